What follows belongs to an exercise in optimizing a design on an open flow for small area; a production flow would make more cautious choices. RTL that was checked went through simulation tests only; none was proved equivalent to the original. The runs stand in the order in which they began. Some may have run side by side, so a run need not build on the results above it, and the first need not be the original design. Not every run is shown, and edits may drop behaviour that the tests do not exercise. Function not checked in runs 2 to 4 and 10: the RTL went through the layout flow alone. Power figures rest on the tool's default switching activity, not on a simulated workload. No driver is modelled on the clock port, so clocking that relies on it looks cheaper here than on a real chip.

[design.v]
module dmem_responder (
    input  logic                   clk,
    input  logic                   rst,
    input  logic                   req_valid,
    output logic                   req_ready,
    input  logic                   req_we,
    input  logic [31:0]            req_addr,
    input  logic [31:0]            req_wdata,
    input  logic [3:0]             req_be,
    output logic                   rsp_valid,
    input  logic                   rsp_ready,
    output logic [31:0]            rsp_rdata,
    output logic                   rsp_err,
    output logic [15:0]            test_value
);
    localparam int N  = 63;    
    localparam int WP = 5;     
    localparam int RT = 3;     
    localparam logic [2:0] ST_IDLE = 3'd0;
    localparam logic [2:0] ST_W2   = 3'd1;
    localparam logic [2:0] ST_W1   = 3'd2;
    localparam logic [2:0] ST_W0   = 3'd3;
    localparam logic [2:0] ST_RESP = 3'd4;
    logic [2:0]  st;
    logic        ready_en;
    logic        hs;
    logic        win;
    logic        exec;
    logic [5:0]  idx_q;
    logic        fault_q;
    logic        we_q;
    logic [31:0] wdata_q;
    logic [3:0]  be_q;
    logic        store_act;    
    logic [5:0]  off;
    logic [31:0] rdata_q;
    logic [31:0] w0;
    logic [31:0] ring [N];
    logic [N-1:0] rv;
    logic        fault_in;
    assign fault_in = (req_addr[1:0] != 2'b00) || (req_addr[31:8] != '0);
    assign hs        = req_valid && ready_en && (st == ST_IDLE);
    assign win       = (st == ST_W2) || (st == ST_W1) || (st == ST_W0);
    assign exec      = (st == ST_W0);
    assign req_ready = ready_en && (st == ST_IDLE);
    assign rsp_valid = (st == ST_RESP);
    always_ff @(posedge clk or negedge rst) begin
        if (!rst) begin
            st       <= ST_IDLE;
            ready_en <= 1'b0;
        end else begin
            ready_en <= 1'b1;
            case (st)
                ST_IDLE: if (hs) st <= ST_W2;
                ST_W2:   st <= ST_W1;
                ST_W1:   st <= ST_W0;
                ST_W0:   st <= ST_RESP;
                ST_RESP: if (rsp_ready) st <= ST_IDLE;
                default: st <= ST_IDLE;
            endcase
        end
    end
    always_ff @(posedge clk) begin
        if (hs) begin
            idx_q   <= req_addr[7:2];
            fault_q <= fault_in;
            we_q    <= req_we;
            wdata_q <= req_wdata;
            be_q    <= req_be;
        end
    end
    always_ff @(posedge clk or negedge rst) begin
        if (!rst) begin
            store_act <= 1'b0;
            off       <= '0;
        end else begin
            if (hs) store_act <= req_we && !fault_in && (req_addr[7:2] != 6'd0);
            off <= (off == 6'(N-1)) ? 6'd0 : off + 6'd1;
        end
    end
    logic [6:0] psum;
    logic [5:0] tpos;
    assign psum = {1'b0, idx_q} + {1'b0, off};
    assign tpos = psum[5:0] + {5'd0, psum[6]};
    logic [N-1:0] at_pos;
    always_comb begin
        for (int i = 0; i < N; i++) at_pos[i] = (tpos == i[5:0]);
        at_pos[0] = at_pos[0] || (tpos == 6'd63);
    end
    for (genvar p = 0; p < N; p++) begin : g_ring
        localparam int PREV = (p + N - 1) % N;
        if ((PREV % WP) == 0) begin : g_port
            logic hit;
            assign hit = store_act && at_pos[PREV];
            always_ff @(posedge clk) begin
                for (int b = 0; b < 4; b++) begin
                    if (hit && be_q[b])
                        ring[p][8*b +: 8] <= wdata_q[8*b +: 8];
                    else if (hit && !rv[PREV])
                        ring[p][8*b +: 8] <= 8'h00;
                    else
                        ring[p][8*b +: 8] <= ring[PREV][8*b +: 8];
                end
            end
            always_ff @(posedge clk or negedge rst) begin
                if (!rst) rv[p] <= 1'b0;
                else      rv[p] <= rv[PREV] || hit;
            end
        end else begin : g_shift
            always_ff @(posedge clk) ring[p] <= ring[PREV];
            always_ff @(posedge clk or negedge rst) begin
                if (!rst) rv[p] <= 1'b0;
                else      rv[p] <= rv[PREV];
            end
        end
    end
    always_ff @(posedge clk or negedge rst) begin
        if (!rst) begin
            w0 <= '0;
        end else if (exec && we_q && !fault_q && idx_q == 6'd0) begin
            for (int b = 0; b < 4; b++)
                if (be_q[b]) w0[8*b +: 8] <= wdata_q[8*b +: 8];
        end
    end
    logic        ring_load;
    logic        tap_phase;
    logic [31:0] tap_data;
    assign ring_load = !we_q && !fault_q && (idx_q != 6'd0);
    always_comb begin
        tap_data  = '0;
        tap_phase = 1'b0;
        for (int j = 0; j < N / RT; j++) begin
            if (at_pos[RT * j]) begin
                tap_phase = 1'b1;
                if (rv[RT * j]) tap_data = tap_data | ring[RT * j];
            end
        end
    end
    always_ff @(posedge clk) begin
        if (win && ring_load && tap_phase)
            rdata_q <= tap_data;
        else if (exec && !ring_load)
            rdata_q <= (!we_q && !fault_q) ? w0 : 32'h0;
    end
    assign rsp_rdata  = rdata_q;
    assign rsp_err    = fault_q;
    assign test_value = w0[15:0];
endmodule
[run.sh]
#!/bin/bash
# synth_recipe.tcl (not shown) runs the flow's synth.tcl, then flattens the netlist and writes it again
# the make line also repeats each setting of config.mk as NAME=value (left out here)
make -C /OpenROAD-flow-scripts/flow DESIGN_CONFIG=/design/flow/config.mk WORK_HOME=/design/flow/orfs CLKGATE_MAP_FILE= SYNTH_SCRIPT=/design/flow/synth_recipe.tcl finish
[config.mk]
export PLATFORM = sky130hd
export DESIGN_NAME = dmem_responder
export DESIGN_NICKNAME = dmem_responder
export VERILOG_FILES = /design/flow/design.v
export SDC_FILE = /design/flow/constraint.sdc
export NUM_CORES = 4
export LEC_CHECK = 0
export CAP_MARGIN = 20
export CORE_MARGIN = 2
export CORE_UTILIZATION = 40
export SLEW_MARGIN = 20
[constraint.sdc]
create_clock -name core_clock -period 5.0 [get_ports {clk}]
set_input_delay 1.0000 -clock core_clock [delete_from_list [all_inputs] [get_ports {clk}]]
set_output_delay 1.0000 -clock core_clock [all_outputs]
set_load 0.01 [all_outputs]
==> impl_metrics.tcl, run 1 <==
set metrics [dict create \
    ys_seq_elements 2198 \
    track_usage_pct 23.1 \
    synth_warnings 2 \
    layout_common_cells "2016 x dfxtp_1, 506 x nand2_1, 385 x o21ai_0" \
    maxCapViolCount 0 \
    cellPowerDensity_nw_per_um2 512 \
    fillerInstances 12381 \
    placed_area_sq_um 61500 \
    start_util_pct 40.2 \
    tns_ps 0 \
    drt_drc_violations_left 0 \
    synth_fp_nets 4281 \
    min_period_ps 4790 \
    dieArea_sq_um 144000 \
    tightest_slew_ps 1210 \
    drt_iter0_markers 3557 \
    fin_crit_sh_pct 95.8 \
    io_buffers 123 \
    status "timing/DRC/antenna clean" \
    endpoint_kind "flip-flop" \
    cts_root_buf "clkbuf_16" \
    synth_ff_type "dfxtp_1" \
    final_layout_size_suffix_gt1_share_pct 14.2 \
    avgSynthCellArea_sq_um 13.5 \
    synth_edf_count 76 \
    netlist_area_sq_um 56600 \
    cts_tree "done" \
    drtPass1Iterations 7 \
    finalMaxSlewViolations 0 \
    rsz0062_at_grt "true" \
    syn_to_final_growth_pct 20.7 \
    hold_violations 0 \
    die_h_microns 380 \
    die_w_microns 380 \
    clock_latency_ps 830 \
    numCtsBuffers 194 \
    setup_viol 0 \
    grt_max_degree 79 \
    synthArstFlopShare_pct 4.82 \
    coreArea_sq_um 141000 \
    relSlewSlack_pct 19.0 \
    final_area_sq_um 68300 \
    totalWireLength_microns 171000 \
    worst_path_largest_cell_delay_ps 650 \
    peakVddDrop_mv 0.343 \
    rows 138 \
    overflow 0 \
    r2r_slack_ps 210 \
    n_antenna_cell 0 \
    syn_inst 4197 \
    fin_skew_ps 43.8 \
    dpl.hpwl_microns 111000 \
    ant_nets 0 \
    htree_num_levels 4 \
    crit_chain "ha_2 > fa_1 > a21o_1 > a21oi_4 > nor2_1 > o21ai_0 > nand2b_1 > ha_1 > ha_1 > buf_4 > xnor2_2 > buf_12 > nand4_1 > a21boi_4 > buf_4 > a222oi_1 > and3_1 > o221ai_1 > a211oi_2 > o21ai_1" \
    min_path_type "input port to asynchronous set/reset pin" \
    grt_pass1_vias 33994 \
    yosysUniqueCellTypes 79 \
    critPathSlowestCell "a21boi_4" \
    clock_path_buffers 3 \
    max_freq_ghz 0.209 \
    final_common_cell "dfxtp_1" \
    yosysSeqAreaShare_pct 80.0 \
    start_kind "flip-flop" \
    hold_buffers 0 \
    crit_type "flip-flop to flip-flop" \
    cp.arrival_ps 5470 \
    leakage_nw 26.2 \
    antenna_found_initial 3 \
    grt_pass1_wl_microns 241000 \
    fin_nets 4625 \
    wl_per_cell_microns 25.9 \
    critical_path.max_fanout 26 \
    clk_pin_slew_worst_paths_ps 70 \
    required_ps 5680 \
    vias_per_cell 5.18 \
    num_vias 34156 \
    place_congestion 0.953 \
    io_pins 124 \
    fin_hold_ws_ps 209 \
    cts_sinks 2198 \
]
cell families (layout without fill, tap and decap cells):
family                   Yosys count  after routing  synth area share (%)
other                              1              1               0.00663
flip-flops                      2198           2198                  80.0
buffers and inverters            235            742                  1.91
AO/OA/AOI/OAI                    938            938                  10.8
XOR/XNOR                          17             17                 0.460
multiplexers                      35             35                 0.690
adder cells (fa/ha/maj)           11             11                 0.257
AND/OR/NAND/NOR                  762            762                  5.87
registers in the layout (all words and copies together), names as in the netlist, 3 cells and up:
register,flops
be_q,4
idx_q,6
off,6
rdata_q,32
ring,2016
rv,63
st,3
w0,32
wdata_q,32
final cells by class:
| cell class | count | area (sq um) | area share, % |
|---|---|---|---|
| Clock buffer | 287 | 5670 | 8.30 |
| Clock inverter | 72 | 817 | 1.20 |
| Inverter | 19 | 71.3 | 0.104 |
| Multi-Input combinational cell | 1764 | 10600 | 15.5 |
| Sequential cell | 2198 | 45300 | 66.3 |
| Tap cell | 1890 | 2360 | 3.46 |
| Timing Repair Buffer | 364 | 3510 | 5.14 |
what timing repair did:
action                                 4_1_cts  5_1_grt
resized for setup                            7       34
endpoints found under the hold margin        0        0
setup buffers                                3        4
pin swaps                                    3        6
gates cloned                                 0        1
setup endpoints to repair                   12       80
Yosys cell counts (4+ instances only):
cell type | n | share of area [%]
a2111oi_0 | 7 | 0.11
a2111oi_2 | 4 | 0.11
a211oi_1 | 13 | 0.17
a21o_1 | 14 | 0.19
a21oi_1 | 83 | 0.73
a221o_1 | 14 | 0.25
a221oi_1 | 78 | 1.2
a222oi_1 | 69 | 1.2
a22o_1 | 13 | 0.20
a22oi_1 | 70 | 0.93
a31oi_1 | 11 | 0.12
a32oi_1 | 8 | 0.12
and2_1 | 8 | 0.088
and3_1 | 28 | 0.31
buf_1 | 12 | 0.080
buf_2 | 50 | 0.44
buf_4 | 22 | 0.29
buf_6 | 7 | 0.14
clkbuf_1 | 125 | 0.83
dfrtp_1 | 106 | 4.7
dfxtp_1 | 2016 | 71
edfxtp_1 | 76 | 4.0
ha_1 | 10 | 0.22
inv_1 | 19 | 0.13
mux2_2 | 32 | 0.64
nand2_1 | 507 | 3.4
nand2b_1 | 8 | 0.088
nand3_1 | 88 | 0.78
nand4_1 | 22 | 0.24
nor2_1 | 42 | 0.28
nor3_1 | 20 | 0.18
nor3_2 | 4 | 0.071
nor4_1 | 11 | 0.12
o211ai_1 | 5 | 0.066
o21ai_0 | 386 | 3.4
o21ai_1 | 92 | 0.81
o22ai_1 | 5 | 0.055
o2bb2ai_1 | 32 | 0.50
o31ai_1 | 6 | 0.080
or4_1 | 5 | 0.066
xnor2_1 | 5 | 0.077
xnor3_1 | 4 | 0.16
routing by layer:
| metal | track usage, % | vias to the layer above | wire length [microns] |
|---|---|---|---|
| met2 | 35.1 | 1569 | 74900 |
| li1 | - | 15257 | - |
| met3 | 5.07 | 343 | 13800 |
| met5 | 0 | - | 12 |
| met4 | 9.76 | 2 | 7110 |
| met1 | 31.8 | 16985 | 75000 |
through the flow:
stage | util, % | total power [mW] | cells | setup WS (ps)
3_5_place_dp | 43.7 | 20.2 | 6227 | -266
3_3_place_gp | 43.7 | 20.2 | 6227 | -134
4_1_cts | 48.3 | 35.0 | 6589 | 2.75
2_1_floorplan | - | 19.2 | 4197 | 157
5_1_grt | 48.5 | 35.9 | 6594 | -49.6
6_report | 48.5 | 34.9 | 6594 | 211
power breakdown:
group | switching (mW) | total (mW) | internal [mW]
logic | 1.32 | 2.05 | 0.733
clock network | 6.54 | 15.0 | 8.44
registers | 0.140 | 17.9 | 17.8
critical path: cells and delay by family (launching register included):
kind            cells  cell delay (ps)
simple gates        4              640
buf+inv             3              680
compound gates      8             1680
xor+xnor            1              190
fa+ha+maj           4             1050
flops               1              410
final timing paths:
check | from | to | cells after the start
worst max-delay path | idx_q[0]$_DFFE_PP_ | rdata_q[1]$_DFFE_PP_ | 20
worst min-delay path | rst | w0[26]$_DFFE_PN0P_ | 1
worst max register to register | idx_q[0]$_DFFE_PP_ | rdata_q[1]$_DFFE_PP_ | 20
worst min register to register | ring[14][17]$_DFF_P_ | ring[15][17]$_DFF_P_ | 0
max in group asynchronous | rst | w0[13]$_DFFE_PN0P_ | 2
min in group core_clock | ring[14][17]$_DFF_P_ | ring[15][17]$_DFF_P_ | 0
==> run 2, diff against run 1 <==
--- a/design.v
+++ b/design.v
@@ -38,3 +38,5 @@
     logic [31:0] ring [N];
-    logic [N-1:0] rv;
+    logic [2:0]  clr_c;        
+    logic        clr;
+    assign clr = (clr_c != 3'd5);
     logic        fault_in;
@@ -75,11 +77,20 @@
             off       <= '0;
+            clr_c     <= '0;
         end else begin
+            if (clr) clr_c <= clr_c + 3'd1;
             if (hs) store_act <= req_we && !fault_in && (req_addr[7:2] != 6'd0);
-            off <= (off == 6'(N-1)) ? 6'd0 : off + 6'd1;
+            off <= off_n;
         end
     end
+    logic [5:0] off_n;
     logic [6:0] psum;
+    logic [5:0] tpos_in;
     logic [5:0] tpos;
-    assign psum = {1'b0, idx_q} + {1'b0, off};
-    assign tpos = psum[5:0] + {5'd0, psum[6]};
+    assign off_n   = (off == 6'(N-1)) ? 6'd0 : off + 6'd1;
+    assign psum    = {1'b0, req_addr[7:2]} + {1'b0, off_n};
+    assign tpos_in = (psum >= 7'(N)) ? 6'(psum - 7'(N)) : psum[5:0];
+    always_ff @(posedge clk) begin
+        if (hs) tpos <= tpos_in;
+        else    tpos <= (tpos == 6'(N-1)) ? 6'd0 : tpos + 6'd1;
+    end
     logic [N-1:0] at_pos;
@@ -87,3 +98,2 @@
         for (int i = 0; i < N; i++) at_pos[i] = (tpos == i[5:0]);
-        at_pos[0] = at_pos[0] || (tpos == 6'd63);
     end
@@ -92,17 +102,12 @@
         if ((PREV % WP) == 0) begin : g_port
-            logic hit;
-            assign hit = store_act && at_pos[PREV];
+            logic       hit;
+            logic [3:0] wsel;    
+            logic [3:0] keep;    
+            assign hit  = store_act && at_pos[PREV];
+            assign wsel = {4{hit}} & be_q;
+            assign keep = ~wsel & {4{!clr}};
             always_ff @(posedge clk) begin
-                for (int b = 0; b < 4; b++) begin
-                    if (hit && be_q[b])
-                        ring[p][8*b +: 8] <= wdata_q[8*b +: 8];
-                    else if (hit && !rv[PREV])
-                        ring[p][8*b +: 8] <= 8'h00;
-                    else
-                        ring[p][8*b +: 8] <= ring[PREV][8*b +: 8];
-                end
-            end
-            always_ff @(posedge clk or negedge rst) begin
-                if (!rst) rv[p] <= 1'b0;
-                else      rv[p] <= rv[PREV] || hit;
+                for (int b = 0; b < 4; b++)
+                    ring[p][8*b +: 8] <= ({8{wsel[b]}} & wdata_q[8*b +: 8])
+                                       | ({8{keep[b]}} & ring[PREV][8*b +: 8]);
             end
@@ -110,6 +115,2 @@
             always_ff @(posedge clk) ring[p] <= ring[PREV];
-            always_ff @(posedge clk or negedge rst) begin
-                if (!rst) rv[p] <= 1'b0;
-                else      rv[p] <= rv[PREV];
-            end
         end
@@ -128,2 +129,8 @@
     assign ring_load = !we_q && !fault_q && (idx_q != 6'd0);
+    logic [N/RT-1:0] tap_ok;
+    for (genvar j = 0; j < N / RT; j++) begin : g_tap
+        localparam int Q  = RT * j;
+        localparam int PD = (Q == 0) ? (N - 1) % WP : (Q - 1) % WP;
+        assign tap_ok[j] = (clr_c > 3'(PD));
+    end
     always_comb begin
@@ -134,3 +141,3 @@
                 tap_phase = 1'b1;
-                if (rv[RT * j]) tap_data = tap_data | ring[RT * j];
+                if (tap_ok[j]) tap_data = tap_data | ring[RT * j];
             end
--- a/config.mk
+++ b/config.mk
@@ -9,3 +9,5 @@
 export CORE_MARGIN = 2
-export CORE_UTILIZATION = 40
+export CORE_UTILIZATION = 60
+export CTS_BUF_LIST = sky130_fd_sc_hd__clkbuf_4
+export GPL_TIMING_DRIVEN = 0
 export SLEW_MARGIN = 20
==> impl_metrics.tcl, run 2 <==
set metrics [dict create \
    status "finished with violations" \
    so.violations "setup timing" \
    crit_chain "inv_1 > ha_1 > clkbuf_1 > nand3b_1 > nor2_1 > buf_2 > buf_2 > a22oi_1 > a21oi_1 > nor4_1 > o21ai_0" \
    placed_area_sq_um 61400 \
    synthMostInstantiatedCell "dfxtp_1" \
    p_sw_mw 9.21 \
    required_ps 6040 \
    clockPowerShare_pct 41.2 \
    endpoint_kind "flip-flop" \
    sw_frac_of_total_pct 26.3 \
    grt_pass1_vias 41021 \
    fin_hold_ws_ps 241 \
    critical_path.max_fanout 11 \
    die_w_microns 314 \
    avgSynthCellArea_sq_um 12.1 \
    yosys-top-cells-count "2022 x dfxtp_1, 942 x nand2_1, 461 x nand3_1, 203 x clkbuf_1, 166 x a22oi_1" \
    layout_common_cells "2022 x dfxtp_1, 941 x nand2_1, 753 x clkbuf_4" \
    finalMaxSlewViolations 0 \
    crit_end "rdata_q[19]$_DFFE_PP_" \
    final_common_cell "dfxtp_1" \
    io_buffers 123 \
    max_freq_ghz 0.195 \
    min_path_type "input port to flip-flop" \
    final_area_sq_um 68100 \
    cpMostUsedCell "buf_2" \
    worst_path_largest_cell_delay_ps 1020 \
    power_frac_seq_pct 50.0 \
    cp.arrival_ps 6170 \
    synth_edf_count 76 \
    antenna_found_initial 37 \
    synth_fp_nets 4853 \
    crit_family "buffers and inverters" \
    r2r_slack_ps -130 \
    cp_num_buf_inv 4 \
    netlist_area_sq_um 57700 \
    htree_num_levels 6 \
    maxCapViolCount 0 \
    tns_ps -238 \
    grt_pass1_wl_microns 305000 \
    overflow 0 \
    setup_viol 3 \
    dieArea_sq_um 98600 \
    drtPass1Iterations 8 \
    place_ws_ps 447 \
    hold_violations 0 \
    synth_ff_type "dfxtp_1" \
    rsz0062_at_grt "false" \
    synth_top_area_share_pct 70.2 \
    syn_inst 4761 \
    crit_type "flip-flop to flip-flop" \
    r2r-end "rdata_q[19]$_DFFE_PP_" \
    ff2ff_path_depth 11 \
    place_inst 6188 \
    fin_nets 5552 \
    fillerInstances 6997 \
    wl_per_cell_microns 32.4 \
    final_layout_size_suffix_gt1_share_pct 18.3 \
    peakVddDrop_mv 0.371 \
    clk_pin_slew_worst_paths_ps 60 \
    numCtsBuffers 531 \
    yosys.area.top_type "dfxtp_1" \
    syn_to_final_growth_pct 18.1 \
    tightest_slew_ps 1410 \
    totalWireLength_microns 229000 \
    yosysSeqAreaShare_pct 76.2 \
    synth_warnings 2 \
    p_int_mw 25.8 \
    synthArstFlopShare_pct 2.15 \
    post_cts_buffers 0 \
    drt_iter0_markers 6634 \
    num_vias 43194 \
    coreArea_sq_um 95200 \
    critPathLaunch "tpos[0]$_DFF_P_" \
    ant_nets 0 \
    io_pins 124 \
    cts_root_buf "clkbuf_4" \
    leakage_nw 29.0 \
    track_usage_pct 45.9 \
    fin_skew_ps 114 \
    cp.depth 11 \
    vias_per_cell 6.10 \
    drt_drc_violations_left 0 \
    critPathSlowestCell "nor2_1" \
    fin_cells 7079 \
    p_comb_share_pct 8.8 \
    clock_latency_ps 1310 \
    largest_register "ring" \
    largest_reg_flops 2016 \
    synthTopCellsByArea "dfxtp_1 70%, nand2_1 6.1%, nand3_1 4.0%" \
    relSlewSlack_pct 6.30 \
    start_kind "flip-flop" \
    worst_slack_ps -134 \
    yosysUniqueCellTypes 84 \
    die_h_microns 314 \
    cts_tree "done" \
    min_period_ps 5130 \
    rows 113 \
    cts_sinks 2144 \
    ys_seq_elements 2144 \
    grt_max_degree 42 \
    cellPowerDensity_nw_per_um2 515 \
    clock_path_buffers 4 \
    start_util_pct 60.6 \
    dpl.hpwl_microns 146000 \
    place_congestion 1.01 \
    fin_crit_sh_pct 103 \
    reg2reg_from "tpos[0]$_DFF_P_" \
]
-- run 2: cell types whose count changed after synthesis, moves of 60 or more --
cell and change:
o21ai_0 -319, nand2_1 +435, a222oi_1 -64, nand3_1 +373, o21ai_1 -90, clkbuf_1 +78, dfrtp_1 -60, and3_1 +81
a22oi_1 +96
-- run 2: cell families after synthesis --
group | synth area share, %
other | 0.00650
xor gates and xnor gates | 0.182
adders and majority gates | 0.425
AOI/OAI and AO/OA | 6.55
buffers and inverters | 2.24
DFF | 76.2
and+or+nand+nor | 13.7
muxes | 0.718
-- run 2: how the worst min path moves through the flow --
stage | startpoint | end | slack (ps) | depth (start not counted)
after detailed placement | ring[23][12]$_DFF_P_ | ring[24][12]$_DFF_P_ | 310 | 0
after global routing | req_wdata[15] | wdata_q[15]$_DFFE_PP_ | 200 | 1
after global placement | ring[31][31]$_DFF_P_ | ring[32][31]$_DFF_P_ | 310 | 0
after floorplan | ring[62][0]$_DFF_P_ | ring[0][0]$_DFF_P_ | 310 | 0
after CTS | req_wdata[15] | wdata_q[15]$_DFFE_PP_ | 200 | 1
final | req_be[3] | be_q[3]$_DFFE_PP_ | 240 | 1
-- run 2: final cells by class --
class	instances	area [sq um]	area share, %
multi-input cells	2321	12600	18.5
clock inverters	104	875	1.28
flip-flops and latches	2144	43900	64.5
diodes	30	75.1	0.110
inverters	15	58.8	0.0864
repair buffers	166	2030	2.98
plain buffers	281	1320	1.94
well taps	1265	1580	2.32
clock buffers	753	5650	8.30
-- run 2: power groups by stage --
stage	registers (mW)	logic, mW	clock network [mW]
floorplan	17.9	0.986	0
global route	17.5	3.01	15.4
finish	17.5	3.10	14.4
detailed placement	17.9	2.87	0
global placement	17.9	2.67	0
CTS	17.5	2.88	14.4
-- run 2: what timing repair did --
item,CTS,global route
hold buffers,1,0
resized for setup,0,0
hold endpoints to repair,20,0
-- run 2: metal layers --
layer	share of wire, %	up-vias	wire, microns	GRT usage (%)
li1	-	17855	-	-
met1	36	20645	83300	57.5
met2	41	3690	93100	63.5
met3	15	983	34500	19.6
met4	8.0	21	18200	33.0
met5	0.082	-	189	0.290
-- run 2: through the flow --
step | power [mW] | util (%)
6_report | 35.1 | 71.6
4_1_cts | 34.8 | 71.4
2_1_floorplan | 18.9 | -
3_5_place_dp | 20.8 | 64.6
3_3_place_gp | 20.6 | 63.5
5_1_grt | 35.9 | 71.5
==> run 3, diff against run 2 <==
--- a/config.mk
+++ b/config.mk
@@ -9,5 +9,3 @@
 export CORE_MARGIN = 2
-export CORE_UTILIZATION = 60
-export CTS_BUF_LIST = sky130_fd_sc_hd__clkbuf_4
-export GPL_TIMING_DRIVEN = 0
+export CORE_UTILIZATION = 40
 export SLEW_MARGIN = 20
==> impl_metrics.tcl, run 3 <==
set metrics [dict create \
    multi_input_comb_area_sq_um 12700 \
    track_usage_pct 24.9 \
    peakVddDrop_mv 0.302 \
    clock_path_buffers 3 \
    syn_to_final_growth_pct 17.3 \
    min_path_type "input port to asynchronous set/reset pin" \
    grt_pass1_vias 35751 \
    yosys.area.top_type "dfxtp_1" \
    dieArea_sq_um 147000 \
    wl_per_cell_microns 26.9 \
    overflow 0 \
    totalWireLength_microns 187000 \
    critical_path.max_fanout 26 \
    hold_violations 0 \
    relSlewSlack_pct 16.1 \
    htree_num_levels 4 \
    tns_ps 0 \
    synth_warnings 2 \
    ff_latch_area_sq_um 43900 \
    vias_per_cell 5.34 \
    cts_resized 0 \
    fin_skew_ps 33.7 \
    top_usage_layer "met2" \
    start_util_pct 40.2 \
    cts_tree "done" \
    syn_inst 4761 \
    num_vias 37120 \
    final_layout_size_suffix_gt1_share_pct 9.70 \
    start_kind "flip-flop" \
    status "timing/DRC/antenna clean" \
    grt_util_met3_pct 5.91 \
    largest_register "ring" \
    die_h_microns 384 \
    grt_use_met2_pct 38.2 \
    antenna_found_initial 15 \
    max_freq_ghz 0.245 \
    crit_type "flip-flop to flip-flop" \
    layout_common_cells "2022 x dfxtp_1, 941 x nand2_1, 461 x nand3_1" \
    fin_crit_sh_pct 81.6 \
    die_w_microns 384 \
    yosysSeqAreaShare_pct 76.2 \
    drtPass1Iterations 6 \
    dpl.hpwl_microns 116000 \
    use_met1_pct 32.8 \
    drt_drc_violations_left 0 \
    ant_nets 0 \
    endpoint_kind "flip-flop" \
    synthArstFlopShare_pct 2.15 \
    post_cts_buffers 0 \
    final_common_cell "dfxtp_1" \
    io_pins 124 \
    fillerInstances 12822 \
    fin_util_pct 47.2 \
    coreArea_sq_um 143000 \
    yosysUniqueCellTypes 84 \
    largest_reg_flops 2016 \
    clock_latency_ps 810 \
    rsz0062_at_grt "false" \
    ys_seq_elements 2144 \
    min_period_ps 4080 \
    required_ps 5640 \
    leakage_nw 27.6 \
    grt_pass1_wl_microns 259000 \
    synth_top_area_share_pct 70.2 \
    maxCapViolCount 0 \
    cts_root_buf "clkbuf_16" \
    synthTopCellsByArea "dfxtp_1 70%, nand2_1 6.1%, nand3_1 4.0%" \
    cts_sinks 2144 \
    hold_buffers 0 \
    tightest_slew_ps 1260 \
    setup_viol 0 \
    rows 139 \
    finalMaxSlewViolations 0 \
    numCtsBuffers 193 \
    avgSynthCellArea_sq_um 12.1 \
    synthMostInstantiatedCell "dfxtp_1" \
    synth_fp_nets 4853 \
    fin_nets 4971 \
    yosys-top-cells-count "2022 x dfxtp_1, 942 x nand2_1, 461 x nand3_1, 203 x clkbuf_1, 166 x a22oi_1" \
    synth_edf_count 76 \
    io_buffers 123 \
    place_congestion 0.888 \
    grt_max_degree 78 \
    netlist_area_sq_um 57700 \
    cellPowerDensity_nw_per_um2 522 \
    cp.arrival_ps 4720 \
    synth_ff_type "dfxtp_1" \
    clk_pin_slew_worst_paths_ps 60 \
    drt_iter0_markers 4671 \
]
==> run 3: cell count changes in the layout (fill, tap and decap cells not counted), moves of 42 or more <==
cell / delta
buf_4: +42
buf_2: -48
clkinv_1: -57
clkbuf_1: -93
clkbuf_16: +211
clkbuf_4: -753
clkbuf_2: -66
==> run 3: cells by family (layout without fill, tap and decap cells) <==
| logic type | Yosys count | count (layout) | synth area share (%) |
|---|---|---|---|
| AO/OA/AOI/OAI | 523 | 523 | 6.55 |
| flip-flops | 2144 | 2144 | 76.2 |
| adder cells (fa/ha/maj) | 19 | 19 | 0.425 |
| XOR/XNOR | 12 | 12 | 0.182 |
| AND/OR/NAND/NOR | 1729 | 1729 | 13.7 |
| other | 1 | 2 | 0.00650 |
| multiplexers | 37 | 37 | 0.718 |
| buffers and inverters | 296 | 578 | 2.24 |
==> run 3: through the flow <==
| stage | cells | power, mW | hold slack (ps) | setup slack, ps | area [sq um] |
|---|---|---|---|---|---|
| 3_3_place_gp | 6586 | 20.3 | 309 | 1230 | 60900 |
| 3_5_place_dp | 6587 | 20.3 | 312 | 1190 | 60900 |
| 6_report | 6947 | 35.3 | 131 | 919 | 67600 |
| 4_1_cts | 6946 | 35.3 | 115 | 1150 | 67600 |
| 2_1_floorplan | 4761 | 18.9 | 310 | 1340 | 57700 |
| 5_1_grt | 6946 | 36.2 | 133 | 1020 | 67600 |
==> run 3: worst paths after layout <==
path                                       from                    end  slack (ps)  cells after the start
setup / recovery                tpos[4]$_DFF_P_  rdata_q[26]$_DFFE_PP_         920                      7
min in group core_clock    ring[41][11]$_DFF_P_   ring[42][11]$_DFF_P_         310                      0
max in group asynchronous                   rst     w0[19]$_DFFE_PN0P_        3860                      2
setup reg to reg                tpos[4]$_DFF_P_  rdata_q[26]$_DFFE_PP_         920                      7
hold reg to reg            ring[41][11]$_DFF_P_   ring[42][11]$_DFF_P_         310                      0
hold / removal                              rst      w0[4]$_DFFE_PN0P_         130                      1
==> run 3: layout make-up <==
class                           count  share of cell area, %
Inverter                           15                 0.0851
Sequential cell                  2144                   65.0
Antenna cell                        1                0.00370
Multi-Input combinational cell   2321                   18.7
Clock inverter                     67                   1.08
Timing Repair Buffer              204                   2.83
Tap cell                         1903                   3.52
Clock buffer                      292                   8.81
==> run 3: metal layers <==
layer / vias to the layer above / part of all wire [%]
met5: - / 0.025
met4: 6 / 5.2
met3: 508 / 9.4
met2: 1987 / 44
met1: 18249 / 41
li1: 16370 / -
==> run 3: critical path, stage by stage, from the launching register on <==
cell and delay, ps:
dfxtp_1 1010, nor2b_2 830, and2_1 920, buf_4 460, a32o_1 220, a221oi_1 50
and4b_1 260, o21ai_0 150
==> run 3: power by group <==
group	internal (mW)	switching, mW	leakage (nW)	total [mW]
Sequential	17.4	0.417	17.6	17.8
Clock	8.95	6.34	3.31	15.3
Combinational	0.560	1.66	6.74	2.22
Total	26.9	8.42	27.6	35.3
==> run 4, diff against run 3 <==
--- a/design.v
+++ b/design.v
@@ -28,3 +28,3 @@
     logic        exec;
-    logic [5:0]  idx_q;
+    logic        w0_q;         
     logic        fault_q;
@@ -66,3 +66,3 @@
         if (hs) begin
-            idx_q   <= req_addr[7:2];
+            w0_q    <= (req_addr[7:2] == 6'd0);
             fault_q <= fault_in;
@@ -120,3 +120,3 @@
             w0 <= '0;
-        end else if (exec && we_q && !fault_q && idx_q == 6'd0) begin
+        end else if (exec && we_q && !fault_q && w0_q) begin
             for (int b = 0; b < 4; b++)
@@ -128,3 +128,3 @@
     logic [31:0] tap_data;
-    assign ring_load = !we_q && !fault_q && (idx_q != 6'd0);
+    assign ring_load = !we_q && !fault_q && !w0_q;
     logic [N/RT-1:0] tap_ok;
==> flow/run.sh (new file) <==
#!/bin/bash
# Own layout flow: the standard synthesis, an area re-map of its combinational logic (the
# flip-flops are kept exactly as synthesized), then the standard layout with smaller port
# buffers and a clock tree built from larger sink clusters without dummy loads.
set -euo pipefail
W=$PWD
R=$W/orfs/results/$FLOW_PLATFORM/dmem_responder/base

bash standard.sh synth > "$W/synth.log" 2>&1

cp "$R/1_2_yosys.v" "$W/standard_synth.v"
FLOW_HOME=$FLOW_HOME FLOW_TOP=$FLOW_TOP bash flow/remap.sh "$W/standard_synth.v" "$W/remapped.v" > "$W/remap.log" 2>&1
cp "$W/remapped.v" "$R/1_2_yosys.v"
touch "$R/1_2_yosys.v"

bash standard.sh \
  "BUFFER_PORTS_ARGS=-buffer_cell sky130_fd_sc_hd__buf_1" \
  "CTS_ARGS=-sink_clustering_enable -repair_clock_nets -dont_use_dummy_load -sink_clustering_size 25 -sink_clustering_max_diameter 60" \
  finish > "$W/layout.log" 2>&1
==> flow/remap.sh (new file) <==
#!/bin/bash
# remap.sh IN.v OUT.v: map the combinational logic of the standard synthesis's netlist again,
# for area, with ABC's area mapper, trying a few ABC scripts and keeping the smallest result.
# Every flip-flop instance keeps its name, cell and pins.
set -euo pipefail
IN=$1; OUT=$2
LIB=$FLOW_HOME/platforms/sky130hd/lib/sky130_fd_sc_hd__tt_025C_1v80.lib
D=$(dirname "$OUT")/remap
mkdir -p "$D"
SCRIPTS=(
  "strash; dch; amap; topo"
  "strash; dc2; dch -f; amap; topo"
  "strash; dch; amap; strash; dch; amap; topo"
  "strash; dch -f; map -a; topo"
  "strash; dch; amap; strash; dch; amap; strash; dch; amap; topo"
  "strash; balance; rewrite; refactor; balance; rewrite; rewrite -z; balance; refactor -z; rewrite -z; balance; dch -f; amap; topo"
)
SEQ=$(grep -o 'sky130_fd_sc_hd__[a-z0-9_]*' "$IN" | sort -u | grep -E '__(e|s)?df|__dl' | tr '\n' ' ')
for i in "${!SCRIPTS[@]}"; do
  echo "${SCRIPTS[$i]}" | tr ';' '\n' | sed 's/^ *//' > "$D/s$i.abc"
  cat > "$D/s$i.ys" <<EOY
read_liberty -ignore_miss_func $LIB
read_verilog $IN
hierarchy -top $FLOW_TOP
setattr -mod -set keep_hierarchy 1 $SEQ
flatten
rename -hide w:*.*
blackbox $SEQ
hierarchy -top $FLOW_TOP
opt_clean -purge
abc -liberty $LIB -dont_use *probe* -dont_use *lpflow* -script $D/s$i.abc
opt_clean -purge
hilomap -singleton -hicell sky130_fd_sc_hd__conb_1 HI -locell sky130_fd_sc_hd__conb_1 LO
insbuf -buf sky130_fd_sc_hd__buf_2 A X
splitnets
opt_clean -purge
tee -o $D/s$i.stat stat -liberty $LIB
write_verilog -noattr -noexpr -nohex -nodec $D/s$i.v
EOY
  yosys -l "$D/s$i.log" "$D/s$i.ys" > /dev/null &
done
wait
best=""; bestarea=""
for i in "${!SCRIPTS[@]}"; do
  [[ -f "$D/s$i.stat" && -f "$D/s$i.v" ]] || { echo "script $i (${SCRIPTS[$i]}): failed"; continue; }
  a=$(grep -o "Chip area for module.*: [0-9.]*" "$D/s$i.stat" | awk '{print $NF}')
  echo "script $i (${SCRIPTS[$i]}): area $a"
  if [[ -z "$best" ]] || awk "BEGIN{exit !($a < $bestarea)}"; then best=$i; bestarea=$a; fi
done
echo "kept script $best: area $bestarea"
cp "$D/s$best.v" "$OUT"
==> standard.sh (new file) <==
#!/bin/bash
# synth_recipe.tcl (not shown) runs the flow's synth.tcl, then flattens the netlist and writes it again
# the make line also repeats each setting of config.mk as NAME=value (left out here)
make -C /OpenROAD-flow-scripts/flow DESIGN_CONFIG=/design/flow/config.mk WORK_HOME=/design/flow/orfs CLKGATE_MAP_FILE= SYNTH_SCRIPT=/design/flow/synth_recipe.tcl "${@:-finish}"
removed: run.sh
==> impl_metrics.tcl, run 4 <==
set metrics [dict create \
    power_mw 29.4 \
    cp.arrival_ps 4780 \
    ant_nets 0 \
    reg2reg_from "tpos[3]$_DFF_P_" \
    cts_root_buf "clkbuf_16" \
    r2r_slack_ps 740 \
    clock_latency_ps 740 \
    track_usage_pct 22.2 \
    drtPass1Iterations 8 \
    met3WireLength_microns 11800 \
    start_util_pct 40.3 \
    relSlewSlack_pct 13.9 \
    p_int_mw 22.5 \
    rsz0062_at_grt "false" \
    cellPowerDensity_nw_per_um2 489 \
    totalWireLength_microns 156000 \
    drt_drc_violations_left 0 \
    overflow 0 \
    r2r-end "rdata_q[27]$_DFFE_PP_" \
    die_w_microns 371 \
    endpoint_kind "flip-flop" \
    coreArea_sq_um 133000 \
    wl_met2_microns 70100 \
    post_cts_buffers 0 \
    clk_pin_slew_worst_paths_ps 90 \
    crit_end "rdata_q[27]$_DFFE_PP_" \
    wl_per_cell_microns 25.7 \
    place_congestion 0.878 \
    status "timing/DRC/antenna clean" \
    required_ps 5520 \
    wl_met1_microns 67800 \
    fin_crit_sh_pct 85.2 \
    cts_resized 0 \
    fin_skew_ps 66.4 \
    p_sw_mw 6.91 \
    p_comb_share_pct 5.9 \
    power_frac_seq_pct 63.5 \
    finalMaxSlewViolations 0 \
    synth_warnings 2 \
    tns_ps 0 \
    final_layout_size_suffix_gt1_share_pct 5.76 \
    grt_pass1_wl_microns 218000 \
    min_path_type "flip-flop to flip-flop" \
    sw_frac_of_total_pct 23.5 \
    dpl.hpwl_microns 101000 \
    hold_buffers 0 \
    tightest_slew_ps 1290 \
    clock_path_buffers 3 \
    synth_fp_nets 4064 \
    clockPowerShare_pct 30.7 \
    min_period_ps 4260 \
    io_pins 124 \
    fin_nets 4382 \
    maxCapViolCount 0 \
    leakage_nw 22.1 \
    io_buffers 123 \
    syn_to_final_growth_pct 11.9 \
    num_vias 32265 \
    htree_num_levels 3 \
    layout_common_cells "2022 x dfxtp_1, 344 x o21ai_0, 340 x nand3_1" \
    hold_violations 0 \
    antenna_found_initial 10 \
    fin_cells 6077 \
    netlist_area_sq_um 53800 \
    topRoutingLayerUsed "met5" \
    avgSynthCellArea_sq_um 13.5 \
    largest_register "ring" \
    setup_viol 0 \
    numCtsBuffers 113 \
    place_inst 5962 \
    die_h_microns 371 \
    cts_tree "done" \
    grt_max_degree 79 \
    cts_sinks 2139 \
    final_common_cell "dfxtp_1" \
    fillerInstances 12219 \
    dieArea_sq_um 137000 \
    critical_path.max_fanout 32 \
    drt_iter0_markers 3553 \
    critPathLaunch "tpos[3]$_DFF_P_" \
    largest_reg_flops 2016 \
    vias_per_cell 5.31 \
    max_freq_ghz 0.235 \
    ff2ff_path_depth 10 \
    peakVddDrop_mv 0.318 \
    syn_inst 3991 \
    rows 134 \
    crit_type "flip-flop to flip-flop" \
    grt_pass1_vias 30536 \
    start_kind "flip-flop" \
]
## run 4: layout make-up
cell class / count / area, sq um / share of cell area, %
sequential: 2139 / 43800 / 72.7
multi-input combinational: 1602 / 9280 / 15.4
clock buffer: 113 / 2830 / 4.70
tap: 1768 / 2210 / 3.68
timing repair buffer: 219 / 1220 / 2.03
inverter: 234 / 880 / 1.46
antenna: 2 / 5.00 / 0.00832
## run 4: stage by stage
stage | cell area [sq um] | setup WS, ps | utilization (%) | hold WS [ps]
floorplan | 53800 | -147 | - | 310
global placement | 57300 | 1040 | 43.0 | 310
detailed placement | 57400 | 885 | 43.0 | 312
CTS | 60200 | 868 | 45.1 | 288
global route | 60200 | 462 | 45.1 | 292
finish | 60200 | 738 | 45.1 | 287
## run 4: layer usage
metal | vias up | global-route usage, %
li1 | 14615 | -
met1 | 15963 | 30.3
met2 | 1348 | 35.0
met3 | 333 | 3.90
met4 | 6 | 8.74
met5 | - | 0
## run 4: critical path, stage by stage (launching register included)
cell and delay [ps]:
dfxtp_1 720, clkinv_1 460, nand2_1 380, nor2_4 190, a2111oi_0 340, o21ai_0 150
o21ai_0 220, nor3_1 70, buf_4 200, or3_2 920, o22ai_1 400
## run 4: how the worst min path moves through the flow
stage / start / end / slack [ps] / cells after the start
6_report: ring[37][12]$_DFF_P_ / ring[38][12]$_DFF_P_ / 290 / 0
5_1_grt: ring[37][12]$_DFF_P_ / ring[38][12]$_DFF_P_ / 290 / 0
4_1_cts: ring[37][12]$_DFF_P_ / ring[38][12]$_DFF_P_ / 290 / 0
3_5_place_dp: ring[16][23]$_DFF_P_ / ring[17][23]$_DFF_P_ / 310 / 0
3_3_place_gp: ring[43][2]$_DFF_P_ / ring[44][2]$_DFF_P_ / 310 / 0
2_1_floorplan: ring[62][0]$_DFF_P_ / ring[0][0]$_DFF_P_ / 310 / 0
## run 4: power by group through the flow
| stage | sequential, mW | combinational (mW) | clock [mW] |
|---|---|---|---|
| 6_report | 18.7 | 1.73 | 9.02 |
| 5_1_grt | 18.7 | 1.82 | 9.80 |
| 4_1_cts | 18.7 | 1.69 | 9.17 |
| 3_5_place_dp | 19.1 | 1.69 | 0 |
| 3_3_place_gp | 19.0 | 1.67 | 0 |
| 2_1_floorplan | 18.8 | 0.766 | 0 |
==> run 5, diff against run 4 <==
--- a/design.v
+++ b/design.v
@@ -31,3 +31,3 @@
     logic        we_q;
-    logic [31:0] wdata_q;
+    logic [31:0] data_q;       
     logic [3:0]  be_q;
@@ -35,3 +35,2 @@
     logic [5:0]  off;
-    logic [31:0] rdata_q;
     logic [31:0] w0;
@@ -69,3 +68,2 @@
             we_q    <= req_we;
-            wdata_q <= req_wdata;
             be_q    <= req_be;
@@ -110,3 +108,3 @@
                 for (int b = 0; b < 4; b++)
-                    ring[p][8*b +: 8] <= ({8{wsel[b]}} & wdata_q[8*b +: 8])
+                    ring[p][8*b +: 8] <= ({8{wsel[b]}} & data_q[8*b +: 8])
                                        | ({8{keep[b]}} & ring[PREV][8*b +: 8]);
@@ -122,3 +120,3 @@
             for (int b = 0; b < 4; b++)
-                if (be_q[b]) w0[8*b +: 8] <= wdata_q[8*b +: 8];
+                if (be_q[b]) w0[8*b +: 8] <= data_q[8*b +: 8];
         end
@@ -146,8 +144,10 @@
     always_ff @(posedge clk) begin
-        if (win && ring_load && tap_phase)
-            rdata_q <= tap_data;
-        else if (exec && !ring_load)
-            rdata_q <= (!we_q && !fault_q) ? w0 : 32'h0;
+        if (hs)
+            data_q <= req_wdata;
+        else if (win && ring_load && tap_phase)
+            data_q <= tap_data;
+        else if (exec && !we_q && !ring_load)
+            data_q <= fault_q ? 32'h0 : w0;
     end
-    assign rsp_rdata  = rdata_q;
+    assign rsp_rdata  = we_q ? 32'h0 : data_q;
     assign rsp_err    = fault_q;
==> impl_metrics.tcl, run 5 <==
set metrics [dict create \
    vias_per_cell 5.38 \
    io_pins 124 \
    cts_root_buf "clkbuf_16" \
    final_layout_size_suffix_gt1_share_pct 6.14 \
    fin_cells 6092 \
    critPathSlowestCell "dfxtp_1" \
    netlist_area_sq_um 53200 \
    drtPass1Iterations 6 \
    syn_inst 4002 \
    drt_iter0_markers 4153 \
    status "timing/DRC/antenna clean" \
    totalWireLength_microns 163000 \
    wl_per_cell_microns 26.7 \
    grt_pass1_vias 31212 \
    fin_util_pct 45.4 \
    clock_path_buffers 3 \
    coreArea_sq_um 132000 \
    start_kind "flip-flop" \
    critical_path.max_fanout 11 \
    syn_to_final_growth_pct 12.3 \
    tightest_slew_ps 1120 \
    overflow 0 \
    p_comb_share_pct 7.7 \
    power_frac_seq_pct 61.6 \
    die_w_microns 369 \
    hold_violations 0 \
    antenna_found_initial 8 \
    start_util_pct 40.4 \
    cts_tree "done" \
    final_common_cell "dfxtp_1" \
    drt_drc_violations_left 0 \
    post_cts_buffers 0 \
    required_ps 5490 \
    dieArea_sq_um 136000 \
    r2r-end "data_q[17]$_DFFE_PP_" \
    avgSynthCellArea_sq_um 13.3 \
    num_vias 32772 \
    ant_nets 0 \
    grt_max_degree 60 \
    dpl.hpwl_microns 103000 \
    min_path_type "flip-flop to flip-flop" \
    tns_ps 0 \
    endpoint_kind "flip-flop" \
    cts_sinks 2107 \
    fin_skew_ps 66.7 \
    fin_hold_ws_ps 269 \
    cellPowerDensity_nw_per_um2 494 \
    fin_crit_sh_pct 85.7 \
    die_h_microns 369 \
    peakVddDrop_mv 0.313 \
    multi_input_comb_area_sq_um 9610 \
    grt_pass1_wl_microns 226000 \
    layout_common_cells "2022 x dfxtp_1, 343 x o21ai_0, 298 x nand3_1" \
    sw_frac_of_total_pct 24.6 \
    synth_warnings 2 \
    synth_fp_nets 4075 \
    hold_buffers 0 \
    placed_area_sq_um 56800 \
    rows 133 \
    largest_register "ring" \
    relSlewSlack_pct 25.1 \
    ff2ff_path_depth 12 \
    place_congestion 0.883 \
    largest_registers "ring (2016), data_q (32), w0 (32)" \
    whs_path_depth 0 \
    ff_latch_area_sq_um 42800 \
    worst_path_largest_cell_delay_ps 570 \
    final_area_sq_um 59700 \
    finalMaxSlewViolations 0 \
    fin_nets 4408 \
    io_buffers 123 \
    crit_type "flip-flop to flip-flop" \
    place_inst 5973 \
    reg2reg_from "tpos[5]$_DFF_P_" \
    r2r_slack_ps 720 \
    clock_latency_ps 730 \
    cts_resized 0 \
    htree_num_levels 3 \
    critPathLaunch "tpos[5]$_DFF_P_" \
    maxCapViolCount 0 \
    largest_reg_flops 2016 \
    rsz0062_at_grt "false" \
    clockPowerShare_pct 30.7 \
    cp.arrival_ps 4770 \
    clk_pin_slew_worst_paths_ps 80 \
    max_freq_ghz 0.233 \
    p_sw_mw 7.25 \
    crit_end "data_q[17]$_DFFE_PP_" \
    fillerInstances 11815 \
    leakage_nw 22.0 \
    crit_chain "clkinv_1 > nand2_1 > nor3_4 > or4_1 > or4_1 > nor3_1 > nor4b_2 > buf_4 > nor3_2 > buf_4 > clkinv_1 > o221ai_1" \
    min_period_ps 4280 \
    p_int_mw 22.3 \
    setup_viol 0 \
    numCtsBuffers 114 \
    track_usage_pct 23.3 \
]
run 5: worst max-delay path: cells and delay by family, from the launching register on:
family	cells	cell delay (ps)
simple gates	7	1780
buf+inv	4	1310
flops	1	570
compound gates	1	390
run 5: worst min path at each step:
stage	from	to	slack, ps
after CTS	ring[61][23]$_DFF_P_	ring[62][23]$_DFF_P_	280
after global routing	ring[16][23]$_DFF_P_	ring[17][23]$_DFF_P_	280
after detailed placement	ring[62][17]$_DFF_P_	ring[0][17]$_DFF_P_	310
after floorplan	ring[62][0]$_DFF_P_	ring[0][0]$_DFF_P_	310
after global placement	ring[52][10]$_DFF_P_	ring[53][10]$_DFF_P_	310
final	ring[16][23]$_DFF_P_	ring[17][23]$_DFF_P_	270
run 5: routing by layer:
layer  share of wire, %  wire length (microns)  global-route usage [%]  vias to the layer above
met3                8.5                  13800                    4.64                      296
met4                3.5                   5610                    8.30                        2
li1                   -                      -                       -                    14676
met2                 44                  71200                    35.9                     1521
met5             0.0080                     13                       0                        -
met1                 44                  71900                    32.7                    16277
run 5: power by group through the flow:
stage	Combinational, mW	Clock [mW]	Sequential, mW
after floorplan	1.00	0	18.4
after global placement	2.20	0	18.5
after detailed placement	2.21	0	18.6
after CTS	2.22	9.15	18.2
after global routing	2.37	9.76	18.3
final	2.28	9.06	18.2
run 5: cell type report:
type	instances	share of cell area (%)
diodes	4	0.0168
multi-input cells	1644	16.1
clock buffers	114	4.78
inverters	235	1.48
flip-flops and latches	2107	71.7
repair buffers	233	2.26
well taps	1755	3.68
run 5: metrics by stage:
step                setup slack, ps  total power [mW]
floorplan                      72.3              19.4
global placement                726              20.7
detailed placement              843              20.8
CTS                             813              29.5
global route                    621              30.4
finish                          715              29.5
==> run 6, diff against run 5 <==
--- a/design.v
+++ b/design.v
@@ -125,3 +125,2 @@
     logic        tap_phase;
-    logic [31:0] tap_data;
     assign ring_load = !we_q && !fault_q && !w0_q;
@@ -133,19 +132,23 @@
     end
+    logic [N/RT-1:0]   at_tap;
+    for (genvar j = 0; j < N / RT; j++) begin : g_at_tap
+        assign at_tap[j] = at_pos[RT * j];
+    end
+    logic              rd_win;
+    logic [N/RT-1:0]   sel_tap;
+    logic              sel_w0;
+    logic              data_en;
+    logic [31:0]       data_d;
+    assign rd_win    = win && ring_load;
+    assign tap_phase = |at_tap;
+    assign sel_tap   = {(N/RT){rd_win}} & at_tap & tap_ok;
+    assign sel_w0    = exec && !we_q && !fault_q && w0_q;
+    assign data_en   = hs || (rd_win && tap_phase) || (exec && !we_q && !ring_load);
     always_comb begin
-        tap_data  = '0;
-        tap_phase = 1'b0;
-        for (int j = 0; j < N / RT; j++) begin
-            if (at_pos[RT * j]) begin
-                tap_phase = 1'b1;
-                if (tap_ok[j]) tap_data = tap_data | ring[RT * j];
-            end
-        end
+        data_d = ({32{hs}} & req_wdata) | ({32{sel_w0}} & w0);
+        for (int j = 0; j < N / RT; j++)
+            data_d = data_d | ({32{sel_tap[j]}} & ring[RT * j]);
     end
     always_ff @(posedge clk) begin
-        if (hs)
-            data_q <= req_wdata;
-        else if (win && ring_load && tap_phase)
-            data_q <= tap_data;
-        else if (exec && !we_q && !ring_load)
-            data_q <= fault_q ? 32'h0 : w0;
+        if (data_en) data_q <= data_d;
     end
--- a/flow/run.sh
+++ b/flow/run.sh
@@ -17,3 +17,3 @@
   "BUFFER_PORTS_ARGS=-buffer_cell sky130_fd_sc_hd__buf_1" \
-  "CTS_ARGS=-sink_clustering_enable -repair_clock_nets -dont_use_dummy_load -sink_clustering_size 25 -sink_clustering_max_diameter 60" \
+  "CTS_ARGS=-sink_clustering_enable -repair_clock_nets -dont_use_dummy_load -sink_clustering_size 30 -sink_clustering_max_diameter 60" \
   finish > "$W/layout.log" 2>&1
--- a/config.mk
+++ b/config.mk
@@ -10,2 +10,3 @@
 export CORE_UTILIZATION = 40
+export PLACE_DENSITY = 0.8
 export SLEW_MARGIN = 20
==> impl_metrics.tcl, run 6 <==
set metrics [dict create \
    crit_type "flip-flop to flip-flop" \
    cts_tree "done" \
    cp.arrival_ps 5090 \
    antenna_found_initial 8 \
    synth_fp_nets 4050 \
    drtPass1Iterations 10 \
    tns_ps 0 \
    fin_crit_sh_pct 90.3 \
    vias_per_cell 5.55 \
    hold_buffers 0 \
    status "timing/DRC/antenna clean" \
    drt_drc_violations_left 0 \
    die_h_microns 368 \
    io_pins 124 \
    largest_registers "ring (2016), data_q (32), w0 (32)" \
    htree_num_levels 3 \
    r2r-end "data_q[25]$_DFFE_PP_" \
    cts_root_buf "clkbuf_16" \
    start_kind "flip-flop" \
    min_period_ps 4520 \
    die_w_microns 368 \
    clock_latency_ps 710 \
    rsz0062_at_grt "false" \
    wl_per_cell_microns 25.7 \
    largest_reg_flops 2016 \
    io_buffers 123 \
    avgSynthCellArea_sq_um 13.3 \
    worst_slack_ps 483 \
    netlist_area_sq_um 53000 \
    reg2reg_from "st[2]$_DFFE_PN0P_" \
    layout_common_cells "2022 x dfxtp_1, 379 x o21ai_0, 353 x nand3_1" \
    totalWireLength_microns 156000 \
    sw_frac_of_total_pct 23.4 \
    min_path_type "input port to asynchronous set/reset pin" \
    setup_viol 0 \
    cellPowerDensity_nw_per_um2 477 \
    grt_max_degree 109 \
    overflow 0 \
    rows 133 \
    post_cts_buffers 0 \
    place_congestion 0.951 \
    start_util_pct 40.3 \
    fin_nets 4369 \
    power_frac_seq_pct 64.4 \
    max_freq_ghz 0.221 \
    syn_inst 3977 \
    track_usage_pct 22.2 \
    coreArea_sq_um 131000 \
    maxCapViolCount 0 \
    clk_pin_slew_worst_paths_ps 110 \
    cts_sinks 2107 \
    synth_warnings 2 \
    p_sw_mw 6.61 \
    p_comb_share_pct 6.0 \
    drt_iter0_markers 5118 \
    num_vias 33645 \
    largest_register "ring" \
    numCtsBuffers 98 \
    cts_resized 0 \
    ff2ff_path_depth 15 \
    p_int_mw 21.6 \
    fin_skew_ps 117 \
    leakage_nw 21.8 \
    endpoint_kind "flip-flop" \
    dpl.hpwl_microns 99500 \
    final_common_cell "dfxtp_1" \
    dieArea_sq_um 135000 \
    critical_path.max_fanout 11 \
    peakVddDrop_mv 0.344 \
    clockPowerShare_pct 29.6 \
    place_ws_ps 692 \
    clock_path_buffers 3 \
    final_layout_size_suffix_gt1_share_pct 5.50 \
    ant_nets 0 \
    r2r_slack_ps 480 \
    syn_to_final_growth_pct 11.6 \
    grt_pass1_vias 32778 \
    relSlewSlack_pct 15.7 \
    tightest_slew_ps 1260 \
    grt_pass1_wl_microns 221000 \
    finalMaxSlewViolations 0 \
    hold_violations 0 \
    required_ps 5570 \
]
==> run 6: cell type report <==
| cell class | count | area (sq um) |
|---|---|---|
| Fill cell | 11452 | 72400 |
| Sequential cell | 2107 | 42800 |
| Multi-Input combinational cell | 1640 | 9420 |
| Clock buffer | 98 | 2450 |
| Tap cell | 1755 | 2200 |
| Timing Repair Buffer | 235 | 1400 |
| Inverter | 214 | 803 |
| Antenna cell | 11 | 27.5 |
==> run 6: per-layer routing <==
metal	GRT usage (%)	vias up	wire [microns]	part of all wire, %
met5	0	-	61	0.039
met4	12.5	8	9850	6.3
met3	7.61	598	20000	13
met2	33.1	2252	66600	43
met1	28.1	16259	59500	38
li1	-	14528	-	-
==> run 6: stage by stage <==
stage | cells | area [sq um] | hold WS (ps) | total power [mW] | utilization [%]
floorplan | 3977 | 53000 | 310 | 19.2 | -
global placement | 5950 | 56600 | 310 | 20.1 | 43.0
detailed placement | 5951 | 56600 | 312 | 20.2 | 43.1
CTS | 6049 | 59100 | 174 | 28.1 | 44.9
global route | 6049 | 59100 | 175 | 28.9 | 44.9
finish | 6060 | 59100 | 181 | 28.2 | 45.0
==> run 6: power by group through the flow <==
stage	combinational, mW	sequential, mW	clock [mW]
after floorplan	0.845	18.4	0
final	1.70	18.2	8.34
after detailed placement	1.63	18.5	0
after global placement	1.59	18.5	0
after global routing	1.78	18.2	8.92
after CTS	1.65	18.2	8.33
==> run 6: critical path, stage by stage (launching register included) <==
cell	delay, ps
dfrtp_1	440
or2_0	240
or2_0	270
nor3_1	350
clkinv_1	170
nor2_1	200
clkinv_1	120
buf_4	260
o21ai_0	160
clkinv_1	600
nor2_4	840
buf_4	320
a222oi_1	80
o2111ai_1	100
a2111oi_0	100
nand3_1	130
==> run 6: how the worst max path moves through the flow <==
stage                          from                   end  cells past startpoint  slack [ps]
2_1_floorplan  clr_c[0]$_DFFE_PN0P_    ring[1][0]$_DFF_P_                      4        -700
3_3_place_gp      st[2]$_DFFE_PN0P_  data_q[25]$_DFFE_PP_                     15         720
3_5_place_dp      st[2]$_DFFE_PN0P_  data_q[25]$_DFFE_PP_                     15         690
4_1_cts           st[2]$_DFFE_PN0P_  data_q[25]$_DFFE_PP_                     15         680
5_1_grt           st[2]$_DFFE_PN0P_  data_q[25]$_DFFE_PP_                     15         410
6_report          st[2]$_DFFE_PN0P_  data_q[25]$_DFFE_PP_                     15         480
==> run 7, diff against run 6 <==
==> flow/run.sh (replaced) <==
#!/bin/bash
# Own layout flow:
#  1. the standard synthesis of the RTL (design.v), which names the flip-flops;
#  3. an area re-map of the remaining combinational logic with ABC (flip-flops and hm_ cells
#     kept as they are);
#  4. the standard layout, with buf_1 port buffers and a clock tree built from larger sink
#     clusters without dummy loads.
set -euo pipefail
W=$PWD
R=$W/orfs/results/$FLOW_PLATFORM/dmem_responder/base

bash standard.sh synth > "$W/synth.log" 2>&1
cp "$R/1_2_yosys.v" "$W/standard_synth.v"

sed "s#^export VERILOG_FILES = .*#export VERILOG_FILES = $W/flow/struct.sv#" config.mk > config_struct.mk
SRC=$W/standard_synth.v
if make -C "$FLOW_HOME" DESIGN_CONFIG="$W/config_struct.mk" WORK_HOME="$W/orfs_struct" \
     CLKGATE_MAP_FILE= SYNTH_SCRIPT="$W/synth_recipe.tcl" synth > "$W/struct_synth.log" 2>&1 &&
   python3 flow/names.py "$W/standard_synth.v" \
     "$W/orfs_struct/results/$FLOW_PLATFORM/dmem_responder/base/1_2_yosys.v" "$W/struct_synth.v" \
     > "$W/names.log" 2>&1; then
  SRC=$W/struct_synth.v
fi
echo "re-map input: $SRC" > "$W/source.log"

FLOW_HOME=$FLOW_HOME FLOW_TOP=$FLOW_TOP bash flow/remap.sh "$SRC" "$W/remapped.v" > "$W/remap.log" 2>&1
cp "$W/remapped.v" "$R/1_2_yosys.v"
touch "$R/1_2_yosys.v"

bash standard.sh \
  "BUFFER_PORTS_ARGS=-buffer_cell sky130_fd_sc_hd__buf_1" \
  "CTS_ARGS=-sink_clustering_enable -repair_clock_nets -dont_use_dummy_load -sink_clustering_size 30 -sink_clustering_max_diameter 60" \
  finish > "$W/layout.log" 2>&1
==> flow/names.py (new file) <==
#!/usr/bin/env python3
"""names.py STD.v IN.v OUT.v: check that the flip-flops of IN.v (the hand-mapped copy's
synthesis) are those of STD.v (the standard synthesis of the RTL), with the same name stems
and cells, and write IN.v to OUT.v with each flip-flop instance renamed to the standard
synthesis's exact name (the name suffix Yosys adds, such as $_DFFE_PN0P_, can differ).
Exits 1 if the flip-flops do not match."""
import re
import sys

DECL = re.compile(r'^(\s*)(sky130_fd_sc_hd__\w+)(\s+)(\S+)(\s*\()', re.M)


def flops(text):
    out = {}
    for m in DECL.finditer(text):
        cell, name = m.group(2), m.group(4)
        if re.search(r'__(e|s)?df|__dl', cell):
            stem = name.split('$')[0]
            if stem in out:
                sys.exit(f"duplicate flip-flop stem {stem}")
            out[stem] = (cell, name)
    return out


std_text = open(sys.argv[1]).read()
in_text = open(sys.argv[2]).read()
std, new = flops(std_text), flops(in_text)
if set(std) != set(new):
    sys.exit(f"flip-flop names differ: {sorted(set(std) ^ set(new))[:10]}")
bad = [s for s in std if std[s][0] != new[s][0]]
if bad:
    sys.exit(f"flip-flop cells differ: {bad[:10]}")
rename = {new[s][1]: std[s][1] for s in std}


def sub(m):
    name = m.group(4)
    if name in rename:
        name = rename[name]
        if not name.endswith(' ') and name.startswith('\\'):
            pass
    return m.group(1) + m.group(2) + m.group(3) + name + m.group(5)


out = DECL.sub(sub, in_text)
if flops(out) != {s: std[s] for s in std}:
    sys.exit("renaming failed")
open(sys.argv[3], 'w').write(out)
print(f"{len(std)} flip-flops match; {sum(1 for k, v in rename.items() if k != v)} renamed")
--- a/flow/remap.sh
+++ b/flow/remap.sh
@@ -3,3 +3,4 @@
 # for area, with ABC's area mapper, trying a few ABC scripts and keeping the smallest result.
-# Every flip-flop instance keeps its name, cell and pins.
+# Every flip-flop instance keeps its name, cell and pins, and so does every hand-placed cell
+# (instance name with hm_).
 set -euo pipefail
@@ -18,2 +19,3 @@
 SEQ=$(grep -o 'sky130_fd_sc_hd__[a-z0-9_]*' "$IN" | sort -u | grep -E '__(e|s)?df|__dl' | tr '\n' ' ')
+HM=$(grep -oE 'sky130_fd_sc_hd__[a-z0-9_]+ +[^ ]*hm_' "$IN" | awk '{print $1}' | sort -u | tr '\n' ' ' || true)
 for i in "${!SCRIPTS[@]}"; do
@@ -25,5 +27,6 @@
 setattr -mod -set keep_hierarchy 1 $SEQ
+setattr -set keep_hierarchy 1 c:*hm_*
 flatten
 rename -hide w:*.*
-blackbox $SEQ
+blackbox $SEQ $HM
 hierarchy -top $FLOW_TOP
@@ -45,3 +48,3 @@
   [[ -f "$D/s$i.stat" && -f "$D/s$i.v" ]] || { echo "script $i (${SCRIPTS[$i]}): failed"; continue; }
-  a=$(grep -o "Chip area for module.*: [0-9.]*" "$D/s$i.stat" | awk '{print $NF}')
+  a=$(grep -o "Chip area for .*: [0-9.]*" "$D/s$i.stat" | tail -1 | awk '{print $NF}')
   echo "script $i (${SCRIPTS[$i]}): area $a"
==> flow/struct.sv (new file) <==
// Hand-mapped copy of rtl/dmem_responder.sv for the layout flow (run.sh).
// Same registers and the same function; only the ring's write-port logic and
// the data_q input multiplexer are built from explicitly chosen cells, since
// ABC maps these regular AND-OR structures poorly. The formal check after the
// flow proves the layout against rtl/dmem_responder.sv itself.
// Word-oriented data memory answering the core's load/store port with a
// fixed wait-state delay and address-fault detection (DMEM_ERR_EN).
//
// Storage: word 0 is a fixed register (it drives test_value). Words 1..63
// live in a 63-entry ring that shifts by one position every clock, so its
// flops need no hold multiplexer. Word w sits at ring position
// (w + off) mod 63, where off counts clocks mod 63 (word 63 is at off). The ring has no reset:
// for the first 5 edges after reset (clr_c < 5) every write port zeroes the
// word passing it, so within 5 edges every word has been cleared; a read tap
// whose word has not yet passed a port in that time reads 0, and a store in
// that time zeroes the bytes it does not write.
//
// Stores are written into the ring by one of 13 write ports (one every 5
// positions) while the word passes it; the store data stays in data_q
// until the next request is accepted, which is at least 5 edges later, so
// the word always reaches a port before any later load can look at it.
// Loads are read from one of 21 read taps (one every 3 positions) during
// the 3 edges between accept and response.
//
//   st      | meaning
//   --------+----------------------------------------------------------
//   IDLE    | ready for a request; nothing outstanding
//   W2..W0  | request latched; W0 is the execute cycle
//   RESP    | access done, response held until rsp_ready
module dmem_responder (
    input  logic                   clk,
    input  logic                   rst,
    input  logic                   req_valid,
    output logic                   req_ready,
    input  logic                   req_we,
    input  logic [31:0]            req_addr,
    input  logic [31:0]            req_wdata,
    input  logic [3:0]             req_be,
    output logic                   rsp_valid,
    input  logic                   rsp_ready,
    output logic [31:0]            rsp_rdata,
    output logic                   rsp_err,
    output logic [15:0]            test_value
);
    localparam int N  = 63;   // ring entries (words 1..63)
    localparam int WP = 5;    // write port spacing
    localparam int RT = 3;    // read tap spacing

    localparam logic [2:0] ST_IDLE = 3'd0;
    localparam logic [2:0] ST_W2   = 3'd1;
    localparam logic [2:0] ST_W1   = 3'd2;
    localparam logic [2:0] ST_W0   = 3'd3;
    localparam logic [2:0] ST_RESP = 3'd4;

    logic [2:0]  st;
    logic        ready_en;
    logic        hs;
    logic        win;
    logic        exec;

    logic        w0_q;        // the request addresses word 0
    logic        fault_q;
    logic        we_q;
    logic [31:0] data_q;      // store data, or the load's response data
    logic [3:0]  be_q;
    logic        store_act;   // a ring store is (still) being written
    logic [5:0]  off;
    logic [31:0] w0;

    logic [31:0] ring [N];
    logic [2:0]  clr_c;       // edges since reset, saturating at 5
    logic        clr;
    assign clr = (clr_c != 3'd5);

    logic        fault_in;
    assign fault_in = (req_addr[1:0] != 2'b00) || (req_addr[31:8] != '0);

    assign hs        = req_valid && ready_en && (st == ST_IDLE);
    assign win       = (st == ST_W2) || (st == ST_W1) || (st == ST_W0);
    assign exec      = (st == ST_W0);
    assign req_ready = ready_en && (st == ST_IDLE);
    assign rsp_valid = (st == ST_RESP);

    always_ff @(posedge clk or negedge rst) begin
        if (!rst) begin
            st       <= ST_IDLE;
            ready_en <= 1'b0;
        end else begin
            ready_en <= 1'b1;
            case (st)
                ST_IDLE: if (hs) st <= ST_W2;
                ST_W2:   st <= ST_W1;
                ST_W1:   st <= ST_W0;
                ST_W0:   st <= ST_RESP;
                ST_RESP: if (rsp_ready) st <= ST_IDLE;
                default: st <= ST_IDLE;
            endcase
        end
    end

    // request registers: only meaningful after a handshake
    always_ff @(posedge clk) begin
        if (hs) begin
            w0_q    <= (req_addr[7:2] == 6'd0);
            fault_q <= fault_in;
            we_q    <= req_we;
            be_q    <= req_be;
        end
    end

    always_ff @(posedge clk or negedge rst) begin
        if (!rst) begin
            store_act <= 1'b0;
            off       <= '0;
            clr_c     <= '0;
        end else begin
            if (clr) clr_c <= clr_c + 3'd1;
            if (hs) store_act <= req_we && !fault_in && (req_addr[7:2] != 6'd0);
            off <= off_n;
        end
    end

    // tpos: ring position of the addressed word, kept in step with the ring.
    // At the handshake it is loaded with (idx + off + 1) mod 63, the position
    // the word will hold when the request registers are valid.
    logic [5:0] off_n;
    logic [6:0] psum;
    logic [5:0] tpos_in;
    logic [5:0] tpos;
    assign off_n   = (off == 6'(N-1)) ? 6'd0 : off + 6'd1;
    assign psum    = {1'b0, req_addr[7:2]} + {1'b0, off_n};
    assign tpos_in = (psum >= 7'(N)) ? 6'(psum - 7'(N)) : psum[5:0];
    always_ff @(posedge clk) begin
        if (hs) tpos <= tpos_in;
        else    tpos <= (tpos == 6'(N-1)) ? 6'd0 : tpos + 6'd1;
    end

    logic [N-1:0] at_pos;
    always_comb begin
        for (int i = 0; i < N; i++) at_pos[i] = (tpos == i[5:0]);
    end

    // ring with write ports
    for (genvar p = 0; p < N; p++) begin : g_ring
        localparam int PREV = (p + N - 1) % N;
        if ((PREV % WP) == 0) begin : g_port
            logic       hit;
            logic [3:0] wsel;   // byte b takes data_q
            logic [3:0] keep;   // byte b keeps the word passing by
            assign hit  = store_act && at_pos[PREV];
            assign wsel = {4{hit}} & be_q;
            assign keep = ~wsel & {4{!clr}};
            logic [31:0] pd;
            for (genvar i = 0; i < 32; i++) begin : g_pd
                sky130_fd_sc_hd__a22o_1 hm_pd (
                    .A1(wsel[i / 8]), .A2(data_q[i]),
                    .B1(keep[i / 8]), .B2(ring[PREV][i]), .X(pd[i]));
            end
            always_ff @(posedge clk) ring[p] <= pd;
        end else begin : g_shift
            always_ff @(posedge clk) ring[p] <= ring[PREV];
        end
    end

    // word 0
    always_ff @(posedge clk or negedge rst) begin
        if (!rst) begin
            w0 <= '0;
        end else if (exec && we_q && !fault_q && w0_q) begin
            for (int b = 0; b < 4; b++)
                if (be_q[b]) w0[8*b +: 8] <= data_q[8*b +: 8];
        end
    end

    // read taps
    logic        ring_load;
    logic        tap_phase;
    assign ring_load = !we_q && !fault_q && !w0_q;
    // a tap's word has been cleared once clr_c exceeds the distance from the
    // tap back to the nearest write port at or before it
    logic [N/RT-1:0] tap_ok;
    for (genvar j = 0; j < N / RT; j++) begin : g_tap
        localparam int Q  = RT * j;
        localparam int PD = (Q == 0) ? (N - 1) % WP : (Q - 1) % WP;
        assign tap_ok[j] = (clr_c > 3'(PD));
    end

    // data_q takes one of: the request's store data at the handshake, the
    // word at the read tap that holds the load's word, or word 0; a load that
    // faults or reads a not yet cleared word takes 0 (no select)
    logic [N/RT-1:0]   at_tap;
    for (genvar j = 0; j < N / RT; j++) begin : g_at_tap
        assign at_tap[j] = at_pos[RT * j];
    end

    logic              rd_win;
    logic [N/RT-1:0]   sel_tap;
    logic              sel_w0;
    logic              data_en;
    logic [31:0]       data_d;
    assign rd_win    = win && ring_load;
    assign tap_phase = |at_tap;
    assign sel_tap   = {(N/RT){rd_win}} & at_tap & tap_ok;
    assign sel_w0    = exec && !we_q && !fault_q && w0_q;
    assign data_en   = hs || (rd_win && tap_phase) || (exec && !we_q && !ring_load);

    // data_d = OR of 23 select/data pairs: seven a222oi and one a22oi give the
    // inverted OR of 3 (2) pairs each, two nand4 and an or2 combine them
    for (genvar i = 0; i < 32; i++) begin : g_dd
        logic [7:0] g;
        for (genvar k = 0; k < 7; k++) begin : g_a
            sky130_fd_sc_hd__a222oi_1 hm_a (
                .A1(sel_tap[3*k]),   .A2(ring[RT*(3*k)][i]),
                .B1(sel_tap[3*k+1]), .B2(ring[RT*(3*k+1)][i]),
                .C1(sel_tap[3*k+2]), .C2(ring[RT*(3*k+2)][i]), .Y(g[k]));
        end
        sky130_fd_sc_hd__a22oi_1 hm_b (
            .A1(hs), .A2(req_wdata[i]), .B1(sel_w0), .B2(w0[i]), .Y(g[7]));
        logic h0, h1;
        sky130_fd_sc_hd__nand4_1 hm_n0 (.A(g[0]), .B(g[1]), .C(g[2]), .D(g[3]), .Y(h0));
        sky130_fd_sc_hd__nand4_1 hm_n1 (.A(g[4]), .B(g[5]), .C(g[6]), .D(g[7]), .Y(h1));
        sky130_fd_sc_hd__or2_1 hm_o (.A(h0), .B(h1), .X(data_d[i]));
    end

    // a store keeps its data in data_q (and answers 0); a load fills data_q
    // with its response
    always_ff @(posedge clk) begin
        if (data_en) data_q <= data_d;
    end

    assign rsp_rdata  = we_q ? 32'h0 : data_q;
    assign rsp_err    = fault_q;
    assign test_value = w0[15:0];
endmodule
==> impl_metrics.tcl, run 7 <==
set metrics [dict create \
    start_kind "flip-flop" \
    relSlewSlack_pct 25.7 \
    final_common_cell "dfxtp_1" \
    multi_input_comb_area_sq_um 8730 \
    htree_num_levels 3 \
    ff_latch_area_sq_um 42800 \
    synth_warnings 2 \
    coreArea_sq_um 128000 \
    clock_path_buffers 3 \
    largest_registers "ring (2016), data_q (32), w0 (32)" \
    cts_tree "done" \
    whs_path_depth 0 \
    setup_viol 0 \
    syn_inst 3344 \
    fillerInstances 10776 \
    cellPowerDensity_nw_per_um2 482 \
    ant_nets 0 \
    hold_buffers 0 \
    maxCapViolCount 0 \
    totalWireLength_microns 123000 \
    grt_pass1_vias 28955 \
    place_congestion 0.851 \
    placed_area_sq_um 54700 \
    num_vias 29163 \
    tightest_slew_ps 1090 \
    max_freq_ghz 0.268 \
    required_ps 5540 \
    start_util_pct 40.4 \
    dpl.hpwl_microns 77200 \
    antenna_found_initial 14 \
    dieArea_sq_um 132000 \
    fin_crit_sh_pct 74.6 \
    leakage_nw 21.5 \
    tns_ps 0 \
    peakVddDrop_mv 0.252 \
    numCtsBuffers 84 \
    io_pins 124 \
    die_h_microns 363 \
    layout_common_cells "2022 x dfxtp_1, 416 x a22o_1, 224 x a222oi_1" \
    netlist_area_sq_um 51700 \
    fin_cells 5261 \
    critical_path.max_fanout 5 \
    fin_nets 3672 \
    post_cts_buffers 0 \
    clock_latency_ps 690 \
    place_inst 5174 \
    wl_per_cell_microns 23.4 \
    rows 131 \
    synth_fp_nets 3417 \
    rsz0062_at_grt "false" \
    clk_pin_slew_worst_paths_ps 100 \
    ff2ff_path_depth 17 \
    vias_per_cell 5.54 \
    finalMaxSlewViolations 0 \
    min_period_ps 3730 \
    fin_skew_ps 65.6 \
    grt_pass1_wl_microns 181000 \
    cp.arrival_ps 4270 \
    avgSynthCellArea_sq_um 15.5 \
    grt_max_degree 55 \
    drt_drc_violations_left 0 \
    overflow 0 \
    die_w_microns 363 \
    cts_resized 0 \
    cts_sinks 2107 \
    crit_type "flip-flop to flip-flop" \
    largest_register "ring" \
    drtPass1Iterations 6 \
    endpoint_kind "flip-flop" \
    io_buffers 123 \
    drt_iter0_markers 4079 \
    min_path_type "flip-flop to flip-flop" \
    status "timing/DRC/antenna clean" \
    final_layout_size_suffix_gt1_share_pct 4.78 \
    hold_violations 0 \
    track_usage_pct 18.0 \
    cts_root_buf "clkbuf_16" \
    syn_to_final_growth_pct 10.0 \
    final_area_sq_um 56900 \
    largest_reg_flops 2016 \
]
[run 7: worst max-delay path: stages (launching register included)]
cell,delay (ps)
dfrtp_1,420
nand3_1,140
nor4_1,550
nor2_1,200
nor2_1,160
o21ai_0,180
o22ai_1,250
nand2_1,80
o21ai_0,130
clkinv_1,150
nand2_1,100
o21ai_0,100
or2_0,290
o21ai_0,250
clkinv_1,180
nor2_1,180
a211oi_1,70
o32ai_1,220
[run 7: metal layers]
| layer | part of all wire, % | track usage, % | vias to the layer above |
|---|---|---|---|
| li1 | - | - | 12747 |
| met1 | 42 | 25.4 | 14579 |
| met2 | 44 | 27.2 | 1551 |
| met3 | 10 | 4.00 | 280 |
| met4 | 3.6 | 6.36 | 6 |
| met5 | 0.030 | 0 | - |
[run 7: area by class of cell]
class / instances / area share, %
diodes: 2 / 0.00880
clock buffers: 84 / 3.70
inverters: 57 / 0.376
multi-input cells: 1164 / 15.3
flip-flops and latches: 2107 / 75.3
well taps: 1662 / 3.66
repair buffers: 185 / 1.66
[run 7: power breakdown]
part,internal (mW),total [mW],switching (mW)
combinational,0.394,1.24,0.850
clock,3.03,7.68,4.65
sequential,17.8,18.5,0.716
total,21.2,27.4,6.21
[run 7: final timing paths]
kind | end | start | slack (ps)
setup / recovery | tpos[1]$_DFF_P_ | off[3]$_DFF_PN0_ | 1270
hold / removal | ring[45][28]$_DFF_P_ | ring[44][28]$_DFF_P_ | 270
setup reg to reg | tpos[1]$_DFF_P_ | off[3]$_DFF_PN0_ | 1270
hold reg to reg | ring[45][28]$_DFF_P_ | ring[44][28]$_DFF_P_ | 270
max in group asynchronous | off[0]$_DFF_PN0_ | rst | 3810
min in group asynchronous | w0[13]$_DFFE_PN0P_ | rst | 490
[run 7: stage by stage]
step | worst slack (ps) | total power [mW] | util, % | hold slack, ps
floorplan | 773 | 19.3 | - | 310
global placement | 1450 | 19.9 | 42.8 | 310
detailed placement | 1340 | 20.0 | 42.8 | 312
CTS | 1330 | 27.4 | 44.5 | 266
global route | 797 | 28.2 | 44.5 | 271
finish | 1270 | 27.4 | 44.5 | 268
==> run 8, diff against run 7 <==
--- a/design.v
+++ b/design.v
@@ -152,3 +152,3 @@
     always_ff @(posedge clk) begin
-        if (data_en) data_q <= data_d;
+        data_q <= ({32{!data_en}} & data_q) | data_d;
     end
--- a/flow/struct.sv
+++ b/flow/struct.sv
@@ -199,3 +199,2 @@
     logic              data_en;
-    logic [31:0]       data_d;
     assign rd_win    = win && ring_load;
@@ -206,4 +205,8 @@
 
-    // data_d = OR of 23 select/data pairs: seven a222oi and one a22oi give the
-    // inverted OR of 3 (2) pairs each, two nand4 and an or2 combine them
+    // data_q's next value = OR of 24 select/data pairs (the 23 of data_d and
+    // the hold term): eight a222oi give the inverted OR of 3 pairs each, two
+    // nand4 and an or2 combine them
+    logic        data_hold;
+    logic [31:0] data_n;
+    assign data_hold = !data_en;
     for (genvar i = 0; i < 32; i++) begin : g_dd
@@ -216,4 +219,5 @@
         end
-        sky130_fd_sc_hd__a22oi_1 hm_b (
-            .A1(hs), .A2(req_wdata[i]), .B1(sel_w0), .B2(w0[i]), .Y(g[7]));
+        sky130_fd_sc_hd__a222oi_1 hm_b (
+            .A1(hs), .A2(req_wdata[i]), .B1(sel_w0), .B2(w0[i]),
+            .C1(data_hold), .C2(data_q[i]), .Y(g[7]));
         logic h0, h1;
@@ -221,9 +225,7 @@
         sky130_fd_sc_hd__nand4_1 hm_n1 (.A(g[4]), .B(g[5]), .C(g[6]), .D(g[7]), .Y(h1));
-        sky130_fd_sc_hd__or2_1 hm_o (.A(h0), .B(h1), .X(data_d[i]));
-    end
-
-    // a store keeps its data in data_q (and answers 0); a load fills data_q
-    // with its response
+        sky130_fd_sc_hd__or2_1 hm_o (.A(h0), .B(h1), .X(data_n[i]));
+    end
+
     always_ff @(posedge clk) begin
-        if (data_en) data_q <= data_d;
+        data_q <= data_n;
     end
==> impl_metrics.tcl, run 8 <==
set metrics [dict create \
    status "timing/DRC/antenna clean" \
    leakage_nw 21.4 \
    layout_common_cells "2054 x dfxtp_1, 416 x a22o_1, 256 x a222oi_1" \
    io_buffers 123 \
    cp.arrival_ps 4460 \
    ant_nets 0 \
    numCtsBuffers 85 \
    clk_pin_slew_worst_paths_ps 110 \
    cts_resized 0 \
    io_pins 124 \
    avgSynthCellArea_sq_um 15.4 \
    synth_fp_nets 3418 \
    synth_warnings 2 \
    die_h_microns 363 \
    netlist_area_sq_um 51500 \
    hold_path_end "ring[53][12]$_DFF_P_" \
    place_ws_ps 1250 \
    critical_path.max_fanout 16 \
    dieArea_sq_um 132000 \
    drt_drc_violations_left 0 \
    dpl.hpwl_microns 80100 \
    fin_skew_ps 68.2 \
    wl_met2_microns 54600 \
    grt_pass1_wl_microns 179000 \
    wl_met1_microns 51700 \
    antenna_found_initial 7 \
    rsz0062_at_grt "false" \
    syn_to_final_growth_pct 10.1 \
    start_kind "flip-flop" \
    syn_inst 3345 \
    drtPass1Iterations 10 \
    reg2reg_from "tpos[1]$_DFF_P_" \
    grt_max_degree 47 \
    required_ps 5560 \
    grt_pass1_vias 27925 \
    r2r-end "data_q[11]$_DFF_P_" \
    rows 131 \
    setup_viol 0 \
    hold_buffers 0 \
    largest_register "ring" \
    maxCapViolCount 0 \
    die_w_microns 363 \
    tightest_slew_ps 1110 \
    critPathLaunch "tpos[1]$_DFF_P_" \
    min_path_type "flip-flop to flip-flop" \
    r2r_slack_ps 1100 \
    track_usage_pct 18.0 \
    endpoint_kind "flip-flop" \
    clock_path_buffers 3 \
    final_common_cell "dfxtp_1" \
    largest_reg_flops 2016 \
    coreArea_sq_um 128000 \
    htree_num_levels 3 \
    whs_path_depth 0 \
    fin_nets 3667 \
    start_util_pct 40.3 \
    relSlewSlack_pct 25.6 \
    cts_sinks 2107 \
    totalWireLength_microns 123000 \
    tns_ps 0 \
    max_freq_ghz 0.256 \
    met3WireLength_microns 12000 \
    vias_per_cell 5.53 \
    clock_latency_ps 690 \
    fin_crit_sh_pct 78.0 \
    final_layout_size_suffix_gt1_share_pct 4.65 \
    largest_registers "ring (2016), data_q (32), w0 (32)" \
    overflow 0 \
    min_period_ps 3900 \
    fillerInstances 10847 \
    finalMaxSlewViolations 0 \
    drt_iter0_markers 4623 \
    cts_tree "done" \
    topRoutingLayerUsed "met5" \
    hold_violations 0 \
    cts_root_buf "clkbuf_16" \
    cellPowerDensity_nw_per_um2 491 \
    crit_type "flip-flop to flip-flop" \
    wl_per_cell_microns 23.5 \
    place_congestion 0.894 \
    ff2ff_path_depth 15 \
    num_vias 29059 \
    worstHoldStart "ring[52][12]$_DFF_P_" \
    peakVddDrop_mv 0.358 \
    worst_slack_ps 1100 \
    post_cts_buffers 0 \
]
run 8: layout make-up:
type,count,area [sq um],share of cell area [%]
Clock buffer,85,2130,3.76
Tap cell,1662,2080,3.67
Multi-Input combinational cell,1165,8840,15.6
Antenna cell,2,5.00,0.00884
Inverter,57,214,0.378
Sequential cell,2107,42500,75.0
Timing Repair Buffer,178,896,1.58
run 8: critical path, stage by stage (launching register included):
cell	delay, ps
dfxtp_1	400
clkinv_1	120
nor2_1	350
clkinv_1	260
nor2_1	300
clkinv_1	230
nand3_1	170
nor2_1	50
o22ai_1	150
a21oi_1	50
a21boi_0	360
nor3_2	110
buf_4	270
a222oi_1	400
nand4_1	320
or2_1	290
run 8: per-stage QoR:
stage               std cells  cell area (sq um)  power [mW]  hold slack, ps  util [%]
finish                   5256              56600        27.8             281      44.4
global route             5256              56600        28.6             293      44.4
CTS                      5253              56600        27.8             282      44.3
detailed placement       5168              54500        20.4             312      42.7
global placement         5168              54500        20.3             310      42.7
floorplan                3345              51500        19.3             310         -
run 8: per-layer routing:
layer / track usage [%] / vias up
met5: 0 / -
met1: 24.9 / 14422
met3: 3.43 / 286
met4: 7.88 / 10
met2: 27.6 / 1558
li1: - / 12783
run 8: worst max path at each step:
stage | end | slack, ps | depth (start not counted)
CTS | data_q[11]$_DFF_P_ | 1260 | 15
global route | data_q[11]$_DFF_P_ | 950 | 15
finish | data_q[11]$_DFF_P_ | 1100 | 15
detailed placement | data_q[11]$_DFF_P_ | 1250 | 15
floorplan | data_q[0]$_DFF_P_ | 440 | 7
global placement | data_q[11]$_DFF_P_ | 1270 | 15
run 8: where the power goes:
group | switching, mW | total, mW | leakage (nW) | internal (mW)
clock network | 4.64 | 7.70 | 1.05 | 3.06
logic | 1.09 | 1.62 | 3.11 | 0.525
registers | 0.897 | 18.5 | 17.2 | 17.6
==> run 9, diff against run 8 <==
--- a/config.mk
+++ b/config.mk
@@ -9,3 +9,3 @@
 export CORE_MARGIN = 2
-export CORE_UTILIZATION = 40
+export CORE_UTILIZATION = 65
 export PLACE_DENSITY = 0.8
==> impl_metrics.tcl, run 9 <==
set metrics [dict create \
    status "timing/DRC/antenna clean" \
    worst_slack_ps 1200 \
    clk_pin_slew_worst_paths_ps 100 \
    crit_type "flip-flop to flip-flop" \
    cts_resized 0 \
    start_util_pct 65.4 \
    leakage_nw 21.5 \
    cts_sinks 2107 \
    dpl.hpwl_microns 75000 \
    required_ps 5590 \
    grt_max_degree 55 \
    maxCapViolCount 0 \
    finalMaxSlewViolations 0 \
    syn_to_final_growth_pct 9.02 \
    drtPass1Iterations 11 \
    htree_num_levels 3 \
    crit_end "data_q[13]$_DFF_P_" \
    netlist_area_sq_um 51500 \
    totalWireLength_microns 118000 \
    ant_nets 0 \
    endpoint_kind "flip-flop" \
    num_vias 28771 \
    synth_fp_nets 3418 \
    io_buffers 123 \
    overflow 0 \
    hold_violations 0 \
    fin_nets 3669 \
    wl_per_cell_microns 25.5 \
    layout_common_cells "2054 x dfxtp_1, 416 x a22o_1, 256 x a222oi_1" \
    numCtsBuffers 92 \
    max_freq_ghz 0.263 \
    grt_pass1_wl_microns 175000 \
    post_cts_buffers 0 \
    r2r-end "data_q[13]$_DFF_P_" \
    vias_per_cell 6.19 \
    cp_num_buf_inv 3 \
    peakVddDrop_mv 0.284 \
    final_common_cell "dfxtp_1" \
    tns_ps 0 \
    start_kind "flip-flop" \
    place_inst 4548 \
    fin_crit_sh_pct 76.1 \
    antenna_found_initial 3 \
    r2r_slack_ps 1200 \
    cts_tree "done" \
    drt_iter0_markers 3873 \
    setup_viol 0 \
    final_layout_size_suffix_gt1_share_pct 4.73 \
    die_w_microns 285 \
    rows 103 \
    place_congestion 0.898 \
    crit_family "simple AND/OR/NAND/NOR gates" \
    die_h_microns 285 \
    rsz0062_at_grt "false" \
    largest_register "ring" \
    cts_root_buf "clkbuf_16" \
    cp.arrival_ps 4390 \
    cellPowerDensity_nw_per_um2 498 \
    place_ws_ps 1410 \
    dieArea_sq_um 81400 \
    largest_registers "ring (2016), data_q (32), w0 (32)" \
    relSlewSlack_pct 17.7 \
    critical_path.max_fanout 17 \
    tightest_slew_ps 1230 \
    io_pins 124 \
    avgSynthCellArea_sq_um 15.4 \
    coreArea_sq_um 78700 \
    critPathLaunch "tpos[2]$_DFF_P_" \
    largest_reg_flops 2016 \
    worst_path_largest_cell_delay_ps 710 \
    fin_skew_ps 50.0 \
    track_usage_pct 28.6 \
    clock_path_buffers 3 \
    hold_buffers 0 \
    syn_inst 3345 \
    synth_warnings 2 \
    min_path_type "flip-flop to flip-flop" \
    min_period_ps 3800 \
    ff2ff_path_depth 10 \
    fin_util_pct 71.3 \
    cp.depth 10 \
    clock_latency_ps 670 \
    critPathSlowestCell "nor2_4" \
    grt_pass1_vias 28391 \
    drt_drc_violations_left 0 \
    crit_chain "clkinv_1 > nor2_1 > clkinv_1 > nor2_1 > nand3_1 > nor2_4 > buf_4 > a222oi_1 > nand4_1 > or2_1" \
    fin_cells 4647 \
    reg2reg_from "tpos[2]$_DFF_P_" \
]
run 9: area by class of cell:
type,instances,area (sq um)
Sequential cell,2107,42500
Fill cell,4897,22600
Multi-Input combinational cell,1165,8850
Clock buffer,92,2300
Tap cell,1050,1310
Timing Repair Buffer,173,938
Inverter,57,214
Antenna cell,3,7.51
run 9: worst min path at each step:
stage	start	slack, ps	depth (start not counted)	endpoint
3_3_place_gp	ring[49][0]$_DFF_P_	310	0	ring[50][0]$_DFF_P_
3_5_place_dp	ring[59][5]$_DFF_P_	310	0	ring[60][5]$_DFF_P_
6_report	ring[16][10]$_DFF_P_	290	0	ring[17][10]$_DFF_P_
5_1_grt	ring[22][13]$_DFF_P_	290	0	ring[23][13]$_DFF_P_
4_1_cts	ring[16][10]$_DFF_P_	290	0	ring[17][10]$_DFF_P_
2_1_floorplan	ring[62][0]$_DFF_P_	310	0	ring[0][0]$_DFF_P_
run 9: through the flow:
stage          hold WS [ps]  power (mW)  instance area, sq um
5_1_grt                 290        28.8                 56100
2_1_floorplan           310        19.3                 51500
3_3_place_gp            310        20.2                 53700
3_5_place_dp            312        20.2                 53700
4_1_cts                 289        28.0                 56000
6_report                289        28.0                 56100
run 9: metal layers:
layer  up-vias  share of wire (%)  track usage, %
met5         -             0.0076               0
met4         2                3.9            11.5
met3       287                 10            6.73
met2      1545                 44            43.8
met1     14148                 42            39.8
li1      12789                  -               -
run 9: where the power goes:
part / leakage, nW / internal [mW] / switching [mW]
sequential: 17.2 / 17.6 / 0.866
clock: 1.13 / 3.30 / 4.71
combinational: 3.11 / 0.512 / 1.01
total: 21.5 / 21.4 / 6.58
==> run 10, diff against run 9 <==
--- a/design.v
+++ b/design.v
@@ -115,7 +115,17 @@
     end
+    logic w0_wr;
+    assign w0_wr = exec && we_q && !fault_q && w0_q;
     always_ff @(posedge clk or negedge rst) begin
         if (!rst) begin
-            w0 <= '0;
-        end else if (exec && we_q && !fault_q && w0_q) begin
-            for (int b = 0; b < 4; b++)
+            w0[15:0] <= '0;
+        end else if (w0_wr) begin
+            for (int b = 0; b < 2; b++)
+                if (be_q[b]) w0[8*b +: 8] <= data_q[8*b +: 8];
+        end
+    end
+    always_ff @(posedge clk) begin
+        if (clr_c == 3'd0) begin
+            w0[31:16] <= '0;
+        end else if (w0_wr) begin
+            for (int b = 2; b < 4; b++)
                 if (be_q[b]) w0[8*b +: 8] <= data_q[8*b +: 8];
--- a/flow/struct.sv
+++ b/flow/struct.sv
@@ -164,8 +164,20 @@
 
-    // word 0
+    // word 0. Its low half drives test_value and is reset with everything
+    // else; its high half is only seen by loads, so it is cleared at the
+    // first edge after reset (clr_c == 0), before any request can reach it.
+    logic w0_wr;
+    assign w0_wr = exec && we_q && !fault_q && w0_q;
     always_ff @(posedge clk or negedge rst) begin
         if (!rst) begin
-            w0 <= '0;
-        end else if (exec && we_q && !fault_q && w0_q) begin
-            for (int b = 0; b < 4; b++)
+            w0[15:0] <= '0;
+        end else if (w0_wr) begin
+            for (int b = 0; b < 2; b++)
+                if (be_q[b]) w0[8*b +: 8] <= data_q[8*b +: 8];
+        end
+    end
+    always_ff @(posedge clk) begin
+        if (clr_c == 3'd0) begin
+            w0[31:16] <= '0;
+        end else if (w0_wr) begin
+            for (int b = 2; b < 4; b++)
                 if (be_q[b]) w0[8*b +: 8] <= data_q[8*b +: 8];
--- a/config.mk
+++ b/config.mk
@@ -9,3 +9,4 @@
 export CORE_MARGIN = 2
-export CORE_UTILIZATION = 65
+export CORE_UTILIZATION = 40
+export GPL_TIMING_DRIVEN = 0
 export PLACE_DENSITY = 0.8
==> impl_metrics.tcl, run 10 <==
set metrics [dict create \
    status "timing/DRC/antenna clean" \
    post_cts_buffers 0 \
    power_frac_seq_pct 65.8 \
    relSlewSlack_pct 20.8 \
    track_usage_pct 18.3 \
    crit_type "flip-flop to flip-flop" \
    start_util_pct 40.3 \
    min_period_ps 4100 \
    critPathSlowestCell "nor3_2" \
    place_inst 5195 \
    largest_reg_flops 2016 \
    fin_crit_sh_pct 82.0 \
    cts_resized 0 \
    coreArea_sq_um 128000 \
    numCtsBuffers 95 \
    p_sw_mw 6.84 \
    power_mw 28.5 \
    fin_nets 3703 \
    p_comb_share_pct 5.7 \
    final_area_sq_um 57400 \
    largest_registers "ring (2016), data_q (32), w0 (32)" \
    grt_pass1_wl_microns 184000 \
    grt_pass1_vias 29081 \
    r2r_slack_ps 900 \
    required_ps 5610 \
    min_path_type "input port to asynchronous set/reset pin" \
    io_buffers 123 \
    maxCapViolCount 0 \
    rsz0062_at_grt "false" \
    ff2ff_path_depth 13 \
    avgSynthCellArea_sq_um 15.4 \
    die_w_microns 362 \
    drt_iter0_markers 3864 \
    ant_nets 0 \
    finalMaxSlewViolations 0 \
    r2r-end "data_q[0]$_DFF_P_" \
    cts_tree "done" \
    place_congestion 0.845 \
    ff_latch_area_sq_um 42400 \
    cts_sinks 2107 \
    syn_inst 3344 \
    final_common_cell "dfxtp_1" \
    htree_num_levels 3 \
    setup_viol 0 \
    num_vias 29224 \
    dpl.hpwl_microns 81500 \
    hold_violations 0 \
    drtPass1Iterations 13 \
    max_freq_ghz 0.244 \
    die_h_microns 362 \
    clock_path_buffers 3 \
    layout_common_cells "2070 x dfxtp_1, 416 x a22o_1, 256 x a222oi_1" \
    syn_to_final_growth_pct 11.6 \
    tightest_slew_ps 1180 \
    drt_drc_violations_left 0 \
    fin_skew_ps 78.2 \
    largest_register "ring" \
    crit_chain "buf_8 > buf_16 > clkinv_1 > nand4_1 > clkinv_1 > o21ai_0 > or3_1 > nor3_2 > buf_4 > buf_6 > a222oi_1 > nand4_1 > or2_1" \
    dieArea_sq_um 131000 \
    cts_root_buf "clkbuf_16" \
    vias_per_cell 5.52 \
    fin_cells 5291 \
    cp.arrival_ps 4710 \
    synth_warnings 2 \
    netlist_area_sq_um 51400 \
    wl_per_cell_microns 23.5 \
    fin_hold_ws_ps 223 \
    antenna_found_initial 7 \
    cellPowerDensity_nw_per_um2 496 \
    placed_area_sq_um 55000 \
    rows 131 \
    final_layout_size_suffix_gt1_share_pct 5.68 \
    peakVddDrop_mv 0.319 \
    p_int_mw 21.6 \
    worst_path_largest_cell_delay_ps 920 \
    endpoint_kind "flip-flop" \
    start_kind "flip-flop" \
    multi_input_comb_area_sq_um 8870 \
    clk_pin_slew_worst_paths_ps 110 \
    sw_frac_of_total_pct 24.0 \
    overflow 0 \
    grt_max_degree 31 \
    synth_fp_nets 3417 \
    fillerInstances 10736 \
    reg2reg_from "we_q$_DFFE_PN_" \
    clock_latency_ps 680 \
    io_pins 124 \
    fin_util_pct 45.0 \
    totalWireLength_microns 124000 \
    hold_buffers 0 \
    leakage_nw 21.7 \
    critical_path.max_fanout 12 \
    clockPowerShare_pct 28.6 \
]
-- run 10: cell count changes in the layout (fill, tap and decap cells not counted), sizes merged, moves of 3 or more --
cell	delta
buf	+33
dfrtp	-16
dfxtp	+16
a21oi	-15
a211oi	+10
nor3	+10
nand3	-8
and3	+3
nand2	+3
nor2b	+3
o32a	-3
-- run 10: metrics by stage --
stage	setup slack [ps]	TNS [ps]
floorplan	818	0
global placement	-4700	-143630
detailed placement	1310	0
CTS	1160	0
global route	831	0
finish	901	0
-- run 10: area by class of cell --
type,instances,area share [%]
sequential,2107,73.9
multi-input combinational,1166,15.5
clock buffer,95,4.14
tap,1662,3.63
timing repair buffer,189,2.35
inverter,55,0.362
buffer,16,0.140
antenna,1,0.00436
-- run 10: worst max path at each step --
stage	slack (ps)	endpoint	depth (start not counted)	from
2_1_floorplan	820	data_q[0]$_DFF_P_	6	req_valid
3_3_place_gp	-4700	data_q[29]$_DFF_P_	7	req_valid
3_5_place_dp	1310	ring[51][10]$_DFF_P_	6	tpos[4]$_DFF_P_
4_1_cts	1160	data_q[0]$_DFF_P_	13	we_q$_DFFE_PN_
5_1_grt	830	tpos[2]$_DFF_P_	17	off[1]$_DFF_PN0_
6_report	900	data_q[0]$_DFF_P_	13	we_q$_DFFE_PN_
-- run 10: power by group through the flow --
stage               clock network [mW]  logic (mW)  registers, mW
CTS                               8.19        1.58           18.7
detailed placement                   0        1.56           19.1
floorplan                            0       0.920           18.6
global route                      8.79        1.72           18.8
global placement                     0        1.40           19.0
finish                            8.13        1.61           18.7
-- run 10: layer usage --
layer | share of wire, % | wire length, microns | track usage [%]
met3 | 10 | 12700 | 4.45
met4 | 4.0 | 4940 | 7.28
met2 | 43 | 53600 | 27.5
met5 | 0.046 | 57 | 0
met1 | 43 | 53000 | 25.3
-- run 10: critical path: cells and delay by family, from the launching register on --
| family | cells | cell delay (ps) |
|---|---|---|
| AOI/OAI and AO/OA | 2 | 340 |
| buffers and inverters | 6 | 1200 |
| DFF | 1 | 450 |
| and+or+nand+nor | 5 | 2040 |
==> run 11, diff against run 10 <==
--- a/design.v
+++ b/design.v
@@ -36,2 +36,4 @@
     logic [31:0] w0;
+    logic [15:0] w0_lo;
+    logic [15:0] w0_hi;
     logic [31:0] ring [N];
@@ -119,6 +121,6 @@
         if (!rst) begin
-            w0[15:0] <= '0;
+            w0_lo <= '0;
         end else if (w0_wr) begin
             for (int b = 0; b < 2; b++)
-                if (be_q[b]) w0[8*b +: 8] <= data_q[8*b +: 8];
+                if (be_q[b]) w0_lo[8*b +: 8] <= data_q[8*b +: 8];
         end
@@ -127,8 +129,9 @@
         if (clr_c == 3'd0) begin
-            w0[31:16] <= '0;
+            w0_hi <= '0;
         end else if (w0_wr) begin
-            for (int b = 2; b < 4; b++)
-                if (be_q[b]) w0[8*b +: 8] <= data_q[8*b +: 8];
+            for (int b = 0; b < 2; b++)
+                if (be_q[b+2]) w0_hi[8*b +: 8] <= data_q[16 + 8*b +: 8];
         end
     end
+    assign w0 = {w0_hi, w0_lo};
     logic        ring_load;
@@ -166,3 +169,3 @@
     assign rsp_err    = fault_q;
-    assign test_value = w0[15:0];
+    assign test_value = w0_lo;
 endmodule
--- a/flow/struct.sv
+++ b/flow/struct.sv
@@ -68,2 +68,4 @@
     logic [31:0] w0;
+    logic [15:0] w0_lo;
+    logic [15:0] w0_hi;
 
@@ -164,5 +166,6 @@
 
-    // word 0. Its low half drives test_value and is reset with everything
-    // else; its high half is only seen by loads, so it is cleared at the
-    // first edge after reset (clr_c == 0), before any request can reach it.
+    // word 0. Its low half (w0_lo) drives test_value and is reset with
+    // everything else; its high half (w0_hi) is only seen by loads, so it is
+    // cleared at the first edge after reset (clr_c == 0), before any request
+    // can reach it.
     logic w0_wr;
@@ -171,6 +174,6 @@
         if (!rst) begin
-            w0[15:0] <= '0;
+            w0_lo <= '0;
         end else if (w0_wr) begin
             for (int b = 0; b < 2; b++)
-                if (be_q[b]) w0[8*b +: 8] <= data_q[8*b +: 8];
+                if (be_q[b]) w0_lo[8*b +: 8] <= data_q[8*b +: 8];
         end
@@ -179,8 +182,9 @@
         if (clr_c == 3'd0) begin
-            w0[31:16] <= '0;
+            w0_hi <= '0;
         end else if (w0_wr) begin
-            for (int b = 2; b < 4; b++)
-                if (be_q[b]) w0[8*b +: 8] <= data_q[8*b +: 8];
-        end
-    end
+            for (int b = 0; b < 2; b++)
+                if (be_q[b+2]) w0_hi[8*b +: 8] <= data_q[16 + 8*b +: 8];
+        end
+    end
+    assign w0 = {w0_hi, w0_lo};
 
@@ -246,3 +250,3 @@
     assign rsp_err    = fault_q;
-    assign test_value = w0[15:0];
+    assign test_value = w0_lo;
 endmodule
--- a/config.mk
+++ b/config.mk
@@ -10,3 +10,2 @@
 export CORE_UTILIZATION = 40
-export GPL_TIMING_DRIVEN = 0
 export PLACE_DENSITY = 0.8
==> impl_metrics.tcl, run 11 <==
set metrics [dict create \
    fin_util_pct 44.7 \
    rows 131 \
    syn_to_final_growth_pct 10.9 \
    dpl.hpwl_microns 80500 \
    r2r-end "tpos[2]$_DFF_P_" \
    min_path_type "flip-flop to flip-flop" \
    cts_resized 0 \
    numCtsBuffers 91 \
    avgSynthCellArea_sq_um 15.4 \
    cp_num_buf_inv 1 \
    die_w_microns 362 \
    clock_path_buffers 3 \
    synth_warnings 2 \
    critical_path.max_fanout 5 \
    clk_pin_slew_worst_paths_ps 100 \
    place_congestion 0.876 \
    drt_iter0_markers 4172 \
    worst_path_largest_cell_delay_ps 660 \
    drt_drc_violations_left 0 \
    place_ws_ps 1470 \
    hold_violations 0 \
    crit_family "simple AND/OR/NAND/NOR gates" \
    cellPowerDensity_nw_per_um2 498 \
    htree_num_levels 3 \
    fin_skew_ps 59.1 \
    hold_path_end "ring[38][3]$_DFF_P_" \
    antenna_found_initial 3 \
    dieArea_sq_um 131000 \
    totalWireLength_microns 127000 \
    whs_path_depth 0 \
    critPathLaunch "off[1]$_DFF_PN0_" \
    relSlewSlack_pct 18.2 \
    num_vias 29211 \
    final_area_sq_um 57000 \
    crit_type "flip-flop to flip-flop" \
    ant_nets 0 \
    syn_inst 3344 \
    reg2reg_from "off[1]$_DFF_PN0_" \
    min_period_ps 3640 \
    power_mw 28.3 \
    hold_buffers 0 \
    final_common_cell "dfxtp_1" \
    wl_per_cell_microns 24.0 \
    maxCapViolCount 0 \
    finalMaxSlewViolations 0 \
    track_usage_pct 18.7 \
    netlist_area_sq_um 51400 \
    cts_root_buf "clkbuf_16" \
    tightest_slew_ps 1210 \
    rsz0062_at_grt "false" \
    placed_area_sq_um 54600 \
    largest_register "ring" \
    final_layout_size_suffix_gt1_share_pct 5.42 \
    clock_latency_ps 690 \
    io_pins 124 \
    place_inst 5185 \
    fin_nets 3694 \
    fin_hold_ws_ps 259 \
    leakage_nw 21.5 \
    grt_max_degree 54 \
    vias_per_cell 5.53 \
    critPathSlowestCell "nor4_1" \
    fin_crit_sh_pct 72.7 \
    peakVddDrop_mv 0.285 \
    cp.arrival_ps 4220 \
    synth_fp_nets 3417 \
    die_h_microns 362 \
    start_util_pct 40.3 \
    setup_viol 0 \
    coreArea_sq_um 128000 \
    cts_tree "done" \
    max_freq_ghz 0.275 \
    io_buffers 123 \
    grt_pass1_vias 28939 \
    ff2ff_path_depth 15 \
    grt_pass1_wl_microns 186000 \
    status "timing/DRC/antenna clean" \
    drtPass1Iterations 8 \
    endpoint_kind "flip-flop" \
    post_cts_buffers 0 \
    tns_ps 0 \
    largest_reg_flops 2016 \
    start_kind "flip-flop" \
    crit_chain "clkinv_1 > nor4_1 > nor3_1 > o21ai_0 > nand2_1 > o21ai_0 > o21ai_0 > nand2_1 > nand2_1 > a21oi_1 > nor4bb_1 > nor2b_1 > nor2_1 > a21oi_1 > o32ai_1" \
    cts_sinks 2107 \
    fin_cells 5282 \
    worstHoldStart "ring[37][3]$_DFF_P_" \
    largest_registers "ring (2016), data_q (32)" \
    overflow 0 \
    worst_slack_ps 1370 \
    r2r_slack_ps 1370 \
    layout_common_cells "2070 x dfxtp_1, 416 x a22o_1, 256 x a222oi_1" \
    required_ps 5590 \
]
[run 11: area by class of cell]
type,count,area [sq um]
antenna,1,2.50
clock buffer,91,2280
fill,10725,70500
inverter,55,206
multi-input combinational,1166,8870
sequential,2107,42400
tap,1662,2080
timing repair buffer,200,1130
[run 11: routing by layer]
| metal | wire length, microns | GRT usage (%) | part of all wire, % | vias to the layer above |
|---|---|---|---|---|
| met1 | 53700 | 25.9 | 42 | 14473 |
| met2 | 55600 | 28.4 | 44 | 1628 |
| li1 | - | - | - | 12831 |
| met3 | 13000 | 4.47 | 10 | 277 |
| met4 | 4530 | 6.70 | 3.6 | 2 |
| met5 | 13 | 0 | 0.010 | - |
[run 11: worst register-to-register path, cell delays in order (launching register included)]
cell      delay [ps]
dfrtp_1          400
clkinv_1         100
nor4_1           660
nor3_1           180
o21ai_0          340
nand2_1           90
o21ai_0          130
o21ai_0          150
nand2_1          100
nand2_1           80
a21oi_1          230
nor4bb_1         400
nor2b_1          140
nor2_1           230
a21oi_1          100
o32ai_1          230
[run 11: where the power goes]
| group | switching (mW) | total [mW] | internal, mW |
|---|---|---|---|
| registers | 0.723 | 18.4 | 17.6 |
| clock network | 4.70 | 7.97 | 3.27 |
| logic | 1.39 | 2.02 | 0.632 |
[run 11: how the worst max path moves through the flow]
stage	end	slack [ps]	cells past startpoint
global placement	tpos[2]$_DFF_P_	1640	16
global route	tpos[2]$_DFF_P_	1020	17
floorplan	data_q[0]$_DFF_P_	820	6
detailed placement	tpos[2]$_DFF_P_	1470	15
finish	tpos[2]$_DFF_P_	1370	15
CTS	tpos[2]$_DFF_P_	1440	15
==> run 12, diff against run 11 <==
--- a/design.v
+++ b/design.v
@@ -36,4 +36,2 @@
     logic [31:0] w0;
-    logic [15:0] w0_lo;
-    logic [15:0] w0_hi;
     logic [31:0] ring [N];
@@ -117,21 +115,10 @@
     end
-    logic w0_wr;
-    assign w0_wr = exec && we_q && !fault_q && w0_q;
     always_ff @(posedge clk or negedge rst) begin
         if (!rst) begin
-            w0_lo <= '0;
-        end else if (w0_wr) begin
-            for (int b = 0; b < 2; b++)
-                if (be_q[b]) w0_lo[8*b +: 8] <= data_q[8*b +: 8];
+            w0 <= '0;
+        end else if (exec && we_q && !fault_q && w0_q) begin
+            for (int b = 0; b < 4; b++)
+                if (be_q[b]) w0[8*b +: 8] <= data_q[8*b +: 8];
         end
     end
-    always_ff @(posedge clk) begin
-        if (clr_c == 3'd0) begin
-            w0_hi <= '0;
-        end else if (w0_wr) begin
-            for (int b = 0; b < 2; b++)
-                if (be_q[b+2]) w0_hi[8*b +: 8] <= data_q[16 + 8*b +: 8];
-        end
-    end
-    assign w0 = {w0_hi, w0_lo};
     logic        ring_load;
@@ -169,3 +156,3 @@
     assign rsp_err    = fault_q;
-    assign test_value = w0_lo;
+    assign test_value = w0[15:0];
 endmodule
--- a/flow/struct.sv
+++ b/flow/struct.sv
@@ -68,4 +68,2 @@
     logic [31:0] w0;
-    logic [15:0] w0_lo;
-    logic [15:0] w0_hi;
 
@@ -166,25 +164,11 @@
 
-    // word 0. Its low half (w0_lo) drives test_value and is reset with
-    // everything else; its high half (w0_hi) is only seen by loads, so it is
-    // cleared at the first edge after reset (clr_c == 0), before any request
-    // can reach it.
-    logic w0_wr;
-    assign w0_wr = exec && we_q && !fault_q && w0_q;
+    // word 0
     always_ff @(posedge clk or negedge rst) begin
         if (!rst) begin
-            w0_lo <= '0;
-        end else if (w0_wr) begin
-            for (int b = 0; b < 2; b++)
-                if (be_q[b]) w0_lo[8*b +: 8] <= data_q[8*b +: 8];
-        end
-    end
-    always_ff @(posedge clk) begin
-        if (clr_c == 3'd0) begin
-            w0_hi <= '0;
-        end else if (w0_wr) begin
-            for (int b = 0; b < 2; b++)
-                if (be_q[b+2]) w0_hi[8*b +: 8] <= data_q[16 + 8*b +: 8];
-        end
-    end
-    assign w0 = {w0_hi, w0_lo};
+            w0 <= '0;
+        end else if (exec && we_q && !fault_q && w0_q) begin
+            for (int b = 0; b < 4; b++)
+                if (be_q[b]) w0[8*b +: 8] <= data_q[8*b +: 8];
+        end
+    end
 
@@ -250,3 +234,3 @@
     assign rsp_err    = fault_q;
-    assign test_value = w0_lo;
+    assign test_value = w0[15:0];
 endmodule
--- a/config.mk
+++ b/config.mk
@@ -10,3 +10,3 @@
 export CORE_UTILIZATION = 40
-export PLACE_DENSITY = 0.8
+export PLACE_DENSITY = 0.7
 export SLEW_MARGIN = 20
==> impl_metrics.tcl, run 12 <==
set metrics [dict create \
    place_inst 5172 \
    tns_ps 0 \
    clock_latency_ps 690 \
    dieArea_sq_um 132000 \
    ff_latch_area_sq_um 42500 \
    reg2reg_from "tpos[1]$_DFF_P_" \
    start_kind "flip-flop" \
    start_util_pct 40.3 \
    cts_tree "done" \
    grt_pass1_wl_microns 178000 \
    multi_input_comb_area_sq_um 8850 \
    numCtsBuffers 91 \
    worst_path_largest_cell_delay_ps 460 \
    clk_pin_slew_worst_paths_ps 100 \
    cp_num_buf_inv 4 \
    htree_num_levels 3 \
    setup_viol 0 \
    track_usage_pct 18.2 \
    rsz0062_at_grt "false" \
    critPathLaunch "tpos[1]$_DFF_P_" \
    finalMaxSlewViolations 0 \
    tightest_slew_ps 1180 \
    largest_reg_flops 2016 \
    avgSynthCellArea_sq_um 15.4 \
    critical_path.max_fanout 16 \
    ant_nets 0 \
    post_cts_buffers 0 \
    p_int_mw 21.4 \
    final_common_cell "dfxtp_1" \
    synth_fp_nets 3418 \
    fillerInstances 11096 \
    coreArea_sq_um 128000 \
    status "timing/DRC/antenna clean" \
    largest_registers "ring (2016), data_q (32), w0 (32)" \
    layout_common_cells "2054 x dfxtp_1, 416 x a22o_1, 256 x a222oi_1" \
    fin_skew_ps 73.0 \
    crit_family "simple AND/OR/NAND/NOR gates" \
    io_pins 124 \
    hold_violations 0 \
    min_path_type "flip-flop to flip-flop" \
    die_h_microns 363 \
    die_w_microns 363 \
    netlist_area_sq_um 51500 \
    num_vias 28429 \
    overflow 0 \
    largest_register "ring" \
    fin_nets 3679 \
    drtPass1Iterations 13 \
    crit_type "flip-flop to flip-flop" \
    hold_buffers 0 \
    leakage_nw 21.5 \
    p_sw_mw 6.64 \
    cts_sinks 2107 \
    critPathSlowestCell "a222oi_1" \
    drt_drc_violations_left 0 \
    clockPowerShare_pct 28.5 \
    p_comb_share_pct 5.9 \
    cts_resized 0 \
    fin_crit_sh_pct 79.8 \
    cellPowerDensity_nw_per_um2 492 \
    synth_warnings 2 \
    grt_max_degree 47 \
    totalWireLength_microns 123000 \
    syn_to_final_growth_pct 10.6 \
    rows 131 \
    cp.arrival_ps 4580 \
    worstHoldStart "ring[43][21]$_DFF_P_" \
    power_frac_seq_pct 65.7 \
    antenna_found_initial 3 \
    peakVddDrop_mv 0.270 \
    dpl.hpwl_microns 81100 \
    endpoint_kind "flip-flop" \
    drt_iter0_markers 4029 \
    syn_inst 3345 \
    min_period_ps 3990 \
    final_layout_size_suffix_gt1_share_pct 4.97 \
    fin_cells 5267 \
    max_freq_ghz 0.251 \
    wl_per_cell_microns 23.3 \
    place_congestion 0.844 \
    relSlewSlack_pct 21.3 \
    maxCapViolCount 0 \
    sw_frac_of_total_pct 23.7 \
    crit_chain "clkinv_1 > nor2_1 > clkinv_1 > nor2_1 > clkinv_1 > nand3_1 > nor2_1 > o22ai_1 > a21oi_1 > a21boi_0 > nor3_2 > buf_4 > a222oi_1 > nand4_1 > or2_1" \
    cts_root_buf "clkbuf_16" \
    io_buffers 123 \
    grt_pass1_vias 27047 \
    clock_path_buffers 3 \
    vias_per_cell 5.40 \
    required_ps 5590 \
]
## run 12: final timing paths
path,end,slack [ps],depth (start not counted)
worst max-delay path,data_q[15]$_DFF_P_,1010,15
worst min-delay path,ring[44][21]$_DFF_P_,270,0
worst max register to register,data_q[15]$_DFF_P_,1010,15
worst min register to register,ring[44][21]$_DFF_P_,270,0
max in group asynchronous,off[2]$_DFF_PN0_,3770,1
min in group asynchronous,w0[2]$_DFFE_PN0P_,450,1
## run 12: area by class of cell
| class | count | share of cell area, % |
|---|---|---|
| diodes | 1 | 0.00440 |
| multi-input cells | 1165 | 15.6 |
| repair buffers | 184 | 1.75 |
| inverters | 57 | 0.376 |
| clock buffers | 91 | 4.00 |
| flip-flops and latches | 2107 | 74.7 |
| well taps | 1662 | 3.65 |
## run 12: metal layers
metal / vias up / global-route usage, % / share of wire, %
met5: - / 0 / 0.042
met3: 193 / 5.06 / 11
li1: 12821 / - / -
met4: 8 / 5.49 / 2.8
met2: 1315 / 26.4 / 41
met1: 14092 / 26.2 / 45
## run 12: metrics by stage
step	power (mW)	hold slack [ps]	utilization (%)	instance area, sq um	setup WS [ps]
2_1_floorplan	19.3	310	-	51500	442
5_1_grt	28.9	275	44.6	56900	942
6_report	28.0	268	44.6	56900	1010
4_1_cts	28.1	271	44.5	56800	1200
3_3_place_gp	20.3	310	42.7	54500	1140
3_5_place_dp	20.3	312	42.7	54500	1170
## run 12: power by group through the flow
| stage | registers [mW] | logic (mW) | clock network, mW |
|---|---|---|---|
| after floorplan | 18.4 | 0.850 | 0 |
| after global placement | 18.7 | 1.60 | 0 |
| after detailed placement | 18.7 | 1.60 | 0 |
| after CTS | 18.4 | 1.61 | 8.08 |
| after global routing | 18.5 | 1.76 | 8.67 |
| final | 18.4 | 1.64 | 7.98 |
## run 12: worst reg2reg max path: stages, from the launching register on
cell and delay (ps):
dfxtp_1 380, clkinv_1 110, nor2_1 380, clkinv_1 300
nor2_1 310, clkinv_1 260, nand3_1 170, nor2_1 50
o22ai_1 210, a21oi_1 70, a21boi_0 410, nor3_2 120
buf_4 260, a222oi_1 470, nand4_1 220, or2_1 240
==> run 13, diff against run 12 <==
--- a/design.v
+++ b/design.v
@@ -17,3 +17,4 @@
     localparam int WP = 5;     
-    localparam int RT = 3;     
+    localparam int RT = 4;     
+    localparam int NT = (N + RT - 1) / RT;    
     localparam logic [2:0] ST_IDLE = 3'd0;
@@ -36,2 +37,4 @@
     logic [31:0] w0;
+    logic [15:0] w0_lo;
+    logic [15:0] w0_hi;
     logic [31:0] ring [N];
@@ -115,10 +118,21 @@
     end
+    logic w0_wr;
+    assign w0_wr = exec && we_q && !fault_q && w0_q;
     always_ff @(posedge clk or negedge rst) begin
         if (!rst) begin
-            w0 <= '0;
-        end else if (exec && we_q && !fault_q && w0_q) begin
-            for (int b = 0; b < 4; b++)
-                if (be_q[b]) w0[8*b +: 8] <= data_q[8*b +: 8];
+            w0_lo <= '0;
+        end else if (w0_wr) begin
+            for (int b = 0; b < 2; b++)
+                if (be_q[b]) w0_lo[8*b +: 8] <= data_q[8*b +: 8];
         end
     end
+    always_ff @(posedge clk) begin
+        if (clr_c == 3'd0) begin
+            w0_hi <= '0;
+        end else if (w0_wr) begin
+            for (int b = 0; b < 2; b++)
+                if (be_q[b+2]) w0_hi[8*b +: 8] <= data_q[16 + 8*b +: 8];
+        end
+    end
+    assign w0 = {w0_hi, w0_lo};
     logic        ring_load;
@@ -126,4 +140,4 @@
     assign ring_load = !we_q && !fault_q && !w0_q;
-    logic [N/RT-1:0] tap_ok;
-    for (genvar j = 0; j < N / RT; j++) begin : g_tap
+    logic [NT-1:0] tap_ok;
+    for (genvar j = 0; j < NT; j++) begin : g_tap
         localparam int Q  = RT * j;
@@ -132,4 +146,4 @@
     end
-    logic [N/RT-1:0]   at_tap;
-    for (genvar j = 0; j < N / RT; j++) begin : g_at_tap
+    logic [NT-1:0]   at_tap;
+    for (genvar j = 0; j < NT; j++) begin : g_at_tap
         assign at_tap[j] = at_pos[RT * j];
@@ -137,3 +151,3 @@
     logic              rd_win;
-    logic [N/RT-1:0]   sel_tap;
+    logic [NT-1:0]   sel_tap;
     logic              sel_w0;
@@ -141,5 +155,5 @@
     logic [31:0]       data_d;
-    assign rd_win    = win && ring_load;
+    assign rd_win    = (win || rsp_valid) && ring_load;
     assign tap_phase = |at_tap;
-    assign sel_tap   = {(N/RT){rd_win}} & at_tap & tap_ok;
+    assign sel_tap   = {(NT){rd_win}} & at_tap & tap_ok;
     assign sel_w0    = exec && !we_q && !fault_q && w0_q;
@@ -148,11 +162,13 @@
         data_d = ({32{hs}} & req_wdata) | ({32{sel_w0}} & w0);
-        for (int j = 0; j < N / RT; j++)
+        for (int j = 0; j < NT; j++)
             data_d = data_d | ({32{sel_tap[j]}} & ring[RT * j]);
     end
+    logic [31:0] data_n;
+    assign data_n = ({32{!data_en}} & data_q) | data_d;
     always_ff @(posedge clk) begin
-        data_q <= ({32{!data_en}} & data_q) | data_d;
+        data_q <= data_n;
     end
-    assign rsp_rdata  = we_q ? 32'h0 : data_q;
+    assign rsp_rdata  = we_q ? 32'h0 : data_n;
     assign rsp_err    = fault_q;
-    assign test_value = w0[15:0];
+    assign test_value = w0_lo;
 endmodule
--- a/flow/struct.sv
+++ b/flow/struct.sv
@@ -21,4 +21,7 @@
 // the word always reaches a port before any later load can look at it.
-// Loads are read from one of 21 read taps (one every 3 positions) during
-// the 3 edges between accept and response.
+// Loads are read from one of 16 read taps (one every 4 positions): the word
+// is at a tap in one of the 4 cycles from accept to the first response
+// cycle. data_q takes it at the edge that ends that cycle; while the
+// response is shown, rsp_rdata is data_q's next value, which in a cycle
+// where the word is at a tap is the word itself, and data_q otherwise.
 //
@@ -46,3 +49,4 @@
     localparam int WP = 5;    // write port spacing
-    localparam int RT = 3;    // read tap spacing
+    localparam int RT = 4;    // read tap spacing
+    localparam int NT = (N + RT - 1) / RT;   // read taps
 
@@ -68,2 +72,4 @@
     logic [31:0] w0;
+    logic [15:0] w0_lo;
+    logic [15:0] w0_hi;
 
@@ -164,11 +170,25 @@
 
-    // word 0
+    // word 0. Its low half (w0_lo) drives test_value and is reset with
+    // everything else; its high half (w0_hi) is only seen by loads, so it is
+    // cleared at the first edge after reset (clr_c == 0), before any request
+    // can reach it.
+    logic w0_wr;
+    assign w0_wr = exec && we_q && !fault_q && w0_q;
     always_ff @(posedge clk or negedge rst) begin
         if (!rst) begin
-            w0 <= '0;
-        end else if (exec && we_q && !fault_q && w0_q) begin
-            for (int b = 0; b < 4; b++)
-                if (be_q[b]) w0[8*b +: 8] <= data_q[8*b +: 8];
-        end
-    end
+            w0_lo <= '0;
+        end else if (w0_wr) begin
+            for (int b = 0; b < 2; b++)
+                if (be_q[b]) w0_lo[8*b +: 8] <= data_q[8*b +: 8];
+        end
+    end
+    always_ff @(posedge clk) begin
+        if (clr_c == 3'd0) begin
+            w0_hi <= '0;
+        end else if (w0_wr) begin
+            for (int b = 0; b < 2; b++)
+                if (be_q[b+2]) w0_hi[8*b +: 8] <= data_q[16 + 8*b +: 8];
+        end
+    end
+    assign w0 = {w0_hi, w0_lo};
 
@@ -180,4 +200,4 @@
     // tap back to the nearest write port at or before it
-    logic [N/RT-1:0] tap_ok;
-    for (genvar j = 0; j < N / RT; j++) begin : g_tap
+    logic [NT-1:0] tap_ok;
+    for (genvar j = 0; j < NT; j++) begin : g_tap
         localparam int Q  = RT * j;
@@ -190,4 +210,4 @@
     // faults or reads a not yet cleared word takes 0 (no select)
-    logic [N/RT-1:0]   at_tap;
-    for (genvar j = 0; j < N / RT; j++) begin : g_at_tap
+    logic [NT-1:0]   at_tap;
+    for (genvar j = 0; j < NT; j++) begin : g_at_tap
         assign at_tap[j] = at_pos[RT * j];
@@ -196,8 +216,8 @@
     logic              rd_win;
-    logic [N/RT-1:0]   sel_tap;
+    logic [NT-1:0]   sel_tap;
     logic              sel_w0;
     logic              data_en;
-    assign rd_win    = win && ring_load;
+    assign rd_win    = (win || rsp_valid) && ring_load;
     assign tap_phase = |at_tap;
-    assign sel_tap   = {(N/RT){rd_win}} & at_tap & tap_ok;
+    assign sel_tap   = {(NT){rd_win}} & at_tap & tap_ok;
     assign sel_w0    = exec && !we_q && !fault_q && w0_q;
@@ -205,5 +225,5 @@
 
-    // data_q's next value = OR of 24 select/data pairs (the 23 of data_d and
-    // the hold term): eight a222oi give the inverted OR of 3 pairs each, two
-    // nand4 and an or2 combine them
+    // data_q's next value = OR of 19 select/data pairs (the 18 of data_d and
+    // the hold term): six a222oi give the inverted OR of 3 pairs each and a
+    // nand2 the inverted hold term; a nand4, a nand3 and an or2 combine them
     logic        data_hold;
@@ -212,4 +232,4 @@
     for (genvar i = 0; i < 32; i++) begin : g_dd
-        logic [7:0] g;
-        for (genvar k = 0; k < 7; k++) begin : g_a
+        logic [6:0] g;
+        for (genvar k = 0; k < 5; k++) begin : g_a
             sky130_fd_sc_hd__a222oi_1 hm_a (
@@ -220,7 +240,8 @@
         sky130_fd_sc_hd__a222oi_1 hm_b (
-            .A1(hs), .A2(req_wdata[i]), .B1(sel_w0), .B2(w0[i]),
-            .C1(data_hold), .C2(data_q[i]), .Y(g[7]));
+            .A1(sel_tap[15]), .A2(ring[RT*15][i]), .B1(hs), .B2(req_wdata[i]),
+            .C1(sel_w0), .C2(w0[i]), .Y(g[5]));
+        sky130_fd_sc_hd__nand2_1 hm_h (.A(data_hold), .B(data_q[i]), .Y(g[6]));
         logic h0, h1;
         sky130_fd_sc_hd__nand4_1 hm_n0 (.A(g[0]), .B(g[1]), .C(g[2]), .D(g[3]), .Y(h0));
-        sky130_fd_sc_hd__nand4_1 hm_n1 (.A(g[4]), .B(g[5]), .C(g[6]), .D(g[7]), .Y(h1));
+        sky130_fd_sc_hd__nand3_1 hm_n1 (.A(g[4]), .B(g[5]), .C(g[6]), .Y(h1));
         sky130_fd_sc_hd__or2_1 hm_o (.A(h0), .B(h1), .X(data_n[i]));
@@ -232,5 +253,5 @@
 
-    assign rsp_rdata  = we_q ? 32'h0 : data_q;
+    assign rsp_rdata  = we_q ? 32'h0 : data_n;
     assign rsp_err    = fault_q;
-    assign test_value = w0[15:0];
+    assign test_value = w0_lo;
 endmodule
--- a/config.mk
+++ b/config.mk
@@ -10,3 +10,3 @@
 export CORE_UTILIZATION = 40
-export PLACE_DENSITY = 0.7
+export PLACE_DENSITY = 0.8
 export SLEW_MARGIN = 20
==> impl_metrics.tcl, run 13 <==
set metrics [dict create \
    drt_drc_violations_left 0 \
    min_period_ps 4900 \
    rows 130 \
    avgSynthCellArea_sq_um 15.7 \
    final_common_cell "dfxtp_1" \
    cp.arrival_ps 3900 \
    setup_viol 0 \
    synth_warnings 2 \
    tightest_slew_ps 1110 \
    max_freq_ghz 0.204 \
    place_inst 5038 \
    crit_chain "nor2_2 > nor2_1 > o21ai_2 > clkinv_1 > o21ai_0 > nor3_2 > buf_4 > a222oi_1 > nand4_1 > or2_1 > nor2b_1 > buf_1" \
    io_pins 124 \
    clock_latency_ps 690 \
    drt_iter0_markers 3838 \
    clk_pin_slew_worst_paths_ps 100 \
    crit_type "flip-flop to output pin" \
    dpl.hpwl_microns 79000 \
    fin_util_pct 44.6 \
    status "timing/DRC/antenna clean" \
    start_util_pct 40.3 \
    required_ps 4000 \
    power_mw 27.9 \
    coreArea_sq_um 126000 \
    fin_nets 3570 \
    cts_sinks 2107 \
    fin_crit_sh_pct 97.9 \
    grt_max_degree 36 \
    ant_nets 0 \
    overflow 0 \
    peakVddDrop_mv 0.296 \
    endpoint_kind "output pin" \
    leakage_nw 21.4 \
    fin_cells 5148 \
    fin_skew_ps 89.9 \
    clock_path_buffers 3 \
    worst_path_largest_cell_delay_ps 580 \
    cellPowerDensity_nw_per_um2 498 \
    multi_input_comb_area_sq_um 8240 \
    start_kind "flip-flop" \
    die_h_microns 360 \
    drtPass1Iterations 10 \
    critical_path.max_fanout 16 \
    final_layout_size_suffix_gt1_share_pct 5.06 \
    place_congestion 0.875 \
    largest_reg_flops 2016 \
    dieArea_sq_um 130000 \
    netlist_area_sq_um 50700 \
    totalWireLength_microns 121000 \
    synth_fp_nets 3311 \
    cts_root_buf "clkbuf_16" \
    ff_latch_area_sq_um 42400 \
    largest_register "ring" \
    relSlewSlack_pct 25.8 \
    hold_violations 0 \
    antenna_found_initial 12 \
    syn_inst 3238 \
    htree_num_levels 3 \
    grt_pass1_wl_microns 175000 \
    wl_per_cell_microns 23.6 \
    syn_to_final_growth_pct 10.7 \
    largest_registers "ring (2016), data_q (32)" \
    layout_common_cells "2070 x dfxtp_1, 432 x a22o_1, 192 x a222oi_1" \
    numCtsBuffers 92 \
    min_path_type "flip-flop to flip-flop" \
    vias_per_cell 5.42 \
    maxCapViolCount 0 \
    cts_tree "done" \
    io_buffers 123 \
    die_w_microns 360 \
    finalMaxSlewViolations 0 \
    critPathSlowestCell "a222oi_1" \
    num_vias 27926 \
    track_usage_pct 18.0 \
    grt_pass1_vias 26844 \
    fillerInstances 10617 \
]
[run 13: area by class of cell]
type                    count  area share, %
flip-flops and latches   2107           75.6
multi-input cells        1084           14.7
clock buffers              92           4.10
well taps                1650           3.68
repair buffers            179           1.69
inverters                  33          0.221
diodes                      3         0.0134
[run 13: stage by stage]
step / cell area [sq um] / hold WS [ps] / TNS [ps] / setup slack (ps)
6_report: 56100 / 268 / 0 / 105
5_1_grt: 56100 / 264 / -21.7 / -14.2
4_1_cts: 56000 / 266 / 0 / 6.94
3_5_place_dp: 53600 / 312 / 0 / 110
3_3_place_gp: 53600 / 310 / 0 / 108
2_1_floorplan: 50700 / 310 / 0 / 165
[run 13: timing repair]
action                                  CTS  global route
endpoints found under the setup margin   32            32
pin swaps                                 5             4
hold buffers                              0             0
cloned                                    2             0
resized for setup                         5             8
setup buffers                            11             2
[run 13: critical path, delay by kind of cell (launching register included)]
kind | cells | cell delay, ps
compound gates | 3 | 1030
simple gates | 6 | 1160
buf+inv | 3 | 580
flops | 1 | 450
[run 13: per-layer routing]
metal | vias up | share of wire, % | GRT usage, %
met3 | 273 | 11 | 4.84
met5 | - | 0.072 | 0
met4 | 14 | 3.6 | 6.62
met1 | 13857 | 42 | 24.8
li1 | 12222 | - | -
met2 | 1560 | 43 | 27.0
[run 13: where the power goes]
group	internal (mW)	switching, mW	leakage, nW
Clock	3.30	4.67	1.13
Combinational	0.487	0.922	3.12
Sequential	17.6	0.989	17.1
Total	21.4	6.58	21.4
[run 13: final timing paths]
check	slack (ps)	endpoint	start	depth (start not counted)
worst max-delay path	100	rsp_rdata[7]	st[0]$_DFFE_PN0P_	12
worst min-delay path	270	ring[24][13]$_DFF_P_	ring[23][13]$_DFF_P_	0
worst max register to register	1290	ring[41][15]$_DFF_P_	tpos[3]$_DFF_P_	6
worst min register to register	270	ring[24][13]$_DFF_P_	ring[23][13]$_DFF_P_	0
max in group asynchronous	3860	clr_c[2]$_DFFE_PN0P_	rst	1
min in group asynchronous	470	w0_lo[7]$_DFFE_PN0P_	rst	1
==> run 14, diff against run 13 <==
--- a/config.mk
+++ b/config.mk
@@ -11,2 +11,3 @@
 export PLACE_DENSITY = 0.8
+export SETUP_SLACK_MARGIN = 0.3
 export SLEW_MARGIN = 20
==> impl_metrics.tcl, run 14 <==
set metrics [dict create \
    dpl.hpwl_microns 77500 \
    drt_iter0_markers 3924 \
    start_util_pct 40.3 \
    setup_viol 0 \
    final_layout_size_suffix_gt1_share_pct 5.76 \
    start_kind "flip-flop" \
    peakVddDrop_mv 0.338 \
    clock_latency_ps 680 \
    syn_to_final_growth_pct 11.0 \
    tightest_slew_ps 1030 \
    endpoint_kind "output pin" \
    overflow 0 \
    ant_nets 0 \
    grt_pass1_wl_microns 177000 \
    crit_type "flip-flop to output pin" \
    clk_pin_slew_worst_paths_ps 100 \
    io_buffers 123 \
    cellPowerDensity_nw_per_um2 493 \
    worst_slack_ps 351 \
    antenna_found_initial 12 \
    synth_fp_nets 3311 \
    fin_skew_ps 97.1 \
    tns_ps 0 \
    netlist_area_sq_um 50700 \
    status "timing/DRC/antenna clean" \
    synth_warnings 2 \
    numCtsBuffers 87 \
    cts_tree "done" \
    dieArea_sq_um 130000 \
    min_path_type "flip-flop to flip-flop" \
    n_antenna_cell 0 \
    hold_violations 0 \
    largest_reg_flops 2016 \
    ff2ff_path_depth 5 \
    drtPass1Iterations 12 \
    grt_pass1_vias 27556 \
    final_common_cell "dfxtp_1" \
    max_freq_ghz 0.215 \
    clock_path_buffers 3 \
    die_h_microns 360 \
    layout_common_cells "2070 x dfxtp_1, 432 x a22o_1, 192 x a222oi_1" \
    track_usage_pct 17.9 \
    rsz0062_at_grt "true" \
    grt_max_degree 53 \
    finalMaxSlewViolations 0 \
    fin_util_pct 44.8 \
    cp.arrival_ps 3650 \
    num_vias 27730 \
    place_congestion 0.863 \
    whs_path_depth 0 \
    totalWireLength_microns 120000 \
    place_ws_ps 378 \
    cts_sinks 2107 \
    die_w_microns 360 \
    htree_num_levels 3 \
    critical_path.max_fanout 16 \
    largest_register "ring" \
    vias_per_cell 5.38 \
    fin_nets 3582 \
    drt_drc_violations_left 0 \
    rows 130 \
    cts_root_buf "clkbuf_16" \
    io_pins 124 \
    largest_registers "ring (2016), data_q (32)" \
    maxCapViolCount 0 \
    leakage_nw 21.5 \
    fillerInstances 10477 \
    fin_crit_sh_pct 93.0 \
    required_ps 4000 \
    wl_per_cell_microns 23.3 \
    avgSynthCellArea_sq_um 15.7 \
    coreArea_sq_um 126000 \
    power_mw 27.7 \
    syn_inst 3238 \
    relSlewSlack_pct 30.8 \
    min_period_ps 4650 \
]
==> run 14: worst paths after layout <==
check | from | endpoint | slack, ps
max reg2reg | we_q$_DFFE_PN_ | w0_lo[6]$_DFFE_PN0P_ | 1550
min | ring[9][31]$_DFF_P_ | ring[10][31]$_DFF_P_ | 250
min in group asynchronous | rst | w0_lo[1]$_DFFE_PN0P_ | 480
max | st[0]$_DFFE_PN0P_ | rsp_rdata[13] | 350
min reg2reg | ring[9][31]$_DFF_P_ | ring[10][31]$_DFF_P_ | 250
max in group asynchronous | rst | st[1]$_DFFE_PN0P_ | 3800
==> run 14: metrics by stage <==
step | cells | hold slack, ps | instance area [sq um]
final | 5157 | 254 | 56300
after global routing | 5157 | 265 | 56300
after global placement | 5059 | 310 | 53800
after floorplan | 3238 | 310 | 50700
after CTS | 5151 | 268 | 56100
after detailed placement | 5060 | 312 | 53800
==> run 14: per-layer routing <==
layer / GRT usage [%] / wire length (microns) / vias up
met4: 6.57 / 4260 / 16
li1: - / - / 12231
met5: 0 / 91 / -
met1: 24.2 / 50900 / 13778
met3: 4.65 / 12000 / 276
met2: 27.8 / 53100 / 1429
==> run 14: report_power, final <==
group          total (mW)  switching (mW)  internal [mW]
sequential           18.5           0.923           17.6
combinational        1.41           0.901          0.511
clock                7.80            4.67           3.13
==> run 14: worst max-delay path, cell delays in order (launching register included) <==
cell and delay [ps]:
dfrtp_2 430, nor2_4 150, clkinv_1 90, nor2_1 150, o21ai_2 140, or3_4 470, nor3_4 320, buf_6 300
a222oi_1 170, nand4_1 170, or2_1 190, nor2b_1 160, buf_1 240
==> run 14: layout make-up <==
cell class / count / area (sq um) / area share, %
Clock buffer: 87 / 2180 / 3.87
Inverter: 33 / 126 / 0.225
Multi-Input combinational cell: 1082 / 8290 / 14.7
Sequential cell: 2107 / 42400 / 75.3
Tap cell: 1650 / 2060 / 3.67
Timing Repair Buffer: 198 / 1220 / 2.16
==> run 14: what timing repair did <==
item / in CTS / in global routing
setup endpoints to repair: 32 / 32
gates resized for setup: 22 / 23
setup buffers: 4 / 6
pin swaps: 7 / 19
hold buffers: 0 / 0

[static timing again, ports no longer ideal]
How much do the figures lean on ideal ports? The routed layouts below were timed once more, with nothing changed but the port constraints.
Step 1, drivers: a clkbuf_16 drives clk and a buf_2 each remaining input, both assumed.
Step 2 times the ports against the registers' clock, not the clock port: input delays grow and output delays shrink by t, the midpoint of the rising clock arrivals with the driver on.
Slacks: no drivers / after step 1 / after step 2; pairs: no drivers / after step 1.
run | t, ns | slack for setup (ns) | clock arrival spread, ns | pins driven straight from the clock port
run 1 | 0.883 | 0.211 / 0.211 / 0.211 | 0.048 / 0.049 | 1
run 2 | 1.325 | -0.134 / -0.134 / -0.134 | 0.116 / 0.117 | 1
run 3 | 0.869 | 0.919 / 0.919 / 0.919 | 0.034 / 0.034 | 1
run 4 | 0.776 | 0.738 / 0.738 / 0.738 | 0.074 / 0.075 | 1
run 5 | 0.774 | 0.715 / 0.715 / 0.715 | 0.071 / 0.071 | 1
run 6 | 0.728 | 0.483 / 0.483 / 0.483 | 0.129 / 0.129 | 1
run 7 | 0.713 | 1.268 / 1.268 / 1.268 | 0.078 / 0.077 | 1
run 8 | 0.734 | 1.101 / 1.101 / 1.101 | 0.069 / 0.069 | 1
run 9 | 0.722 | 1.196 / 1.196 / 1.196 | 0.059 / 0.059 | 1
run 10 | 0.714 | 0.901 / 0.901 / 0.901 | 0.092 / 0.091 | 1
run 11 | 0.725 | 1.365 / 1.365 / 1.314 | 0.060 / 0.060 | 1
run 12 | 0.711 | 1.010 / 1.010 / 1.010 | 0.101 / 0.101 | 1
run 13 | 0.728 | 0.105 / 0.029 / 0.417 | 0.099 / 0.099 | 1
run 14 | 0.709 | 0.351 / 0.280 / 0.734 | 0.117 / 0.116 | 1
For run 11, which loses most, drivers alone change the setup slack by 0.000 ns; drivers and shift together by -0.051 ns.
